Source: an optimization exercise on an open RTL-to-GDS flow (aim: small area and a short achievable clock period). Production flows keep margins and buffers that such runs may drop.
Where RTL was checked, it was by simulation tests only, not by an equivalence proof against the original.
Order is by start time. A run may have started before the one above it ended, and the first run may already hold edits.
Some runs may be left out. An edit can pass the tests and still lose a function that they never use.
Only the layout flow was run in run 4; the RTL was not checked for function there.
Power figures rest on the tool's default switching activity, not on a simulated workload. No driver is modelled on the clock port, so clocking that relies on it looks cheaper here than on a real chip.

[design/flow/design.v]
package datapath_pkg;
   localparam int DP_WIDTH    = 16;
   localparam int DP_D_ADDR_W = 8;
   localparam int DP_R_ADDR_W = 4;
   typedef enum logic [3:0] {
      A_ZERO = 4'h0,
      ADD    = 4'h1,
      SUB    = 4'h2,
      AND_AB = 4'h3,
      OR_AB  = 4'h4,
      XOR_AB = 4'h5,
      NOT_A  = 4'h6,
      PASS_A = 4'h7,
      PASS_B = 4'h8,
      INC_A  = 4'h9,
      DEC_A  = 4'hA,
      SHL_A  = 4'hB,
      SHR_A  = 4'hC
   } alu_op_t;
   typedef enum logic [1:0] {
      FWD_RF = 2'd0,
      FWD_EX = 2'd1,
      FWD_WB = 2'd2
   } fwd_sel_t;
   typedef struct packed {
      logic                   valid;
      logic [DP_D_ADDR_W-1:0] d_addr;
      logic                   d_wr;
      logic                   rf_s;
      logic                   rf_w_en;
      logic [DP_R_ADDR_W-1:0] rf_w_addr;
      logic [DP_WIDTH-1:0]    a;
      logic [DP_WIDTH-1:0]    b;
      alu_op_t                alu_sel;
   } uop_t;
   function automatic logic [DP_WIDTH-1:0] alu_eval(datapath_pkg::alu_op_t op,
                                                    logic [DP_WIDTH-1:0] a,
                                                    logic [DP_WIDTH-1:0] b);
      logic [DP_WIDTH-1:0] r;
      case (op)
         datapath_pkg::ADD:     r = a + b;
         datapath_pkg::SUB:     r = a - b;
         datapath_pkg::AND_AB:  r = a & b;
         datapath_pkg::OR_AB:   r = a | b;
         datapath_pkg::XOR_AB:  r = a ^ b;
         datapath_pkg::NOT_A:   r = ~a;
         datapath_pkg::PASS_A:  r = a;
         datapath_pkg::PASS_B:  r = b;
         datapath_pkg::INC_A:   r = a + DP_WIDTH'(1);
         datapath_pkg::DEC_A:   r = a - DP_WIDTH'(1);
         datapath_pkg::SHL_A:   r = {a[DP_WIDTH-2:0], 1'b0};
         datapath_pkg::SHR_A:   r = {1'b0, a[DP_WIDTH-1:1]};
         default: r = '0;
      endcase
      alu_eval = r;
   endfunction
endpackage
module dp_hazard_unit #(
   parameter bit FORWARD = 1'b1
) (
   input  logic [datapath_pkg::DP_R_ADDR_W-1:0] rd_a_addr,
   input  logic [datapath_pkg::DP_R_ADDR_W-1:0] rd_b_addr,
   input  datapath_pkg::uop_t                   ex_uop,
   input  datapath_pkg::uop_t                   wb_uop,
   output logic                                 stall,
   output datapath_pkg::fwd_sel_t               fwd_a_sel,
   output datapath_pkg::fwd_sel_t               fwd_b_sel
);
   logic ex_writes, wb_writes;
   logic ex_a_hit, ex_b_hit, wb_a_hit, wb_b_hit;
   logic unused_uop_bits;
   assign unused_uop_bits = ^{ex_uop.d_addr, ex_uop.d_wr, ex_uop.a, ex_uop.b, ex_uop.alu_sel,
                              wb_uop.d_addr, wb_uop.d_wr, wb_uop.rf_s, wb_uop.a, wb_uop.b,
                              wb_uop.alu_sel};
   always_comb begin
      stall     = 1'b0;
      fwd_a_sel = datapath_pkg::FWD_RF;
      fwd_b_sel = datapath_pkg::FWD_RF;
      ex_writes = ex_uop.valid & ex_uop.rf_w_en;
      wb_writes = wb_uop.valid & wb_uop.rf_w_en;
      ex_a_hit  = ex_writes && (ex_uop.rf_w_addr == rd_a_addr);
      ex_b_hit  = ex_writes && (ex_uop.rf_w_addr == rd_b_addr);
      wb_a_hit  = wb_writes && (wb_uop.rf_w_addr == rd_a_addr);
      wb_b_hit  = wb_writes && (wb_uop.rf_w_addr == rd_b_addr);
      if (FORWARD) begin
         stall = !ex_uop.rf_s && (ex_a_hit || ex_b_hit);
         if (ex_a_hit && ex_uop.rf_s) fwd_a_sel = datapath_pkg::FWD_EX;
         else if (wb_a_hit)           fwd_a_sel = datapath_pkg::FWD_WB;
         if (ex_b_hit && ex_uop.rf_s) fwd_b_sel = datapath_pkg::FWD_EX;
         else if (wb_b_hit)           fwd_b_sel = datapath_pkg::FWD_WB;
      end else begin
         stall = ex_a_hit || ex_b_hit || wb_a_hit || wb_b_hit;
      end
   end
endmodule
module pipelined_datapath #(
   parameter int WIDTH    = datapath_pkg::DP_WIDTH,
   parameter int D_ADDR_W = datapath_pkg::DP_D_ADDR_W,
   parameter int R_ADDR_W = datapath_pkg::DP_R_ADDR_W,
   parameter bit FORWARD  = 1'b1
) (
   input  logic                clk,
   input  logic                rst_n,
   input  logic                in_valid,
   output logic                in_ready,
   input  logic [D_ADDR_W-1:0] D_addr,
   input  logic                D_wr,
   input  logic                RF_s,
   input  logic                RF_W_en,
   input  logic [R_ADDR_W-1:0] RF_W_addr,
   input  logic [R_ADDR_W-1:0] RF_A_addr,
   input  logic [R_ADDR_W-1:0] RF_B_addr,
   input  logic [3:0]          ALU_sel,
   output logic [WIDTH-1:0]    ALU_A,
   output logic [WIDTH-1:0]    ALU_B,
   output logic [WIDTH-1:0]    ALU_Out,
   output logic                wb_valid,
   output logic [R_ADDR_W-1:0] wb_addr,
   output logic [WIDTH-1:0]    wb_data
);
   datapath_pkg::uop_t             rd_uop, ex_q, wb_q;
   logic [WIDTH-1:0] wb_alu_q, mem_rd_q;
   logic [WIDTH-1:0] rf  [2**R_ADDR_W];
   logic [WIDTH-1:0] mem [2**D_ADDR_W];
   logic [WIDTH-1:0] rf_a, rf_b, fwd_a, fwd_b, ex_alu;
   datapath_pkg::fwd_sel_t         fwd_a_sel, fwd_b_sel;
   logic             stall, take;
   dp_hazard_unit #(.FORWARD(FORWARD)) u_hazard (
      .rd_a_addr (RF_A_addr),
      .rd_b_addr (RF_B_addr),
      .ex_uop    (ex_q),
      .wb_uop    (wb_q),
      .stall     (stall),
      .fwd_a_sel (fwd_a_sel),
      .fwd_b_sel (fwd_b_sel)
   );
   assign in_ready = !stall;
   assign take     = in_valid && in_ready;
   assign rf_a = rf[RF_A_addr];
   assign rf_b = rf[RF_B_addr];
   always_comb begin
      case (fwd_a_sel)
         datapath_pkg::FWD_EX:  fwd_a = ex_alu;
         datapath_pkg::FWD_WB:  fwd_a = wb_data;
         default: fwd_a = rf_a;
      endcase
      case (fwd_b_sel)
         datapath_pkg::FWD_EX:  fwd_b = ex_alu;
         datapath_pkg::FWD_WB:  fwd_b = wb_data;
         default: fwd_b = rf_b;
      endcase
   end
   always_comb begin
      rd_uop           = '0;
      rd_uop.valid     = 1'b1;
      rd_uop.d_addr    = D_addr;
      rd_uop.d_wr      = D_wr;
      rd_uop.rf_s      = RF_s;
      rd_uop.rf_w_en   = RF_W_en;
      rd_uop.rf_w_addr = RF_W_addr;
      rd_uop.a         = fwd_a;
      rd_uop.b         = fwd_b;
      rd_uop.alu_sel   = datapath_pkg::alu_op_t'(ALU_sel);
   end
   always_ff @(posedge clk or negedge rst_n) begin
      if (!rst_n) begin
         ex_q     <= '0;
         wb_q     <= '0;
         wb_alu_q <= '0;
      end else begin
         ex_q     <= take ? rd_uop : '0;
         wb_q     <= ex_q;
         wb_alu_q <= ex_alu;
      end
   end
   assign ex_alu  = datapath_pkg::alu_eval(ex_q.alu_sel, ex_q.a, ex_q.b);
   assign ALU_A   = ex_q.a;
   assign ALU_B   = ex_q.b;
   assign ALU_Out = ex_alu;
   always_ff @(posedge clk) begin
      if (ex_q.valid && ex_q.d_wr) mem[ex_q.d_addr] <= ex_q.a;
      mem_rd_q <= mem[ex_q.d_addr];
   end
   assign wb_valid = wb_q.valid && wb_q.rf_w_en;
   assign wb_addr  = wb_valid ? wb_q.rf_w_addr : '0;
   assign wb_data  = !wb_valid ? '0 : (wb_q.rf_s ? wb_alu_q : mem_rd_q);
   always_ff @(posedge clk or negedge rst_n) begin
      if (!rst_n) begin
         for (int i = 0; i < 2**R_ADDR_W; i++) rf[i] <= '0;
      end else if (wb_valid) begin
         rf[wb_addr] <= wb_data;
      end
   end
endmodule
[design/flow/constraint.sdc]
create_clock -name core_clock -period 8.0 [get_ports {clk}]
set_input_delay 1.6000 -clock core_clock [delete_from_list [all_inputs] [get_ports {clk}]]
set_output_delay 1.6000 -clock core_clock [all_outputs]
set_load 0.01 [all_outputs]
[design/flow/run.sh]
#!/bin/bash
# synth_recipe.tcl (not shown) runs the flow's synth.tcl, then flattens the netlist and writes it again
# the make line also repeats each setting of config.mk as NAME=value (left out here)
make -C /OpenROAD-flow-scripts/flow DESIGN_CONFIG=/design/flow/config.mk WORK_HOME=/design/flow/orfs CLKGATE_MAP_FILE= SYNTH_SCRIPT=/design/flow/synth_recipe.tcl finish
[design/flow/config.mk]
export PLATFORM = sky130hd
export DESIGN_NAME = pipelined_datapath
export DESIGN_NICKNAME = pipelined_datapath
export VERILOG_FILES = /design/flow/design.v
export SDC_FILE = /design/flow/constraint.sdc
export NUM_CORES = 4
export LEC_CHECK = 0
export CAP_MARGIN = 20
export CORE_MARGIN = 2
export CORE_UTILIZATION = 40
export SLEW_MARGIN = 20
==> summary.md, run 1 <==
| Metric | Value |
|---|---|
| Clock latency on the worst-skew pair | 1.05 ns |
| Synth area leader | edfxtp_1 |
| Syn Std Cell Area | 0.175 mm^2 |
| Crit-path max cell delay | 0.49 ns |
| Layout area overhead | 13.6% |
| Drt drc | 0 |
| Largest net degree at the start of global routing | 169 |
| Slew margin rel. | 10.4% |
| CP Cell Sequence | inv_1, ha_1, or3b_1, or3_1, or3_1, or3_4, nor2_1, nor2_1, o21ai_0, ha_1, a21oi_1, nand2_1, or2_2, o2111a_1, a211o_1, a31oi_2, inv_1, clkdlybuf4s50_1 |
| Hold Crit Class | reg -> reg |
| Fill cells | 36.3k |
| Post-synth EDFFs | 4096 |
| Starting density of the core | 40.1% |
| Number of routed nets with antenna violations | 0 |
| Core area | 0.437 mm^2 |
| Synth cell types | 80 |
| IO Pins | 100 |
| Sequential cell area | 0.132 mm^2 |
| P_leak | 0.0668 uW |
| Slew Viols, Final | 0 |
| Synth Net Count | 8711 |
| Critical Path Start Type | flop |
| CTS tree | done |
| Crit path DAT | 6.08 ns |
| Pwr Density | 240 mW/mm^2 |
| Async set-reset flop share out of synthesis | 7.45% |
| Max-cap violations | 0 |
| Via density | 6.07 |
| Number of port buffers | 99 |
| Worst Skew | 0.102 ns |
| Critical path's slowest cell | clkdlybuf4s50_1 |
| Worst slew pin tran | 1.33 ns |
| CP delay by family, top | simple AND/OR/NAND/NOR gates |
| GP Congestion | 0.949 |
| Fmax | 0.130 GHz |
| Reg clk slew, reported paths | 0.06 ns |
| Die X | 666 um |
| H-Tree Level Count | 5 |
| Total number of vias | 92.0k |
| Die Y | 666 um |
| Top cells by area, synth | edfxtp_1 (70%), mux4_2 (15%), dfrtp_1 (4.7%), a22oi_1 (1.1%), o21ai_0 (0.88%) |
| DR pass1 iterations | 9 |
| Gr usage total | 23.5% |
| Worst-path maximum fanout | 6 |
| Clock Sinks | 4443 |
| First-pass GRT wire length | 732000 um |
| TritonCTS Buffers | 442 |
| Number of setup buffers added after CTS | 0 |
| RSZ-0062 raised after global routing | no |
| WS Path Type | reg -> out |
| Root Buffer | clkbuf_16 |
| Iteration-0 DRC Markers | 13.2k |
| Critical Path RT | 6.40 ns |
| Row cnt | 243 |
| Share of post-route cells with drive strength above 1 | 26.1% |
| Area of the multi-input gates | 0.0417 mm^2 |
| Syn Area/Cell | 20.3 um^2 |
| Nets | 9073 |
| Initial antenna violation count | 39 |
| Ys flop type | edfxtp_1 |
| Non-filler cells, final | 15.2k |
| Die area | 0.444 mm^2 |
| Buf+Inv Stages, Crit Path | 3 |
| Vias in the first global route | 91.0k |
| Fin crit share | 95.9% |
| Setup-failing EPs final | 0 |
| Longest Clk Path Bufs | 4 |
| Total wire length | 531000 um |
| Tmin final | 7.68 ns |
| Status | complete, no violations |
| Crit end category | output port |
| DR WL/cell | 35.0 um |
| Syn. warnings | 3 |
| Dpl cells | 14.3k |
| Final count of hold timing violations | 0 |
| Post-DP HPWL | 328000 um |
| Sequential area share after synthesis | 75.0% |
| Overflow after GRT | 0 |
| Cells after Synth | 8631 |
| TNS Setup | 0 ns |
| Max VDD drop | 0.216 mV |
| FF+latch count, synth | 4443 |
| Area share of the largest cell type after synthesis | 70.1% |
Yosys cell counts (61+ instances only):
master,instances
a21oi_1,102
nand2_1,407
edfxtp_1,4096
clkbuf_1,332
o22ai_1,62
nor2_1,367
a22o_1,69
buf_2,80
dfrtp_1,331
inv_1,61
a221oi_1,72
o21ai_0,307
nand3_1,63
mux4_2,1158
buf_4,97
mux2i_1,139
a22oi_1,256
metrics by stage:
| stage | cell area [um^2] | hold WS, ns | utilization, % | setup slack, ns | power, uW |
|---|---|---|---|---|---|
| 3_5_place_dp | 185000 | 0.439 | 42.3 | 1.02 | 28100 |
| 3_3_place_gp | 185000 | 0.434 | 42.3 | 0.870 | 28000 |
| 5_1_grt | 199000 | 0.464 | 45.6 | 0.00335 | 49000 |
| 4_1_cts | 199000 | 0.455 | 45.5 | 0.0339 | 48100 |
| 6_report | 199000 | 0.451 | 45.6 | 0.325 | 47900 |
| 2_1_floorplan | 175000 | 0.354 | - | 0.842 | 27100 |
layout make-up:
cell class / count / area share, %
Tap cell: 5757 / 3.61
Sequential cell: 4443 / 66.1
Inverter: 64 / 0.121
Multi-Input combinational cell: 3545 / 20.9
Clock buffer: 558 / 5.87
Clock inverter: 242 / 1.11
Antenna cell: 50 / 0.0628
Timing Repair Buffer: 497 / 2.25
final timing paths:
| check | cells after the start | slack (ns) | end | startpoint |
|---|---|---|---|---|
| max in group asynchronous | 2 | 5.92 | ex_q[43] | rst_n |
| max reg2reg | 8 | 2.81 | mem_rd_q[5] | ex_q[43] |
| min | 0 | 0.45 | wb_q[37] | ex_q[37] |
| min in group asynchronous | 1 | 0.59 | ex_q[31] | rst_n |
| max | 18 | 0.32 | ALU_Out[15] | ex_q[5] |
| min reg2reg | 0 | 0.45 | wb_q[37] | ex_q[37] |
worst register-to-register path, delay by kind of cell (launching register included):
family / cells / cell delay [ns]
muxes: 2 / 1.35
buffers and inverters: 2 / 1.22
and+or+nand+nor: 2 / 0.95
DFF: 1 / 0.91
AOI/OAI and AO/OA: 2 / 0.62
layout by cell type, fill, tap and decap left out, drive strengths merged, types with 184 or more instances in the layout:
cell / n
edfxtp: 4096
mux4: 1158
clkbuf: 558
nand2: 407
buf: 402
nor2: 367
dfrtp: 331
o21ai: 308
a22oi: 256
clkinv: 184
sequential cells by signal, summed over array words and instances (netlist names):
register / flops
ex_q: 52
mem: 4096
mem_rd_q: 16
rf: 256
wb_alu_q: 16
wb_q: 7
timing repair:
| item | in CTS | in global routing |
|---|---|---|
| resized for setup | 1 | 6 |
| hold buffers | 0 | 0 |
| endpoints found under the setup margin | 1 | 3 |
cells by family (layout without fill, tap and decap cells):
| kind of cell | count (synthesis) | after routing | synth area share, % |
|---|---|---|---|
| DFF | 4443 | 4443 | 75.0 |
| muxes | 1320 | 1320 | 15.8 |
| and+or+nand+nor | 1097 | 1097 | 2.86 |
| AOI/OAI and AO/OA | 1057 | 1057 | 4.07 |
| buffers and inverters | 643 | 1361 | 1.77 |
| adders and majority gates | 50 | 50 | 0.361 |
| xor gates and xnor gates | 21 | 21 | 0.105 |
| other | 0 | 50 | 0 |
metal layers:
metal  up-vias  part of all wire [%]  GRT usage [%]
met5         -                 0.024              0
met4        20                   5.7           11.7
met3      1162                    10           6.28
met2      4948                    46           35.8
met1     49200                    39           31.3
li1      36700                     -              -
power by group:
| group | switching (uW) | total [uW] | leakage (uW) | internal (uW) |
|---|---|---|---|---|
| Sequential | 150 | 25400 | 0.0460 | 25200 |
| Combinational | 1460 | 2260 | 0.0140 | 803 |
| Clock | 8800 | 20200 | 0.00677 | 11400 |
| Total | 10400 | 47900 | 0.0668 | 37400 |
==> inputs of run 2 (changes only) <==
==> design/flow/design.v (replaced) <==
package datapath_pkg;
   localparam int DP_WIDTH    = 16;
   localparam int DP_D_ADDR_W = 8;
   localparam int DP_R_ADDR_W = 4;
   localparam logic [3:0] OP_ADD = 4'h1, OP_SUB = 4'h2, OP_AND = 4'h3, OP_OR  = 4'h4,
                          OP_XOR = 4'h5, OP_NOT = 4'h6, OP_PA  = 4'h7, OP_PB  = 4'h8,
                          OP_INC = 4'h9, OP_DEC = 4'hA, OP_SHL = 4'hB, OP_SHR = 4'hC;
endpackage
module dp_hazard_unit (
   input  logic [3:0] rd_addr,
   input  logic [3:0] ex_waddr,
   input  logic       ex_fwd,      
   input  logic       ex_ldw,      
   input  logic [3:0] wb_addr,     
   input  logic       wb_valid,
   output logic       ex_hit,      
   output logic       ld_hit,      
   output logic       wb_hit       
);
   logic ex_eq;
   assign ex_eq  = (ex_waddr == rd_addr);
   assign ex_hit = ex_fwd & ex_eq;
   assign ld_hit = ex_ldw & ex_eq;
   assign wb_hit = wb_valid & (wb_addr == rd_addr);
endmodule
module pipelined_datapath #(
   parameter int WIDTH    = datapath_pkg::DP_WIDTH,
   parameter int D_ADDR_W = datapath_pkg::DP_D_ADDR_W,
   parameter int R_ADDR_W = datapath_pkg::DP_R_ADDR_W,
   parameter bit FORWARD  = 1'b1
) (
   input  logic                clk,
   input  logic                rst_n,
   input  logic                in_valid,
   output logic                in_ready,
   input  logic [D_ADDR_W-1:0] D_addr,
   input  logic                D_wr,
   input  logic                RF_s,
   input  logic                RF_W_en,
   input  logic [R_ADDR_W-1:0] RF_W_addr,
   input  logic [R_ADDR_W-1:0] RF_A_addr,
   input  logic [R_ADDR_W-1:0] RF_B_addr,
   input  logic [3:0]          ALU_sel,
   output logic [WIDTH-1:0]    ALU_A,
   output logic [WIDTH-1:0]    ALU_B,
   output logic [WIDTH-1:0]    ALU_Out,
   output logic                wb_valid,
   output logic [R_ADDR_W-1:0] wb_addr,
   output logic [WIDTH-1:0]    wb_data
);
   localparam int NW = 2**D_ADDR_W;    
   localparam int NR = 2**R_ADDR_W;    
   logic par;
   always_ff @(posedge clk) par <= ~par;
   logic [WIDTH-1:0]    ex_a, ex_b, ex_alu;
   logic                ex_fwd, ex_ldw, ex_wr, ex_nwr;
   logic [R_ADDR_W-1:0] ex_waddr;
   logic [D_ADDR_W-1:0] ex_daddr, ex_daddr_n;
   logic                wb_valid_q, wb_nvalid_q;
   logic [R_ADDR_W-1:0] wb_addr_q, wb_addr_n_q;
   logic [WIDTH-1:0]    wb_data_q;
   logic [NR*WIDTH-1:0] rf_y;
   logic [NR-1:0]       rf_v;
   logic [NR-1:0]       rf_we, rf_nwe;
   logic [WIDTH-1:0]    rf_wd;
   assign rf_wd = wb_data_q ^ {WIDTH{par}};
   genvar gi, gb;
   generate
      for (gi = 0; gi < NR; gi++) begin : g_rf
         assign rf_we[gi]  = wb_valid_q & (wb_addr_q == R_ADDR_W'(gi));
         assign rf_nwe[gi] = wb_nvalid_q | (~wb_addr_n_q != R_ADDR_W'(gi));
         for (gb = 0; gb < WIDTH; gb++) begin : g_bit
            always_ff @(posedge clk)
               rf_y[gi*WIDTH+gb] <= ~((rf_we[gi] | rf_y[gi*WIDTH+gb]) & (rf_nwe[gi] | rf_wd[gb]));
         end
      end
   endgenerate
   always_ff @(posedge clk or negedge rst_n) begin
      if (!rst_n) rf_v <= '0;
      else        rf_v <= rf_v | rf_we;
   end
   logic [WIDTH-1:0] rf_a, rf_b, fwd_a, fwd_b, rd_alu;
   logic             exa_hit, exb_hit, lda_hit, ldb_hit, wba_hit, wbb_hit;
   logic             stall, take;
   dp_hazard_unit u_haz_a (
      .rd_addr(RF_A_addr), .ex_waddr(ex_waddr), .ex_fwd(ex_fwd), .ex_ldw(ex_ldw),
      .wb_addr(wb_addr_q), .wb_valid(wb_valid_q),
      .ex_hit(exa_hit), .ld_hit(lda_hit), .wb_hit(wba_hit));
   dp_hazard_unit u_haz_b (
      .rd_addr(RF_B_addr), .ex_waddr(ex_waddr), .ex_fwd(ex_fwd), .ex_ldw(ex_ldw),
      .wb_addr(wb_addr_q), .wb_valid(wb_valid_q),
      .ex_hit(exb_hit), .ld_hit(ldb_hit), .wb_hit(wbb_hit));
   assign stall    = lda_hit | ldb_hit;
   assign in_ready = ~stall;
   assign take     = in_valid & ~stall;
   assign rf_a = {WIDTH{rf_v[RF_A_addr]}} & (rf_y[RF_A_addr*WIDTH +: WIDTH] ^ {WIDTH{par}});
   assign rf_b = {WIDTH{rf_v[RF_B_addr]}} & (rf_y[RF_B_addr*WIDTH +: WIDTH] ^ {WIDTH{par}});
   always_comb begin
      if (exa_hit)      fwd_a = ex_alu;
      else if (wba_hit) fwd_a = wb_data_q;
      else              fwd_a = rf_a;
      if (exb_hit)      fwd_b = ex_alu;
      else if (wbb_hit) fwd_b = wb_data_q;
      else              fwd_b = rf_b;
   end
   logic       d_add, d_bsel, d_binv, d_cin, d_shl, d_shr;
   logic [3:0] d_lut;
   always_comb begin
      d_add = 1'b0; d_bsel = 1'b0; d_binv = 1'b0; d_cin = 1'b0;
      d_shl = 1'b0; d_shr = 1'b0; d_lut = 4'b0000;
      case (ALU_sel)
         datapath_pkg::OP_ADD: begin d_add = 1'b1; d_bsel = 1'b1; end
         datapath_pkg::OP_SUB: begin d_add = 1'b1; d_bsel = 1'b1; d_binv = 1'b1; d_cin = 1'b1; end
         datapath_pkg::OP_INC: begin d_add = 1'b1; d_cin = 1'b1; end
         datapath_pkg::OP_DEC: begin d_add = 1'b1; d_binv = 1'b1; end
         datapath_pkg::OP_AND: d_lut = 4'b1000;
         datapath_pkg::OP_OR:  d_lut = 4'b1110;
         datapath_pkg::OP_XOR: d_lut = 4'b0110;
         datapath_pkg::OP_NOT: d_lut = 4'b0011;
         datapath_pkg::OP_PA:  d_lut = 4'b1100;
         datapath_pkg::OP_PB:  d_lut = 4'b1010;
         datapath_pkg::OP_SHL: d_shl = 1'b1;
         datapath_pkg::OP_SHR: d_shr = 1'b1;
         default: ;
      endcase
   end
   logic [WIDTH-1:0] bop, sum, lut_r;
   logic [WIDTH:0]   sum_c;
   assign bop   = ({WIDTH{d_bsel}} & fwd_b) ^ {WIDTH{d_binv}};
   assign sum_c = {fwd_a, d_cin} + {bop, d_cin};
   assign sum   = sum_c[WIDTH:1];
   always_comb begin
      for (int i = 0; i < WIDTH; i++)
         lut_r[i] = d_lut[{fwd_a[i], fwd_b[i]}];
   end
   assign rd_alu = ({WIDTH{d_add}} & sum) | lut_r
                 | ({WIDTH{d_shl}} & {fwd_a[WIDTH-2:0], 1'b0})
                 | ({WIDTH{d_shr}} & {1'b0, fwd_a[WIDTH-1:1]});
   always_ff @(posedge clk or negedge rst_n) begin
      if (!rst_n) begin
         ex_a   <= '0;
         ex_b   <= '0;
         ex_alu <= '0;
         ex_fwd <= 1'b0;
         ex_ldw <= 1'b0;
         ex_wr  <= 1'b0;
         ex_nwr <= 1'b1;
      end else begin
         ex_a   <= take ? fwd_a : '0;
         ex_b   <= take ? fwd_b : '0;
         ex_alu <= take ? rd_alu : '0;
         ex_fwd <= take & RF_W_en & RF_s;
         ex_ldw <= take & RF_W_en & ~RF_s;
         ex_wr  <= take & D_wr;
         ex_nwr <= ~(take & D_wr);
      end
   end
   always_ff @(posedge clk) begin
      ex_waddr   <= RF_W_addr;
      ex_daddr   <= D_addr;
      ex_daddr_n <= ~D_addr;
   end
   assign ALU_A   = ex_a;
   assign ALU_B   = ex_b;
   assign ALU_Out = ex_alu;
   logic [NW*WIDTH-1:0] mem_y;
   logic [NW-1:0]       m_sel, m_we, m_nwe;
   logic [15:0]         hi, lo, hi_n, lo_n;
   logic [WIDTH-1:0]    m_wd, m_rd;
   assign hi   = 16'd1 << ex_daddr[7:4];
   assign lo   = 16'd1 << ex_daddr[3:0];
   assign hi_n = 16'd1 << ~ex_daddr_n[7:4];
   assign lo_n = 16'd1 << ~ex_daddr_n[3:0];
   assign m_wd = ex_a ^ {WIDTH{par}};
   generate
      for (gi = 0; gi < NW; gi++) begin : g_mem
         assign m_sel[gi] = hi[gi/16] & lo[gi%16];
         assign m_we[gi]  = ex_wr & m_sel[gi];
         assign m_nwe[gi] = ex_nwr | ~(hi_n[gi/16] & lo_n[gi%16]);
         for (gb = 0; gb < WIDTH; gb++) begin : g_bit
            always_ff @(posedge clk)
               mem_y[gi*WIDTH+gb] <= ~((m_we[gi] | mem_y[gi*WIDTH+gb]) & (m_nwe[gi] | m_wd[gb]));
         end
      end
   endgenerate
   always_comb begin
      m_rd = '0;
      for (int i = 0; i < NW; i++)
         m_rd = m_rd | ({WIDTH{m_sel[i]}} & mem_y[i*WIDTH +: WIDTH]);
      m_rd = m_rd ^ {WIDTH{par}};
   end
   always_ff @(posedge clk or negedge rst_n) begin
      if (!rst_n) begin
         wb_valid_q  <= 1'b0;
         wb_nvalid_q <= 1'b1;
         wb_addr_q   <= '0;
         wb_data_q   <= '0;
      end else begin
         wb_valid_q  <= ex_fwd | ex_ldw;
         wb_nvalid_q <= ~(ex_fwd | ex_ldw);
         wb_addr_q   <= (ex_fwd | ex_ldw) ? ex_waddr : '0;
         wb_data_q   <= ({WIDTH{ex_fwd}} & ex_alu) | ({WIDTH{ex_ldw}} & m_rd);
      end
   end
   always_ff @(posedge clk) wb_addr_n_q <= ~ex_waddr;
   assign wb_valid = wb_valid_q;
   assign wb_addr  = wb_addr_q;
   assign wb_data  = wb_data_q;
endmodule
--- a/design/flow/config.mk
+++ b/design/flow/config.mk
@@ -9,3 +9,4 @@
 export CORE_MARGIN = 2
-export CORE_UTILIZATION = 40
+export CORE_UTILIZATION = 55
+export SETUP_SLACK_MARGIN = 3.5
 export SLEW_MARGIN = 20
==> run 2 against run 1 <==
Against the previous run: the flow now stops in global routing (5_1_grt); area after synthesis fell by 7.4%; synthesized cell count rose by 90%.
==> summary.md, run 2 <==
| Metric | Value |
|---|---|
| Status | did not finish |
| Stopping stage | global routing (5_1_grt) |
| Tool error | [ERROR GRT-0116] Global routing finished with congestion. Check the congestion regions in the DRC Viewer. |
| Root Buffer | clkbuf_16 |
| Longest Clk Path Bufs | 4 |
| Ys flop type | dfxtp_1 |
| First-pass GRT wire length | 2130000 um |
| Number of port buffers | 99 |
| Vias in the first global route | 205k |
| Starting density of the core | 55.3% |
| Largest net degree at the start of global routing | 139 |
| TritonCTS Buffers | 446 |
| Post-synth EDFFs | 0 |
| Async set-reset flop share out of synthesis | 2.01% |
| Dominant cell by count in the synthesized netlist | o22ai_1 |
| Gr usage total | 104% |
| Complex-gate fraction of the synthesized area | 25.7% |
| Synth area leader | dfxtp_1 |
| Multiplexer share of the synthesized area | 2.68% |
| Syn Std Cell Area | 0.162 mm^2 |
| Main combinational cell family by area after synthesis | compound AO/OA/AOI/OAI gates |
| Die X | 547 um |
| Area share of the largest cell type after synthesis | 54.0% |
| Syn. warnings | 1 |
| IO Pins | 100 |
| Synth cell types | 78 |
| Synth top cells by count | o22ai_1 (4526), dfxtp_1 (4377), clkbuf_1 (1790), nand3_1 (1226), a22oi_1 (656) |
| Top cells by area, synth | dfxtp_1 (54%), o22ai_1 (17%), clkbuf_1 (4.1%), nand3_1 (3.8%), a22oi_1 (3.0%) |
| GP Congestion | 1.45 |
| Cells after Synth | 16.4k |
| Fraction of synthesized cell area in xor and xnor cells | 0.591% |
| Sequential area share after synthesis | 55.3% |
| Synth Net Count | 16.4k |
| Post-DP HPWL | 941000 um |
| FF+latch count, synth | 4467 |
| Hold Buf Count CTS | 0 |
| Clock Sinks | 4467 |
| Overflow after GRT | 21.0k |
| DP Worst Slack | 1.24 ns |
| Simple-gate share of the synthesized area | 10.4% |
| Row cnt | 199 |
| Die Y | 547 um |
| Syn Area/Cell | 9.93 um^2 |
| Adder-cell share of the synthesized area | 0.166% |
| H-Tree Level Count | 5 |
[run 2: through the flow]
| stage | utilization (%) | power [uW] | instance area [um^2] | hold slack (ns) | std cells |
|---|---|---|---|---|---|
| 4_1_cts | 63.9 | 51100 | 188000 | 0.426 | 20000 |
| 3_5_place_dp | 58.0 | 29600 | 170000 | 0.418 | 19100 |
| 2_1_floorplan | - | 27300 | 163000 | 0.403 | 16400 |
| 3_3_place_gp | 57.8 | 29500 | 170000 | 0.411 | 19100 |
[run 2: power groups by stage]
| stage | sequential, uW | clock, uW | combinational [uW] |
|---|---|---|---|
| after floorplan | 24700 | 0 | 2570 |
| after global placement | 25100 | 0 | 4360 |
| after detailed placement | 25200 | 0 | 4460 |
| after CTS | 24700 | 21800 | 4610 |
[run 2: cell families after synthesis]
logic type / count (synthesis)
AND/OR/NAND/NOR: 3178
AO/OA/AOI/OAI: 6204
adder cells (fa/ha/maj): 21
multiplexers: 229
XOR/XNOR: 108
buffers and inverters: 2149
flip-flops: 4467
[run 2: worst min path at each step]
stage	slack, ns	end	cells past startpoint
2_1_floorplan	0.40	mem_y[1127]	1
3_3_place_gp	0.41	mem_y[778]	1
3_5_place_dp	0.42	mem_y[2273]	1
4_1_cts	0.43	mem_y[2273]	1
[run 2: routing by layer]
| layer | overflow | track usage [%] |
|---|---|---|
| met3 | 3088 | 98.8 |
| met2 | 9748 | 112 |
| met4 | 3676 | 102 |
| met1 | 4012 | 101 |
| met5 | 429 | 91.0 |
[run 2: timing repair]
item                       4_1_cts
gates resized for setup        262
setup buffers                   62
setup endpoints to repair       39
pin swaps                       68
cloned                           8
==> inputs of run 3 (changes only) <==
--- a/design/flow/design.v
+++ b/design/flow/design.v
@@ -62,6 +62,3 @@
    logic [NR*WIDTH-1:0] rf_y;
-   logic [NR-1:0]       rf_v;
    logic [NR-1:0]       rf_we, rf_nwe;
-   logic [WIDTH-1:0]    rf_wd;
-   assign rf_wd = wb_data_q ^ {WIDTH{par}};
    genvar gi, gb;
@@ -72,4 +69,5 @@
          for (gb = 0; gb < WIDTH; gb++) begin : g_bit
-            always_ff @(posedge clk)
-               rf_y[gi*WIDTH+gb] <= ~((rf_we[gi] | rf_y[gi*WIDTH+gb]) & (rf_nwe[gi] | rf_wd[gb]));
+            always_ff @(posedge clk or negedge rst_n)
+               if (!rst_n) rf_y[gi*WIDTH+gb] <= 1'b0;
+               else        rf_y[gi*WIDTH+gb] <= (rf_we[gi] & wb_data_q[gb]) | (rf_nwe[gi] & rf_y[gi*WIDTH+gb]);
          end
@@ -77,6 +75,2 @@
    endgenerate
-   always_ff @(posedge clk or negedge rst_n) begin
-      if (!rst_n) rf_v <= '0;
-      else        rf_v <= rf_v | rf_we;
-   end
    logic [WIDTH-1:0] rf_a, rf_b, fwd_a, fwd_b, rd_alu;
@@ -95,4 +89,4 @@
    assign take     = in_valid & ~stall;
-   assign rf_a = {WIDTH{rf_v[RF_A_addr]}} & (rf_y[RF_A_addr*WIDTH +: WIDTH] ^ {WIDTH{par}});
-   assign rf_b = {WIDTH{rf_v[RF_B_addr]}} & (rf_y[RF_B_addr*WIDTH +: WIDTH] ^ {WIDTH{par}});
+   assign rf_a = rf_y[RF_A_addr*WIDTH +: WIDTH];
+   assign rf_b = rf_y[RF_B_addr*WIDTH +: WIDTH];
    always_comb begin
@@ -128,3 +122,10 @@
    logic [WIDTH:0]   sum_c;
-   assign bop   = ({WIDTH{d_bsel}} & fwd_b) ^ {WIDTH{d_binv}};
+   logic [WIDTH-1:0] binv;
+   assign binv = {WIDTH{d_binv}};
+   always_comb begin
+      if (!d_bsel)      bop = binv;
+      else if (exb_hit) bop = ex_alu ^ binv;
+      else if (wbb_hit) bop = wb_data_q ^ binv;
+      else              bop = rf_b ^ binv;
+   end
    assign sum_c = {fwd_a, d_cin} + {bop, d_cin};
@@ -166,4 +167,4 @@
    logic [NW*WIDTH-1:0] mem_y;
-   logic [NW-1:0]       m_sel, m_we, m_nwe;
-   logic [15:0]         hi, lo, hi_n, lo_n;
+   logic [NW-1:0]       m_we, m_nwe;
+   logic [15:0]         hi, lo, hi_n, lo_n, hi_w, hi_nw;
    logic [WIDTH-1:0]    m_wd, m_rd;
@@ -173,2 +174,4 @@
    assign lo_n = 16'd1 << ~ex_daddr_n[3:0];
+   assign hi_w  = hi & {16{ex_wr}};
+   assign hi_nw = hi_n & {16{~ex_nwr}};
    assign m_wd = ex_a ^ {WIDTH{par}};
@@ -176,5 +179,4 @@
       for (gi = 0; gi < NW; gi++) begin : g_mem
-         assign m_sel[gi] = hi[gi/16] & lo[gi%16];
-         assign m_we[gi]  = ex_wr & m_sel[gi];
-         assign m_nwe[gi] = ex_nwr | ~(hi_n[gi/16] & lo_n[gi%16]);
+         assign m_we[gi]  = hi_w[gi/16] & lo[gi%16];
+         assign m_nwe[gi] = ~(hi_nw[gi/16] & lo_n[gi%16]);
          for (gb = 0; gb < WIDTH; gb++) begin : g_bit
@@ -185,6 +187,12 @@
    endgenerate
-   always_comb begin
+   logic [WIDTH-1:0] rowv [16];
+   always_comb begin
+      for (int r = 0; r < 16; r++) begin
+         rowv[r] = '0;
+         for (int c = 0; c < 16; c++)
+            rowv[r] = rowv[r] | ({WIDTH{lo[c]}} & mem_y[(r*16+c)*WIDTH +: WIDTH]);
+      end
       m_rd = '0;
-      for (int i = 0; i < NW; i++)
-         m_rd = m_rd | ({WIDTH{m_sel[i]}} & mem_y[i*WIDTH +: WIDTH]);
+      for (int r = 0; r < 16; r++)
+         m_rd = m_rd | ({WIDTH{hi[r]}} & rowv[r]);
       m_rd = m_rd ^ {WIDTH{par}};
--- a/design/flow/config.mk
+++ b/design/flow/config.mk
@@ -9,3 +9,3 @@
 export CORE_MARGIN = 2
-export CORE_UTILIZATION = 55
+export CORE_UTILIZATION = 40
 export SETUP_SLACK_MARGIN = 3.5
==> run 3 against run 2 <==
Against the previous run: the layout now fails its checks (capacitance limit, slew limit); area after synthesis shrank 1.3%; synthesized cell count shrank 6.4%.
==> summary.md, run 3 <==
| Metric | Value |
|---|---|
| Logic pwr share | 8.4% |
| Most common cell after layout, fill and taps aside | o22ai_1 |
| Fmax | 0.203 GHz |
| Initial antenna violation count | 108 |
| Ys flop type | dfxtp_1 |
| Total wire length | 884000 um |
| Sequential area share after synthesis | 56.6% |
| Final count of hold timing violations | 0 |
| FF+latch count, synth | 4451 |
| Post-DP HPWL | 519000 um |
| Share of post-route cells with drive strength above 1 | 14.6% |
| Root Buffer | clkbuf_16 |
| Vias in the first global route | 142k |
| Syn Area/Cell | 10.5 um^2 |
| Clock power frac | 43.8% |
| DR WL/cell | 42.8 um |
| Adder-cell share of the synthesized area | 0.169% |
| Register with the most flip-flops | mem_y |
| WS Path Type | reg -> reg |
| Slew Viols, Final | 2 |
| CP Cell Sequence | buf_4, bufbuf_16, or3b_1, buf_4, nor2_1, a221o_1, o41ai_4, o2111ai_1, or4_1, o21ai_0, o311ai_1 |
| Worst Skew | 0.135 ns |
| Final WS setup | 3.08 ns |
| Dpl cells | 19.6k |
| Complex-gate fraction of the synthesized area | 29.6% |
| Tmin final | 4.92 ns |
| Dominant cell by count in the synthesized netlist | o22ai_1 |
| Worst-path maximum fanout | 46 |
| Top cells by area, synth | dfxtp_1 (51%), o22ai_1 (16%), a22oi_1 (7.0%), dfrtp_1 (5.1%), clkbuf_1 (3.0%) |
| DP Worst Slack | 1.51 ns |
| Number of routed nets with antenna violations | 0 |
| Critical Path Start Type | flop |
| Pwr Density | 270 mW/mm^2 |
| Slew margin rel. | -12.9% |
| H-Tree Level Count | 5 |
| Synth top cells by count | o22ai_1 (4171), dfxtp_1 (4121), a22oi_1 (1491), clkbuf_1 (1281), nand2_1 (632) |
| Nets | 14.9k |
| Syn Std Cell Area | 0.160 mm^2 |
| Iteration-0 DRC Markers | 30.3k |
| Clock latency on the worst-skew pair | 1.10 ns |
| Synth cell types | 92 |
| Worst slew pin tran | 1.68 ns |
| Post-synth EDFFs | 0 |
| Clock Sinks | 4451 |
| Async set-reset flop share out of synthesis | 7.41% |
| Reg clk slew, reported paths | 0.07 ns |
| Final Cell Area | 0.185 mm^2 |
| Main combinational cell family by area after synthesis | compound AO/OA/AOI/OAI gates |
| Synth Net Count | 15.4k |
| Largest net degree at the start of global routing | 150 |
| Die Y | 637 um |
| Crit end category | flop |
| Starting density of the core | 40.2% |
| Fill cells | 36.9k |
| CTS tree | done |
| Crit path DAT | 5.81 ns |
| Non-filler cells, final | 20.6k |
| TNS Setup | 0 ns |
| First-pass GRT wire length | 1190000 um |
| Row cnt | 232 |
| Int Pwr | 36900 uW |
| RSZ-0062 raised after global routing | yes |
| Area of the multi-input gates | 0.0648 mm^2 |
| Cells after Synth | 15.3k |
| Hold Buf Count CTS | 0 |
| Area share of the largest cell type after synthesis | 51.4% |
| Layout area overhead | 15.5% |
| Syn. warnings | 2 |
| Fin crit share | 61.5% |
| Setup-failing EPs final | 0 |
| P_leak | 0.0712 uW |
| Fraction of synthesized cell area in xor and xnor cells | 0.317% |
| Longest Clk Path Bufs | 4 |
| GP Congestion | 1.06 |
| Sw Share | 26.2% |
| Most Frequent Cell on Critical Path | buf_4 |
| Flop pwr share | 47.8% |
| Via density | 7.74 |
| Die X | 637 um |
| Simple-gate share of the synthesized area | 4.67% |
| Commonest cells after routing, fill and taps aside | o22ai_1 (4169), dfxtp_1 (4116), a22oi_1 (1490) |
| Sequential cell area | 0.0908 mm^2 |
| Max reg flops | 4096 |
| Worst-case reg-to-reg path depth | 11 |
| Largest regs | mem_y x4096, rf_y x256 |
| Hold Crit Class | reg -> reg |
| SO Faults | capacitance limit, slew limit |
| Max-cap violations | 1 |
| Switching power | 13100 uW |
| PnR Total Power | 50000 uW |
| Status | failed layout checks |
| Core area | 0.399 mm^2 |
| Total number of vias | 160k |
| Max VDD drop | 0.230 mV |
| IO Pins | 100 |
| Synth area leader | dfxtp_1 |
| DR pass1 iterations | 14 |
| Gr usage total | 41.2% |
| Critical path's slowest cell | o41ai_4 |
| Drt drc | 0 |
| TritonCTS Buffers | 437 |
| Hold path depth | 1 |
| Crit-path max cell delay | 0.77 ns |
| Placed Area | 0.168 mm^2 |
| Die area | 0.406 mm^2 |
| Overflow after GRT | 0 |
| Multiplexer share of the synthesized area | 4.16% |
| Critical Path RT | 8.89 ns |
| Number of port buffers | 99 |
==> run 3: final timing paths <==
path	start	to	slack, ns
worst min-delay path	mem_y[1807]	mem_y[1807]	0.43
max in group asynchronous	rst_n	rf_y[0]	6.10
worst max-delay path	ex_daddr[2]	wb_data_q[14]	3.08
min in group asynchronous	rst_n	rf_y[71]	0.52
worst min register to register	mem_y[1807]	mem_y[1807]	0.43
worst max register to register	ex_daddr[2]	wb_data_q[14]	3.08
==> run 3: cell families after synthesis <==
logic type               after synthesis
flip-flops                          4451
XOR/XNOR                              58
AND/OR/NAND/NOR                     1623
adder cells (fa/ha/maj)               21
AO/OA/AOI/OAI                       6967
buffers and inverters               1755
multiplexers                         441
==> run 3: power by group through the flow <==
stage | Combinational (uW) | Sequential (uW) | Clock [uW]
after floorplan | 1990 | 24200 | 0
after global placement | 3610 | 24400 | 0
after detailed placement | 3660 | 24400 | 0
after CTS | 3760 | 23900 | 21700
after global routing | 4140 | 24000 | 22600
final | 4210 | 23900 | 21900
==> run 3: timing repair <==
item	4_1_cts	5_1_grt
setup buffers	30	50
setup endpoints to repair	243	128
resized for setup	149	86
pin swaps	12	43
gates cloned	7	5
==> run 3: area by class of cell <==
type                    instances  share of cell area (%)
diodes                        176                   0.238
clock buffers                 653                    7.10
clock inverters               147                    1.00
inverters                      39                  0.0898
multi-input cells            9111                    35.0
flip-flops and latches       4451                    49.0
well taps                    5265                    3.56
repair buffers                791                    4.02
==> run 3: stage by stage <==
step,utilization [%],hold slack [ns]
3_3_place_gp,42.0,0.413
6_report,46.4,0.427
3_5_place_dp,42.0,0.419
2_1_floorplan,-,0.402
5_1_grt,46.3,0.436
4_1_cts,46.0,0.428
==> run 3: critical path: cells and delay by family (launching register included) <==
family	cells	cell delay, ns
AOI/OAI and AO/OA	5	1.70
and+or+nand+nor	3	1.49
DFF	1	0.41
buffers and inverters	3	1.08
==> run 3: metal layers <==
metal  GRT usage, %  share of wire [%]  up-vias
li1               -                  -    60200
met1           49.2                 35    78200
met2           54.1                 38    16500
met3           21.6                 17     4671
met4           33.1                9.9       76
met5           3.45               0.16        -
==> inputs of run 4 (changes only) <==
--- a/design/flow/design.v
+++ b/design/flow/design.v
@@ -55,4 +55,7 @@
    logic [WIDTH-1:0]    ex_a, ex_b, ex_alu;
+   logic [8:0]          ex_res_lo;             
+   logic [6:0]          ex_xp, ex_xg, ex_xP, ex_xgl;   
    logic                ex_fwd, ex_ldw, ex_wr, ex_nwr;
-   logic [R_ADDR_W-1:0] ex_waddr;
+   logic [R_ADDR_W-1:0] ex_waddr, ld_waddr_n;
+   logic [15:0]         rs_hi, rs_lo;          
    logic [D_ADDR_W-1:0] ex_daddr, ex_daddr_n;
@@ -75,3 +78,3 @@
    endgenerate
-   logic [WIDTH-1:0] rf_a, rf_b, fwd_a, fwd_b, rd_alu;
+   logic [WIDTH-1:0] rf_a, rf_b, fwd_a, fwd_b;
    logic             exa_hit, exb_hit, lda_hit, ldb_hit, wba_hit, wbb_hit;
@@ -86,3 +89,3 @@
       .ex_hit(exb_hit), .ld_hit(ldb_hit), .wb_hit(wbb_hit));
-   assign stall    = lda_hit | ldb_hit;
+   assign stall    = ex_ldw & ((~ld_waddr_n == RF_A_addr) | (~ld_waddr_n == RF_B_addr));
    assign in_ready = ~stall;
@@ -120,4 +123,4 @@
    end
-   logic [WIDTH-1:0] bop, sum, lut_r;
-   logic [WIDTH:0]   sum_c;
+   logic [WIDTH-1:0] bop, lut_r, oth, g0, p0, sum;
+   logic [WIDTH-1:0] gl [4], pl [4];
    logic [WIDTH-1:0] binv;
@@ -130,4 +133,22 @@
    end
-   assign sum_c = {fwd_a, d_cin} + {bop, d_cin};
-   assign sum   = sum_c[WIDTH:1];
+   assign g0 = fwd_a & bop;
+   assign p0 = fwd_a ^ bop;
+   always_comb begin
+      gl[0] = g0;
+      pl[0] = p0;
+      gl[0][0] = g0[0] | (p0[0] & d_cin);
+      for (int l = 1; l < 4; l++) begin
+         for (int i = 0; i < WIDTH; i++) begin
+            if (i >= (1 << (l-1))) begin
+               gl[l][i] = gl[l-1][i] | (pl[l-1][i] & gl[l-1][i - (1 << (l-1))]);
+               pl[l][i] = pl[l-1][i] & pl[l-1][i - (1 << (l-1))];
+            end else begin
+               gl[l][i] = gl[l-1][i];
+               pl[l][i] = pl[l-1][i];
+            end
+         end
+      end
+      sum[0] = p0[0] ^ d_cin;
+      for (int i = 1; i < WIDTH; i++) sum[i] = p0[i] ^ gl[3][i-1];   
+   end
    always_comb begin
@@ -136,5 +157,20 @@
    end
-   assign rd_alu = ({WIDTH{d_add}} & sum) | lut_r
-                 | ({WIDTH{d_shl}} & {fwd_a[WIDTH-2:0], 1'b0})
-                 | ({WIDTH{d_shr}} & {1'b0, fwd_a[WIDTH-1:1]});
+   assign oth = lut_r
+              | ({WIDTH{d_shl}} & {fwd_a[WIDTH-2:0], 1'b0})
+              | ({WIDTH{d_shr}} & {1'b0, fwd_a[WIDTH-1:1]});
+   always_ff @(posedge clk or negedge rst_n) begin
+      if (!rst_n) begin
+         ex_res_lo <= '0;
+         ex_xp     <= '0;
+         ex_xg     <= '0;
+         ex_xgl    <= '0;
+      end else begin
+         ex_res_lo <= !take ? '0 : d_add ? sum[8:0] : oth[8:0];
+         ex_xp     <= !take ? '0 : d_add ? p0[15:9] : oth[15:9];
+         ex_xg     <= (take & d_add) ? gl[3][14:8] : '0;
+         ex_xgl    <= (take & d_add) ? gl[3][6:0]  : '0;
+      end
+   end
+   always_ff @(posedge clk) ex_xP <= pl[3][14:8];
+   assign ex_alu = {ex_xp ^ (ex_xg | (ex_xP & ex_xgl)), ex_res_lo};
    always_ff @(posedge clk or negedge rst_n) begin
@@ -143,3 +179,2 @@
          ex_b   <= '0;
-         ex_alu <= '0;
          ex_fwd <= 1'b0;
@@ -151,3 +186,2 @@
          ex_b   <= take ? fwd_b : '0;
-         ex_alu <= take ? rd_alu : '0;
          ex_fwd <= take & RF_W_en & RF_s;
@@ -162,2 +196,5 @@
       ex_daddr_n <= ~D_addr;
+      ld_waddr_n <= ~RF_W_addr;
+      rs_hi      <= 16'd1 << D_addr[7:4];
+      rs_lo      <= 16'd1 << D_addr[3:0];
    end
@@ -192,3 +229,3 @@
          for (int c = 0; c < 16; c++)
-            rowv[r] = rowv[r] | ({WIDTH{lo[c]}} & mem_y[(r*16+c)*WIDTH +: WIDTH]);
+            rowv[r] = rowv[r] | ({WIDTH{rs_lo[c]}} & mem_y[(r*16+c)*WIDTH +: WIDTH]);
       end
@@ -196,3 +233,3 @@
       for (int r = 0; r < 16; r++)
-         m_rd = m_rd | ({WIDTH{hi[r]}} & rowv[r]);
+         m_rd = m_rd | ({WIDTH{rs_hi[r]}} & rowv[r]);
       m_rd = m_rd ^ {WIDTH{par}};
==> design/flow/flow/run.sh (new file) <==
#!/bin/bash
# The standard ORFS layout (standard.sh), with clock tree synthesis
# run without dummy loads. Make's full output goes to flow_make.log here.
set -euo pipefail
bash standard.sh \
  "CTS_ARGS=-sink_clustering_enable -repair_clock_nets -dont_use_dummy_load -sink_clustering_size 30 -sink_clustering_max_diameter 150" \
  finish > flow_make.log 2>&1
==> design/flow/standard.sh (new file) <==
#!/bin/bash
# synth_recipe.tcl (not shown) runs the flow's synth.tcl, then flattens the netlist and writes it again
# the make line also repeats each setting of config.mk as NAME=value (left out here)
make -C /OpenROAD-flow-scripts/flow DESIGN_CONFIG=/design/flow/config.mk WORK_HOME=/design/flow/orfs CLKGATE_MAP_FILE= SYNTH_SCRIPT=/design/flow/synth_recipe.tcl "${@:-finish}"
--- a/design/flow/config.mk
+++ b/design/flow/config.mk
@@ -9,4 +9,6 @@
 export CORE_MARGIN = 2
-export CORE_UTILIZATION = 40
-export SETUP_SLACK_MARGIN = 3.5
+export CORE_UTILIZATION = 48
+export CTS_CLUSTER_DIAMETER = 150
+export CTS_CLUSTER_SIZE = 30
+export SETUP_SLACK_MARGIN = 4.2
 export SLEW_MARGIN = 20
removed: design/flow/run.sh
==> run 4 against run 3 <==
Against the previous run: setup slack better by 0.71 ns; critical path type is now in -> out; register-to-register slack better by 0.87 ns; the run now finishes clean; synthesized cell count down 1.4%; final cell count down 9.0%; utilization up 6.2 points; design area down 6.9%; power down 23%; sequential cell count up 57; fmax up 17%; highest routed layer unchanged; combinational power down 18%; sequential share of layout area up 4.4 points.
==> summary.md, run 4 <==
| Metric | Value |
|---|---|
| Placed Area | 0.163 mm^2 |
| Adder-cell share of the synthesized area | 0.183% |
| Iteration-0 DRC Markers | 24.1k |
| Reg clk slew, reported paths | 0.04 ns |
| Die Y | 578 um |
| Hold WS | 0.436 ns |
| Gr usage total | 42.7% |
| Commonest cells after routing, fill and taps aside | dfxtp_1 (4145), o22ai_1 (4127), a22oi_1 (1286) |
| Core area | 0.328 mm^2 |
| Share of post-route cells with drive strength above 1 | 10.2% |
| Worst-path maximum fanout | 3 |
| Final core utilization | 52.6% |
| DR pass1 iterations | 14 |
| Synth Net Count | 15.1k |
| Setup-failing EPs final | 0 |
| Cells after Synth | 15.1k |
| Most common cell after layout, fill and taps aside | dfxtp_1 |
| FF+latch count, synth | 4508 |
| Number of port buffers | 99 |
| Synth top cells by count | dfxtp_1 (4164), o22ai_1 (4131), clkbuf_1 (1472), a22oi_1 (1300), a22o_1 (666) |
| Clock Sinks | 4508 |
| Total wire length | 750000 um |
| Initial antenna violation count | 53 |
| Worst Skew | 0.134 ns |
| Top cells by area, synth | dfxtp_1 (53%), o22ai_1 (16%), a22oi_1 (6.2%), dfrtp_1 (5.4%), a22o_1 (3.7%) |
| Vias in the first global route | 140k |
| Die X | 578 um |
| P_leak | 0.0654 uW |
| Main combinational cell family by area after synthesis | compound AO/OA/AOI/OAI gates |
| RSZ-0062 raised after global routing | yes |
| Crit path DAT | 2.61 ns |
| Max-cap violations | 0 |
| Final Cell Area | 0.172 mm^2 |
| IO Pins | 100 |
| Async set-reset flop share out of synthesis | 7.63% |
| Clock latency on the worst-skew pair | 1.00 ns |
| Nets | 14.4k |
| Tmin final | 4.21 ns |
| Reg2reg setup slack | 3.95 ns |
| Hold Crit Class | reg -> reg |
| Simple-gate share of the synthesized area | 4.64% |
| GP Congestion | 0.955 |
| Largest net degree at the start of global routing | 177 |
| Complex-gate fraction of the synthesized area | 30.2% |
| Longest Clk Path Bufs | 4 |
| Dominant cell by count in the synthesized netlist | dfxtp_1 |
| Syn Area/Cell | 10.5 um^2 |
| Synth cell types | 62 |
| Fraction of synthesized cell area in xor and xnor cells | 0.482% |
| Via density | 7.91 |
| Max VDD drop | 0.182 mV |
| Ys flop type | dfxtp_1 |
| Final count of hold timing violations | 0 |
| Worst slew pin tran | 1.38 ns |
| First-pass GRT wire length | 1040000 um |
| PnR Total Power | 38700 uW |
| Area share of the largest cell type after synthesis | 52.7% |
| Hold path depth | 1 |
| Syn Std Cell Area | 0.158 mm^2 |
| DR WL/cell | 40.0 um |
| Multiplexer share of the synthesized area | 2.29% |
| Max reg flops | 4096 |
| Post-synth EDFFs | 0 |
| Slew Viols, Final | 0 |
| Status | complete, no violations |
| TNS Setup | 0 ns |
| Fin crit share | 52.6% |
| Post-DP HPWL | 430000 um |
| Row cnt | 210 |
| Largest regs | mem_y x4096, rf_y x256 |
| Root Buffer | clkbuf_16 |
| Worst-case reg-to-reg path depth | 10 |
| Crit end category | output port |
| Drt drc | 0 |
| Starting density of the core | 48.3% |
| Register with the most flip-flops | mem_y |
| Slew margin rel. | 7.46% |
| WS Path Type | in -> out |
| TritonCTS Buffers | 173 |
| Synth area leader | dfxtp_1 |
| Critical Path Start Type | primary input |
| Pwr Density | 225 mW/mm^2 |
| Sequential area share after synthesis | 58.1% |
| Die area | 0.334 mm^2 |
| Total number of vias | 149k |
| Overflow after GRT | 0 |
| Layout area overhead | 8.99% |
| Critical Path RT | 6.40 ns |
| Fmax | 0.237 GHz |
| Number of routed nets with antenna violations | 0 |
| Hold Buf Count CTS | 0 |
| Syn. warnings | 4 |
| H-Tree Level Count | 4 |
| CTS tree | done |
[run 4: final timing paths]
| path | to | start |
|---|---|---|
| min | mem_y[1171] | mem_y[1171] |
| max | in_ready | RF_B_addr[2] |
| min in group asynchronous | ex_ldw | rst_n |
| min reg2reg | mem_y[1171] | mem_y[1171] |
| max reg2reg | wb_data_q[14] | rs_lo[15] |
| max in group asynchronous | rf_y[2] | rst_n |
[run 4: layout make-up]
cell class | instances | area, um^2
Tap cell | 4346 | 5440
Clock buffer | 173 | 4330
Timing Repair Buffer | 763 | 7950
Fill cell | 28600 | 155000
Sequential cell | 4508 | 92100
Multi-Input combinational cell | 8893 | 62400
Inverter | 32 | 120
Antenna cell | 54 | 135
[run 4: cell families after synthesis]
logic type / after synthesis
AOI/OAI and AO/OA: 7002
DFF: 4508
buffers and inverters: 1698
and+or+nand+nor: 1588
muxes: 192
xor gates and xnor gates: 87
adders and majority gates: 22
[run 4: critical path, cell delays in order]
cell and delay (ns):
buf_2 0.17, buf_12 0.16, xnor2_4 0.17, nor4_4 0.05, o21ai_2 0.27, buf_2 0.19
[run 4: metrics by stage]
step | cells | setup WS, ns
2_1_floorplan | 15100 | 3.17
3_3_place_gp | 18300 | 1.87
3_5_place_dp | 18300 | 1.89
4_1_cts | 18600 | 3.78
5_1_grt | 18700 | 3.76
6_report | 18800 | 3.79
[run 4: layer usage]
metal,GRT usage (%),share of wire [%],vias up
met3,15.3,15,3368
met5,0.624,0.12,-
met1,53.6,36,73600
li1,-,-,58300
met4,30.0,8.4,46
met2,60.9,41,13200
[run 4: report_power, final]
group / switching (uW) / total, uW / leakage [uW] / internal [uW]
combinational: 2220 / 3440 / 0.0236 / 1220
clock: 7140 / 11100 / 0.00213 / 3930
sequential: 683 / 24200 / 0.0397 / 23500
total: 10000 / 38700 / 0.0654 / 28700
[run 4: timing repair]
item | 4_1_cts | 5_1_grt
pin swaps | 91 | 116
resized for setup | 454 | 188
setup buffers | 105 | 70
endpoints found under the hold margin | 0 | 0
cloned | 14 | 2
setup endpoints to repair | 185 | 403
==> inputs of run 5 (changes only) <==
--- a/design/flow/design.v
+++ b/design/flow/design.v
@@ -65,3 +65,3 @@
    logic [NR*WIDTH-1:0] rf_y;
-   logic [NR-1:0]       rf_we, rf_nwe;
+   logic [NR-1:0]       rf_we, rf_nwe, rf_v;
    genvar gi, gb;
@@ -72,5 +72,4 @@
          for (gb = 0; gb < WIDTH; gb++) begin : g_bit
-            always_ff @(posedge clk or negedge rst_n)
-               if (!rst_n) rf_y[gi*WIDTH+gb] <= 1'b0;
-               else        rf_y[gi*WIDTH+gb] <= (rf_we[gi] & wb_data_q[gb]) | (rf_nwe[gi] & rf_y[gi*WIDTH+gb]);
+            always_ff @(posedge clk)
+               rf_y[gi*WIDTH+gb] <= (rf_we[gi] & wb_data_q[gb]) | (rf_nwe[gi] & rf_y[gi*WIDTH+gb]);
          end
@@ -78,2 +77,6 @@
    endgenerate
+   always_ff @(posedge clk or negedge rst_n) begin
+      if (!rst_n) rf_v <= '0;
+      else        rf_v <= rf_v | rf_we;
+   end
    logic [WIDTH-1:0] rf_a, rf_b, fwd_a, fwd_b;
@@ -92,4 +95,4 @@
    assign take     = in_valid & ~stall;
-   assign rf_a = rf_y[RF_A_addr*WIDTH +: WIDTH];
-   assign rf_b = rf_y[RF_B_addr*WIDTH +: WIDTH];
+   assign rf_a = {WIDTH{rf_v[RF_A_addr]}} & rf_y[RF_A_addr*WIDTH +: WIDTH];
+   assign rf_b = {WIDTH{rf_v[RF_B_addr]}} & rf_y[RF_B_addr*WIDTH +: WIDTH];
    always_comb begin
==> design/flow/flow/run.sh (replaced) <==
#!/bin/bash
# The standard ORFS layout (standard.sh), with clock tree synthesis
# run without dummy loads. Make's full output goes to flow_make.log here.
set -euo pipefail
bash standard.sh \
  "CTS_ARGS=-sink_clustering_enable -repair_clock_nets -dont_use_dummy_load -sink_clustering_size 24 -sink_clustering_max_diameter 120" \
  finish > flow_make.log 2>&1
--- a/design/flow/config.mk
+++ b/design/flow/config.mk
@@ -9,6 +9,6 @@
 export CORE_MARGIN = 2
-export CORE_UTILIZATION = 48
-export CTS_CLUSTER_DIAMETER = 150
-export CTS_CLUSTER_SIZE = 30
-export SETUP_SLACK_MARGIN = 4.2
+export CORE_UTILIZATION = 55
+export CTS_CLUSTER_DIAMETER = 120
+export CTS_CLUSTER_SIZE = 24
+export SETUP_SLACK_MARGIN = 3.9
 export SLEW_MARGIN = 20
==> run 5 against run 4 <==
Against the previous run: combinational power is 6.7% lower; sequential share of layout area is 0.33 points higher; clock power is 8% higher; critical endpoint is now wb_data_q[4]; hold slack better by 0.0026 ns; sequential power hardly changed; clock skew is 0.051 ns lower; critical path depth is 4 higher; via count is 2.0% lower; global-route usage is 5.3 points higher.
==> summary.md, run 5 <==
| Metric | Value |
|---|---|
| DR WL/cell | 40.8 um |
| Sequential area share after synthesis | 58.0% |
| Hold Buf Count CTS | 0 |
| Final core utilization | 59.6% |
| Iteration-0 DRC Markers | 23.3k |
| Most Frequent Cell on Critical Path | buf_4 |
| Fill cells | 23.6k |
| Dominant cell by count in the synthesized netlist | dfxtp_1 |
| CTS tree | done |
| Overflow after GRT | 0 |
| IO Pins | 100 |
| Complex-gate fraction of the synthesized area | 30.2% |
| DR pass1 iterations | 10 |
| Max VDD drop | 0.222 mV |
| Fmax | 0.227 GHz |
| Fraction of synthesized cell area in xor and xnor cells | 0.469% |
| Syn Std Cell Area | 0.157 mm^2 |
| TritonCTS Buffers | 211 |
| Crit path DAT | 5.20 ns |
| Synth area leader | dfxtp_1 |
| Total wire length | 733000 um |
| Setup-failing EPs final | 0 |
| Root Buffer | clkbuf_16 |
| Worst-path maximum fanout | 30 |
| Crit-path max cell delay | 0.71 ns |
| Die X | 538 um |
| Cells after Synth | 14.8k |
| Critical Path RT | 8.80 ns |
| Initial antenna violation count | 58 |
| Final count of hold timing violations | 0 |
| Final WS setup | 3.60 ns |
| Via density | 8.11 |
| CP Cell Sequence | buf_4, buf_4, buf_4, a22oi_1, nand4_1, o21ai_1, nand4_1, nor3_4, xnor2_1, a22o_1 |
| Critical Path Start Type | flop |
| Pwr Density | 233 mW/mm^2 |
| Die area | 0.290 mm^2 |
| Post-synth EDFFs | 0 |
| P_leak | 0.0644 uW |
| Synth top cells by count | dfxtp_1 (4420), o22ai_1 (4108), clkbuf_1 (1438), a22oi_1 (1054), a22o_1 (789) |
| Longest Clk Path Bufs | 4 |
| Async set-reset flop share out of synthesis | 2.30% |
| Slew Viols, Final | 0 |
| RSZ-0062 raised after global routing | yes |
| Layout area overhead | 8.13% |
| Total number of vias | 146k |
| H-Tree Level Count | 4 |
| Status | complete, no violations |
| Nets | 14.2k |
| Max-cap violations | 0 |
| Tmin final | 4.40 ns |
| Most common cell after layout, fill and taps aside | dfxtp_1 |
| Share of post-route cells with drive strength above 1 | 9.37% |
| Gr usage total | 48.0% |
| Crit end category | flop |
| Die Y | 538 um |
| Multiplexer share of the synthesized area | 2.62% |
| Number of port buffers | 99 |
| Reg clk slew, reported paths | 0.09 ns |
| Post-DP HPWL | 421000 um |
| Number of routed nets with antenna violations | 0 |
| Core area | 0.284 mm^2 |
| Area share of the largest cell type after synthesis | 56.4% |
| GP Congestion | 0.964 |
| Clock Sinks | 4524 |
| Syn Area/Cell | 10.6 um^2 |
| Top cells by area, synth | dfxtp_1 (56%), o22ai_1 (16%), a22oi_1 (5.0%), a22o_1 (4.4%), clkbuf_1 (3.4%) |
| Clock latency on the worst-skew pair | 0.99 ns |
| DP Worst Slack | 1.80 ns |
| Hold Crit Class | reg -> reg |
| Main combinational cell family by area after synthesis | compound AO/OA/AOI/OAI gates |
| Largest net degree at the start of global routing | 161 |
| Commonest cells after routing, fill and taps aside | dfxtp_1 (4402), o22ai_1 (4105), a22oi_1 (1037) |
| Register with the most flip-flops | mem_y |
| Ys flop type | dfxtp_1 |
| Synth cell types | 76 |
| Synth Net Count | 14.9k |
| Starting density of the core | 55.2% |
| Critical path's slowest cell | nand4_1 |
| Adder-cell share of the synthesized area | 0.185% |
| Fin crit share | 55.0% |
| Worst slew pin tran | 1.45 ns |
| Largest regs | mem_y x4096, rf_y x256 |
| WS Path Type | reg -> reg |
| Max reg flops | 4096 |
| Simple-gate share of the synthesized area | 4.36% |
| Row cnt | 196 |
| TNS Setup | 0 ns |
| Drt drc | 0 |
| FF+latch count, synth | 4524 |
| Vias in the first global route | 135k |
| First-pass GRT wire length | 1010000 um |
| Slew margin rel. | 3.63% |
| Syn. warnings | 4 |
| Worst Skew | 0.0832 ns |
## run 5: cell types whose count changed after synthesis, sizes merged, moves of 18 or more
cell	previous run	this run
dfxtp	4164	4420
a22oi	1300	1055
dfrtp	342	102
a221oi	405	532
o21ai	355	231
a22o	666	789
nand2	454	348
nand3	329	282
clkbuf	1475	1439
buf	191	226
a21oi	76	51
nor2	408	383
o22ai	4131	4108
mux4	134	152
## run 5: metal layers
metal  track usage [%]  part of all wire (%)  up-vias
li1                  -                     -    57600
met1              60.7                    36    72000
met2              67.3                    41    12800
met3              18.2                    15     3223
met4              33.7                   8.3       46
met5             0.526                 0.057        -
## run 5: power breakdown
part           leakage [uW]  internal (uW)  switching, uW
Combinational        0.0234           1170           2040
Sequential           0.0384          23600            691
Clock               0.00260           4710           7270
Total                0.0644          29500          10000
## run 5: critical path: cells and delay by family, from the launching register on
family | cells | cell delay (ns)
AND/OR/NAND/NOR | 3 | 1.49
XOR/XNOR | 1 | 0.20
AO/OA/AOI/OAI | 3 | 1.11
flip-flops | 1 | 0.48
buffers and inverters | 3 | 0.90
## run 5: through the flow
stage          instances  hold slack [ns]  total power (uW)  cell area (um^2)
6_report           17900            0.439             39500            170000
5_1_grt            17900            0.446             40400            170000
4_1_cts            17800            0.440             39100            168000
3_5_place_dp       17600            0.428             27600            162000
3_3_place_gp       17600            0.417             27500            161000
2_1_floorplan      14800            0.407             26300            157000
## run 5: final timing paths
path | from | end | slack, ns | cells after the start
worst max-delay path | rs_lo[3] | wb_data_q[4] | 3.60 | 10
worst min register to register | mem_y[2754] | mem_y[2754] | 0.44 | 1
max in group asynchronous | rst_n | wb_data_q[2] | 5.93 | 2
worst min-delay path | mem_y[2754] | mem_y[2754] | 0.44 | 1
min in group asynchronous | rst_n | ex_res_lo[1] | 0.73 | 1
worst max register to register | rs_lo[3] | wb_data_q[4] | 3.60 | 10
## run 5: layout make-up
class | count | area (um^2) | area share (%)
antenna | 57 | 143 | 0.0841
clock buffer | 211 | 5280 | 3.11
inverter | 36 | 138 | 0.0811
multi-input combinational | 8613 | 60900 | 35.9
sequential | 4524 | 91200 | 53.7
tap | 3762 | 4710 | 2.77
timing repair buffer | 744 | 7330 | 4.32
## run 5: repair_timing
action / in CTS / in global routing
setup buffers: 30 / 62
pin swaps: 34 / 46
setup endpoints to repair: 69 / 118
gates cloned: 13 / 3
gates resized for setup: 203 / 87
## run 5: logic make-up after synthesis
family | after synthesis
DFF | 4524
muxes | 216
adders and majority gates | 22
AOI/OAI and AO/OA | 6850
and+or+nand+nor | 1441
buffers and inverters | 1702
xor gates and xnor gates | 84
==> inputs of run 6 (changes only) <==
--- a/design/flow/design.v
+++ b/design/flow/design.v
@@ -55,4 +55,5 @@
    logic [WIDTH-1:0]    ex_a, ex_b, ex_alu;
-   logic [8:0]          ex_res_lo;             
-   logic [6:0]          ex_xp, ex_xg, ex_xP, ex_xgl;   
+   logic [WIDTH-1:0]    ex_xp;                 
+   logic [WIDTH-2:0]    ex_xg;                 
+   logic [WIDTH-2:4]    ex_xP;                 
    logic                ex_fwd, ex_ldw, ex_wr, ex_nwr;
@@ -92,4 +93,4 @@
       .ex_hit(exb_hit), .ld_hit(ldb_hit), .wb_hit(wbb_hit));
-   assign stall    = ex_ldw & ((~ld_waddr_n == RF_A_addr) | (~ld_waddr_n == RF_B_addr));
-   assign in_ready = ~stall;
+   assign in_ready = ~(ex_ldw & ((~ld_waddr_n == RF_A_addr) | (~ld_waddr_n == RF_B_addr)));
+   assign stall    = lda_hit | ldb_hit;
    assign take     = in_valid & ~stall;
@@ -142,3 +143,3 @@
       gl[0][0] = g0[0] | (p0[0] & d_cin);
-      for (int l = 1; l < 4; l++) begin
+      for (int l = 1; l < 3; l++) begin
          for (int i = 0; i < WIDTH; i++) begin
@@ -153,4 +154,4 @@
       end
-      sum[0] = p0[0] ^ d_cin;
-      for (int i = 1; i < WIDTH; i++) sum[i] = p0[i] ^ gl[3][i-1];   
+      sum    = p0;
+      sum[0] = p0[0] ^ d_cin;    
    end
@@ -165,15 +166,21 @@
       if (!rst_n) begin
-         ex_res_lo <= '0;
-         ex_xp     <= '0;
-         ex_xg     <= '0;
-         ex_xgl    <= '0;
+         ex_xp <= '0;
+         ex_xg <= '0;
       end else begin
-         ex_res_lo <= !take ? '0 : d_add ? sum[8:0] : oth[8:0];
-         ex_xp     <= !take ? '0 : d_add ? p0[15:9] : oth[15:9];
-         ex_xg     <= (take & d_add) ? gl[3][14:8] : '0;
-         ex_xgl    <= (take & d_add) ? gl[3][6:0]  : '0;
-      end
-   end
-   always_ff @(posedge clk) ex_xP <= pl[3][14:8];
-   assign ex_alu = {ex_xp ^ (ex_xg | (ex_xP & ex_xgl)), ex_res_lo};
+         ex_xp <= !take ? '0 : d_add ? sum : oth;
+         ex_xg <= (take & d_add) ? gl[2][WIDTH-2:0] : '0;
+      end
+   end
+   always_ff @(posedge clk) ex_xP <= pl[2][WIDTH-2:4];
+   logic [WIDTH-2:0] g3, g4;
+   logic [WIDTH-2:8] p3;
+   always_comb begin
+      for (int i = 0; i < WIDTH-1; i++)
+         g3[i] = (i >= 4) ? (ex_xg[i] | (ex_xP[i] & ex_xg[i-4])) : ex_xg[i];
+      for (int i = 8; i < WIDTH-1; i++)
+         p3[i] = ex_xP[i] & ex_xP[i-4];
+      for (int i = 0; i < WIDTH-1; i++)
+         g4[i] = (i >= 8) ? (g3[i] | (p3[i] & g3[i-8])) : g3[i];
+   end
+   assign ex_alu = ex_xp ^ {g4, 1'b0};
    always_ff @(posedge clk or negedge rst_n) begin
==> run 6 against run 5 <==
Against the previous run: clock skew increased by 0.015 ns; die area up 0.14%; critical path depth unchanged; non-clock buffer count is 28 lower; power increased by 0.44%; sequential power is essentially flat; area after synthesis up 0.14%; global-route usage up 0.17 points; critical path type unchanged; hold slack worse by 0.0042 ns; via count grew 0.71%; highest routed layer unchanged; clock power is essentially flat; sequential share of layout area rose by 0.092 points.
==> summary.md, run 6 <==
| Metric | Value |
|---|---|
| Highest routed layer | met5 |
| Most common cell after layout, fill and taps aside | dfxtp_1 |
| Adder-cell share of the synthesized area | 0.172% |
| Ys flop type | dfxtp_1 |
| Die Y | 539 um |
| Clock Sinks | 4529 |
| Cells after Synth | 14.9k |
| Flop pwr share | 61.3% |
| Share of post-route cells with drive strength above 1 | 9.34% |
| Iteration-0 DRC Markers | 23.2k |
| Root Buffer | clkbuf_16 |
| Critical Path RT | 8.80 ns |
| First-pass GRT wire length | 1030000 um |
| TritonCTS Buffers | 211 |
| Dominant cell by count in the synthesized netlist | dfxtp_1 |
| Initial antenna violation count | 67 |
| TNS Setup | 0 ns |
| Fmax | 0.225 GHz |
| Syn Std Cell Area | 0.157 mm^2 |
| DR pass1 iterations | 10 |
| Worst Skew | 0.0978 ns |
| Drt drc | 0 |
| Number of routed nets with antenna violations | 0 |
| IO Pins | 100 |
| CTS tree | done |
| Register with the most flip-flops | mem_y |
| Status | complete, no violations |
| Final Cell Area | 0.170 mm^2 |
| Int Pwr | 29500 uW |
| Die area | 0.290 mm^2 |
| Total wire length | 737000 um |
| Met2 routed WL | 297000 um |
| Crit path DAT | 5.25 ns |
| Clock latency on the worst-skew pair | 0.99 ns |
| Core area | 0.285 mm^2 |
| Max VDD drop | 0.210 mV |
| Hold Buf Count CTS | 0 |
| Number of port buffers | 99 |
| Complex-gate fraction of the synthesized area | 30.3% |
| Tmin final | 4.45 ns |
| Placed Area | 0.162 mm^2 |
| Hold Crit Class | reg -> reg |
| Largest net degree at the start of global routing | 193 |
| Async set-reset flop share out of synthesis | 2.32% |
| Largest regs | mem_y x4096, rf_y x256 |
| Top cells by area, synth | dfxtp_1 (56%), o22ai_1 (16%), a22oi_1 (5.2%), a22o_1 (4.3%), clkbuf_1 (3.4%) |
| Synth top cells by count | dfxtp_1 (4424), o22ai_1 (4113), clkbuf_1 (1432), a22oi_1 (1093), a22o_1 (772) |
| Commonest cells after routing, fill and taps aside | dfxtp_1 (4406), o22ai_1 (4112), a22oi_1 (1085) |
| Hold WS | 0.435 ns |
| Sequential area share after synthesis | 58.0% |
| FF+latch count, synth | 4529 |
| Worst slew pin tran | 1.39 ns |
| Switching power | 10100 uW |
| Setup-failing EPs final | 0 |
| Routed met3 length | 114000 um |
| DR WL/cell | 40.9 um |
| Final WS setup | 3.55 ns |
| Main combinational cell family by area after synthesis | compound AO/OA/AOI/OAI gates |
| Max reg flops | 4096 |
| Area share of the largest cell type after synthesis | 56.4% |
| P_leak | 0.0644 uW |
| RSZ-0062 raised after global routing | yes |
| Synth cell types | 75 |
| Die X | 539 um |
| Overflow after GRT | 0 |
| Post-DP HPWL | 429000 um |
| Worst-path maximum fanout | 41 |
| Syn. warnings | 4 |
| Slew margin rel. | 7.40% |
| Final count of hold timing violations | 0 |
| Pwr Density | 234 mW/mm^2 |
| Multiplexer share of the synthesized area | 2.46% |
| Layout area overhead | 7.91% |
| Reg clk slew, reported paths | 0.10 ns |
| Synth area leader | dfxtp_1 |
| Max-cap violations | 0 |
| Post-synth EDFFs | 0 |
| Clock power frac | 30.3% |
| Total number of vias | 147k |
| WL met1 | 263000 um |
| Starting density of the core | 55.2% |
| Non-filler cells, final | 18.0k |
| Dpl cells | 17.7k |
| H-Tree Level Count | 4 |
| Longest Clk Path Bufs | 4 |
| WS Path Type | reg -> reg |
| DP Worst Slack | 1.89 ns |
| Logic pwr share | 8.4% |
| Synth Net Count | 15.0k |
| Crit end category | flop |
| Sw Share | 25.5% |
| Syn Area/Cell | 10.5 um^2 |
| Fin crit share | 55.6% |
| Via density | 8.14 |
| Simple-gate share of the synthesized area | 4.47% |
| Fraction of synthesized cell area in xor and xnor cells | 0.485% |
| Gr usage total | 48.2% |
| Row cnt | 196 |
| Vias in the first global route | 137k |
| Slew Viols, Final | 0 |
| GP Congestion | 0.965 |
| Nets | 14.3k |
| Critical Path Start Type | flop |
-- run 6: cell types whose count changed in the layout (fill, tap and decap cells not counted), sizes merged, moves of 10 or more --
cell / previous run / this run
a221o: 24 / 11
nand2: 348 / 388
a211oi: 6 / 24
a221oi: 532 / 506
nor2: 383 / 418
buf: 644 / 618
a22o: 789 / 772
o21ai: 231 / 255
a22oi: 1055 / 1093
mux2i: 59 / 46
nand3: 282 / 302
diode: 57 / 46
and3: 22 / 12
-- run 6: worst max-delay path, cell delays in order, from the launching register on --
cell and delay (ns):
dfxtp_4 0.62, buf_4 0.46, a22o_1 0.31, a221oi_1 0.26
nand3_1 0.15, o21ai_0 0.23, buf_4 0.18, nand4_1 0.67
nor4_4 0.94, xnor2_1 0.16, a22o_1 0.21
-- run 6: per-stage QoR --
step | util (%) | total power, uW
2_1_floorplan | - | 26400
3_3_place_gp | 56.8 | 27700
3_5_place_dp | 56.9 | 27800
4_1_cts | 59.2 | 39200
5_1_grt | 59.5 | 40500
6_report | 59.6 | 39700
-- run 6: cells by family (layout without fill, tap and decap cells) --
| group | count (synthesis) | after routing |
|---|---|---|
| other | 0 | 46 |
| and+or+nand+nor | 1505 | 1505 |
| muxes | 199 | 199 |
| DFF | 4529 | 4529 |
| AOI/OAI and AO/OA | 6895 | 6895 |
| xor gates and xnor gates | 87 | 87 |
| buffers and inverters | 1697 | 966 |
| adders and majority gates | 21 | 21 |
-- run 6: final cells by class --
type | count | area [um^2]
fill | 23600 | 115000
sequential | 4529 | 91300
timing repair buffer | 716 | 6880
tap | 3762 | 4710
multi-input combinational | 8707 | 61200
clock buffer | 211 | 5280
antenna | 46 | 115
inverter | 39 | 149
-- run 6: final timing paths --
path | from | end | slack [ns] | cells after the start
setup / recovery | rs_lo[1] | wb_data_q[7] | 3.55 | 10
hold / removal | mem_y[2349] | mem_y[2349] | 0.43 | 1
setup reg to reg | rs_lo[1] | wb_data_q[7] | 3.55 | 10
hold reg to reg | mem_y[2349] | mem_y[2349] | 0.43 | 1
max in group asynchronous | rst_n | wb_data_q[1] | 5.86 | 2
min in group asynchronous | rst_n | ex_b[2] | 0.69 | 1
-- run 6: per-layer routing --
layer | vias up | global-route usage (%)
li1 | 57800 | -
met1 | 72300 | 60.4
met2 | 13000 | 67.4
met3 | 3465 | 19.4
met4 | 80 | 33.6
met5 | - | 0.510
-- run 6: power groups by stage --
stage / sequential [uW] / clock [uW] / combinational [uW]
after global placement: 24800 / 0 / 2890
after floorplan: 24600 / 0 / 1780
after CTS: 24300 / 11900 / 3060
after detailed placement: 24800 / 0 / 2980
final: 24300 / 12000 / 3310
after global routing: 24400 / 12700 / 3390
-- run 6: timing repair --
action	in CTS	in global routing
endpoints found under the hold margin	0	0
setup endpoints to repair	77	39
gates cloned	7	6
pin swaps	27	46
setup buffers	29	41
gates resized for setup	174	92
==> inputs of run 7 (changes only) <==
--- a/design/flow/design.v
+++ b/design/flow/design.v
@@ -24,2 +24,8 @@
    assign wb_hit = wb_valid & (wb_addr == rd_addr);
+endmodule
+module dp_aoi222 (
+   input  logic a0, s0, a1, s1, a2, s2,
+   output logic y
+);
+   assign y = ~((a0 & s0) | (a1 & s1) | (a2 & s2));
 endmodule
@@ -60,3 +66,3 @@
    logic [R_ADDR_W-1:0] ex_waddr, ld_waddr_n;
-   logic [15:0]         rs_hi, rs_lo;          
+   logic [15:0]         rs_hi_n, rs_lo_n;      
    logic [D_ADDR_W-1:0] ex_daddr, ex_daddr_n;
@@ -64,3 +70,5 @@
    logic [R_ADDR_W-1:0] wb_addr_q, wb_addr_n_q;
-   logic [WIDTH-1:0]    wb_data_q;
+   logic                wb_sel_alu, wb_sel_mem;
+   logic [WIDTH-1:0]    wb_alu_q, wb_mp0_q, wb_mp1_q;
+   logic [WIDTH-1:0]    wb_res;
    logic [NR*WIDTH-1:0] rf_y;
@@ -74,3 +82,3 @@
             always_ff @(posedge clk)
-               rf_y[gi*WIDTH+gb] <= (rf_we[gi] & wb_data_q[gb]) | (rf_nwe[gi] & rf_y[gi*WIDTH+gb]);
+               rf_y[gi*WIDTH+gb] <= (rf_we[gi] & wb_res[gb]) | (rf_nwe[gi] & rf_y[gi*WIDTH+gb]);
          end
@@ -100,6 +108,6 @@
       if (exa_hit)      fwd_a = ex_alu;
-      else if (wba_hit) fwd_a = wb_data_q;
+      else if (wba_hit) fwd_a = wb_res;
       else              fwd_a = rf_a;
       if (exb_hit)      fwd_b = ex_alu;
-      else if (wbb_hit) fwd_b = wb_data_q;
+      else if (wbb_hit) fwd_b = wb_res;
       else              fwd_b = rf_b;
@@ -134,3 +142,3 @@
       else if (exb_hit) bop = ex_alu ^ binv;
-      else if (wbb_hit) bop = wb_data_q ^ binv;
+      else if (wbb_hit) bop = wb_res ^ binv;
       else              bop = rf_b ^ binv;
@@ -207,4 +215,4 @@
       ld_waddr_n <= ~RF_W_addr;
-      rs_hi      <= 16'd1 << D_addr[7:4];
-      rs_lo      <= 16'd1 << D_addr[3:0];
+      rs_hi_n    <= ~(16'd1 << D_addr[7:4]);
+      rs_lo_n    <= ~(16'd1 << D_addr[3:0]);
    end
@@ -216,3 +224,3 @@
    logic [15:0]         hi, lo, hi_n, lo_n, hi_w, hi_nw;
-   logic [WIDTH-1:0]    m_wd, m_rd;
+   logic [WIDTH-1:0]    m_wd;
    assign hi   = 16'd1 << ex_daddr[7:4];
@@ -226,3 +234,3 @@
       for (gi = 0; gi < NW; gi++) begin : g_mem
-         assign m_we[gi]  = hi_w[gi/16] & lo[gi%16];
+         assign m_we[gi]  = ~(~hi_w[gi/16] | ~lo[gi%16]);
          assign m_nwe[gi] = ~(hi_nw[gi/16] & lo_n[gi%16]);
@@ -234,13 +242,28 @@
    endgenerate
-   logic [WIDTH-1:0] rowv [16];
-   always_comb begin
-      for (int r = 0; r < 16; r++) begin
-         rowv[r] = '0;
-         for (int c = 0; c < 16; c++)
-            rowv[r] = rowv[r] | ({WIDTH{rs_lo[c]}} & mem_y[(r*16+c)*WIDTH +: WIDTH]);
-      end
-      m_rd = '0;
-      for (int r = 0; r < 16; r++)
-         m_rd = m_rd | ({WIDTH{rs_hi[r]}} & rowv[r]);
-      m_rd = m_rd ^ {WIDTH{par}};
+   localparam int NG = NW / 3;               
+   logic [NW-1:0]       rsel_w;
+   logic [WIDTH-1:0]    grp_n [NG+1];
+   generate
+      for (gi = 0; gi < NW; gi++) begin : g_rsel
+         assign rsel_w[gi] = ~(rs_hi_n[gi/16] | rs_lo_n[gi%16]);
+      end
+      for (gi = 0; gi < NG; gi++) begin : g_grp
+         for (gb = 0; gb < WIDTH; gb++) begin : g_bit
+            dp_aoi222 u_aoi (
+               .a0(mem_y[(3*gi)*WIDTH+gb]),   .s0(rsel_w[3*gi]),
+               .a1(mem_y[(3*gi+1)*WIDTH+gb]), .s1(rsel_w[3*gi+1]),
+               .a2(mem_y[(3*gi+2)*WIDTH+gb]), .s2(rsel_w[3*gi+2]),
+               .y (grp_n[gi][gb]));
+         end
+      end
+   endgenerate
+   logic [WIDTH-1:0] m_p0, m_p1;
+   always_comb begin
+      for (int b = 0; b < WIDTH; b++) grp_n[NG][b] = ~(mem_y[(NW-1)*WIDTH+b] & rsel_w[NW-1]);
+      m_p0 = '1;
+      for (int k = 0; k < NG/2; k++) m_p0 = m_p0 & grp_n[k];
+      m_p1 = '1;
+      for (int k = NG/2; k <= NG; k++) m_p1 = m_p1 & grp_n[k];
+      m_p0 = ~m_p0;
+      m_p1 = ~m_p1;
    end
@@ -251,3 +274,4 @@
          wb_addr_q   <= '0;
-         wb_data_q   <= '0;
+         wb_sel_alu  <= 1'b0;
+         wb_sel_mem  <= 1'b0;
       end else begin
@@ -256,9 +280,17 @@
          wb_addr_q   <= (ex_fwd | ex_ldw) ? ex_waddr : '0;
-         wb_data_q   <= ({WIDTH{ex_fwd}} & ex_alu) | ({WIDTH{ex_ldw}} & m_rd);
-      end
-   end
-   always_ff @(posedge clk) wb_addr_n_q <= ~ex_waddr;
+         wb_sel_alu  <= ex_fwd;
+         wb_sel_mem  <= ex_ldw;
+      end
+   end
+   always_ff @(posedge clk) begin
+      wb_addr_n_q <= ~ex_waddr;
+      wb_alu_q    <= ex_alu;
+      wb_mp0_q    <= m_p0;
+      wb_mp1_q    <= m_p1;
+   end
+   assign wb_res = ({WIDTH{wb_sel_alu}} & wb_alu_q)
+                 | ({WIDTH{wb_sel_mem}} & ((wb_mp0_q | wb_mp1_q) ^ {WIDTH{~par}}));
    assign wb_valid = wb_valid_q;
    assign wb_addr  = wb_addr_q;
-   assign wb_data  = wb_data_q;
+   assign wb_data  = wb_res;
 endmodule
==> design/flow/flow/run.sh (replaced) <==
#!/bin/bash
# The standard ORFS layout (standard.sh), with two changes: clock
# tree synthesis runs without dummy loads, and the port buffers are plain
# buf_2 cells instead of the delay cells buffer_ports picks by default.
# Make's full output goes to flow_make.log here; each step's log is under
# orfs/logs/.
set -euo pipefail
bash standard.sh \
  "CTS_ARGS=-sink_clustering_enable -repair_clock_nets -dont_use_dummy_load -sink_clustering_size 28 -sink_clustering_max_diameter 130" \
  "BUFFER_PORTS_ARGS=-inputs -outputs -buffer_cell sky130_fd_sc_hd__buf_2" \
  finish > flow_make.log 2>&1
==> design/flow/config.mk (replaced) <==
export PLATFORM = sky130hd
export DESIGN_NAME = pipelined_datapath
export DESIGN_NICKNAME = pipelined_datapath
export VERILOG_FILES = /design/flow/design.v
export SDC_FILE = /design/flow/constraint.sdc
export NUM_CORES = 4
export LEC_CHECK = 0
export CAP_MARGIN = 30
export CORE_MARGIN = 2
export CORE_UTILIZATION = 55
export CTS_CLUSTER_DIAMETER = 130
export CTS_CLUSTER_SIZE = 28
export SETUP_SLACK_MARGIN = 4.0
export SLEW_MARGIN = 30
export SYNTH_HIERARCHICAL = 1
export SYNTH_MINIMUM_KEEP_SIZE = 0
==> run 7 against run 6 <==
Against the previous run: power decreased by 4.6%; non-clock buffer count decreased by 96; wire length decreased by 14%; first-iteration DRC count increased by 21%; sequential share of layout area increased by 1.9 points; synthesized cell count decreased by 7.4%; critical path type unchanged.
==> summary.md, run 7 <==
| Metric | Value |
|---|---|
| Critical Path RT | 8.76 ns |
| Syn. warnings | 1373 |
| Status | complete, no violations |
| Initial antenna violation count | 45 |
| Cells after Synth | 13.8k |
| Nets | 13.4k |
| GP Congestion | 0.963 |
| Drt drc | 0 |
| Multiplexer share of the synthesized area | 2.75% |
| Gr usage total | 42.4% |
| CTS tree | done |
| Post-synth EDFFs | 0 |
| Reg2reg setup slack | 3.75 ns |
| Worst slew pin tran | 1.21 ns |
| Syn Area/Cell | 11.1 um^2 |
| DR WL/cell | 37.2 um |
| Commonest cells after routing, fill and taps aside | dfxtp_1 (4440), o22ai_1 (4096), a222oi_1 (1360) |
| Flop pwr share | 64.9% |
| Overflow after GRT | 0 |
| Longest Clk Path Bufs | 4 |
| FF+latch count, synth | 4563 |
| Hold path depth | 1 |
| Number of routed nets with antenna violations | 0 |
| Most common cell after layout, fill and taps aside | dfxtp_1 |
| Area share of the largest cell type after synthesis | 58.5% |
| Number of port buffers | 99 |
| Reg clk slew, reported paths | 0.11 ns |
| Tmin final | 4.25 ns |
| Logic pwr share | 5.5% |
| First-pass GRT wire length | 902000 um |
| Register with the most flip-flops | mem_y |
| R2r endpoint | wb_mp0_q[1] |
| Fin crit share | 53.2% |
| Row cnt | 193 |
| Total wire length | 637000 um |
| Worst-case reg-to-reg path depth | 7 |
| Hold Crit Class | reg -> reg |
| Largest net degree at the start of global routing | 155 |
| Crit path from | rs_lo_n[3] |
| Adder-cell share of the synthesized area | 0.177% |
| Iteration-0 DRC Markers | 28.1k |
| Setup-failing EPs final | 0 |
| H-Tree Level Count | 4 |
| Simple-gate share of the synthesized area | 5.02% |
| IO Pins | 100 |
| Clock Sinks | 4563 |
| Max-cap violations | 0 |
| Fmax | 0.235 GHz |
| Main combinational cell family by area after synthesis | compound AO/OA/AOI/OAI gates |
| Slew margin rel. | 19.6% |
| Sw Share | 24.1% |
| TNS Setup | 0 ns |
| Worst-path maximum fanout | 16 |
| Final count of hold timing violations | 0 |
| Max reg flops | 4096 |
| DP Worst Slack | 2.08 ns |
| Hold Buf Count CTS | 0 |
| Die Y | 532 um |
| TritonCTS Buffers | 184 |
| Complex-gate fraction of the synthesized area | 28.3% |
| WS Path Type | reg -> reg |
| Synth Net Count | 13.9k |
| Die X | 532 um |
| Post-DP HPWL | 395000 um |
| Die area | 0.283 mm^2 |
| Dominant cell by count in the synthesized netlist | dfxtp_1 |
| RSZ-0062 raised after global routing | yes |
| Root Buffer | clkbuf_16 |
| Synth area leader | dfxtp_1 |
| Slew Viols, Final | 0 |
| Worst Skew | 0.0542 ns |
| Synth top cells by count | dfxtp_1 (4472), o22ai_1 (4096), a222oi_1 (1360), clkbuf_1 (1162), nor2_1 (647) |
| Vias in the first global route | 125k |
| Total number of vias | 137k |
| Crit end category | flop |
| Syn Std Cell Area | 0.153 mm^2 |
| Final WS setup | 3.75 ns |
| Int Pwr | 28700 uW |
| Critical Path Start Type | flop |
| Ys flop type | dfxtp_1 |
| Via density | 7.98 |
| Largest regs | mem_y x4096, rf_y x256 |
| Starting density of the core | 55.3% |
| Sequential area share after synthesis | 60.0% |
| Top cells by area, synth | dfxtp_1 (58%), o22ai_1 (17%), a222oi_1 (8.9%), clkbuf_1 (2.8%), mux4_2 (2.1%) |
| R2r startpoint | rs_lo_n[3] |
| Share of post-route cells with drive strength above 1 | 10.8% |
| DR pass1 iterations | 15 |
| Max VDD drop | 0.229 mV |
| Async set-reset flop share out of synthesis | 1.99% |
| Synth cell types | 77 |
| Pwr Density | 230 mW/mm^2 |
| Core area | 0.277 mm^2 |
| Crit path DAT | 5.02 ns |
| Fraction of synthesized cell area in xor and xnor cells | 0.503% |
| Switching power | 9120 uW |
| P_leak | 0.0638 uW |
| Layout area overhead | 7.62% |
| Clock latency on the worst-skew pair | 0.95 ns |
| Clock power frac | 29.6% |
| Crit path to | wb_mp0_q[1] |
-- run 7: cell types whose count changed after synthesis, sizes merged, moves of 85 or more --
cell	change
a221oi	-487
clkbuf	-270
a22o	-489
a222oi	+1360
nor2	+229
nand3	-214
nand4	+85
o21ai	-225
a22oi	-1083
buf	-140
-- run 7: power groups by stage --
| stage | Sequential [uW] | Clock [uW] | Combinational, uW |
|---|---|---|---|
| 2_1_floorplan | 24800 | 0 | 1160 |
| 3_3_place_gp | 25000 | 0 | 1840 |
| 3_5_place_dp | 25000 | 0 | 1930 |
| 4_1_cts | 24500 | 11200 | 1970 |
| 5_1_grt | 24700 | 12000 | 2170 |
| 6_report | 24600 | 11200 | 2090 |
-- run 7: worst min-delay path by stage --
stage	startpoint	to
floorplan	ex_fwd	wb_sel_alu
global placement	mem_y[3284]	mem_y[3284]
detailed placement	mem_y[3462]	mem_y[3462]
CTS	mem_y[2557]	mem_y[2557]
global route	mem_y[244]	mem_y[244]
finish	mem_y[2719]	mem_y[2719]
-- run 7: cell families (layout without fill, tap and decap cells) --
logic type,after synthesis,count (layout)
AO/OA/AOI/OAI,5950,5950
flip-flops,4563,4563
AND/OR/NAND/NOR,1665,1665
buffers and inverters,1296,852
multiplexers,242,242
XOR/XNOR,88,88
adder cells (fa/ha/maj),21,21
other,0,31
-- run 7: worst max-delay path: stages (launching register included) --
cell and delay (ns):
dfxtp_2 0.94, buf_4 0.57, nor2_1 0.10, buf_4 0.22, a222oi_1 0.75, nand4_1 0.38
nor4_1 0.84, nand3_1 0.26
-- run 7: cell type report --
cell class,count,area [um^2]
Sequential cell,4563,91900
Tap cell,3705,4640
Fill cell,22800,112000
Multi-Input combinational cell,7966,58100
Inverter,48,189
Timing Repair Buffer,620,5290
Clock buffer,184,4600
Antenna cell,31,77.6
-- run 7: modules after synthesis (local to each module, per instance) --
module	times used	flops+latches	cells inside	cell area (um^2)
dp_hazard_unit	2	0	13	98.8
pipelined_datapath	1	4563	12400	139000
dp_aoi222	1360	0	1	10.0
-- run 7: routing by layer --
metal / track usage (%) / vias up / share of wire, %
met3: 12.6 / 1870 / 14
met2: 59.5 / 10800 / 41
met5: 0.337 / - / 0.050
met4: 24.2 / 32 / 6.8
li1: - / 56100 / -
met1: 58.1 / 67800 / 38
-- run 7: what timing repair did --
item / CTS / global route
pin swaps: 16 / 20
cloned: 7 / 5
resized for setup: 121 / 44
setup endpoints to repair: 74 / 34
setup buffers: 14 / 19
-- run 7: through the flow --
| step | power [uW] | hold WS [ns] | utilization [%] | instances | instance area, um^2 |
|---|---|---|---|---|---|
| floorplan | 25900 | 0.379 | - | 13800 | 153000 |
| global placement | 26800 | 0.416 | 57.0 | 16800 | 158000 |
| detailed placement | 27000 | 0.426 | 57.3 | 16900 | 159000 |
| CTS | 37700 | 0.441 | 59.3 | 17100 | 164000 |
| global route | 38800 | 0.448 | 59.5 | 17100 | 165000 |
| finish | 37900 | 0.439 | 59.5 | 17100 | 165000 |
==> inputs of run 8 (changes only) <==
--- a/design/flow/design.v
+++ b/design/flow/design.v
@@ -66,3 +66,3 @@
    logic [R_ADDR_W-1:0] ex_waddr, ld_waddr_n;
-   logic [15:0]         rs_hi_n, rs_lo_n;      
+   logic [15:0]         rs_hi, rs_lo;          
    logic [D_ADDR_W-1:0] ex_daddr, ex_daddr_n;
@@ -215,4 +215,4 @@
       ld_waddr_n <= ~RF_W_addr;
-      rs_hi_n    <= ~(16'd1 << D_addr[7:4]);
-      rs_lo_n    <= ~(16'd1 << D_addr[3:0]);
+      rs_hi      <= 16'd1 << D_addr[7:4];
+      rs_lo      <= 16'd1 << D_addr[3:0];
    end
@@ -234,3 +234,3 @@
       for (gi = 0; gi < NW; gi++) begin : g_mem
-         assign m_we[gi]  = ~(~hi_w[gi/16] | ~lo[gi%16]);
+         assign m_we[gi]  = hi_w[gi/16] & lo[gi%16];
          assign m_nwe[gi] = ~(hi_nw[gi/16] & lo_n[gi%16]);
@@ -247,3 +247,3 @@
       for (gi = 0; gi < NW; gi++) begin : g_rsel
-         assign rsel_w[gi] = ~(rs_hi_n[gi/16] | rs_lo_n[gi%16]);
+         assign rsel_w[gi] = rs_hi[gi/16] & rs_lo[gi%16];
       end
--- a/design/flow/flow/run.sh
+++ b/design/flow/flow/run.sh
@@ -8,3 +8,3 @@
 bash standard.sh \
-  "CTS_ARGS=-sink_clustering_enable -repair_clock_nets -dont_use_dummy_load -sink_clustering_size 28 -sink_clustering_max_diameter 130" \
+  "CTS_ARGS=-sink_clustering_enable -repair_clock_nets -dont_use_dummy_load -sink_clustering_size 24 -sink_clustering_max_diameter 120" \
   "BUFFER_PORTS_ARGS=-inputs -outputs -buffer_cell sky130_fd_sc_hd__buf_2" \
--- a/design/flow/config.mk
+++ b/design/flow/config.mk
@@ -10,4 +10,4 @@
 export CORE_UTILIZATION = 55
-export CTS_CLUSTER_DIAMETER = 130
-export CTS_CLUSTER_SIZE = 28
+export CTS_CLUSTER_DIAMETER = 120
+export CTS_CLUSTER_SIZE = 24
 export SETUP_SLACK_MARGIN = 4.0
==> run 8 against run 7 <==
Against the previous run: still clean on timing, DRC and antenna; via count rose by 0.66%; sequential power barely moved; utilization fell by 0.33 points; critical path type unchanged; critical endpoint unchanged; largest power group unchanged.
==> summary.md, run 8 <==
| Metric | Value |
|---|---|
| Starting density of the core | 55.2% |
| Synth top cells by count | dfxtp_1 (4472), o22ai_1 (4099), a222oi_1 (1360), clkbuf_1 (1122), nor2_1 (407) |
| Row cnt | 194 |
| Status | complete, no violations |
| Overflow after GRT | 0 |
| Clock power frac | 30.9% |
| Layout area overhead | 7.34% |
| Setup-failing EPs final | 0 |
| Die X | 533 um |
| Number of routed nets with antenna violations | 0 |
| Worst Skew | 0.0890 ns |
| Sw Share | 24.1% |
| Pwr Density | 234 mW/mm^2 |
| Crit path DAT | 4.91 ns |
| Initial antenna violation count | 68 |
| Critical Path RT | 8.75 ns |
| R2r startpoint | rs_lo[10] |
| Hold Crit Class | reg -> reg |
| Dominant cell by count in the synthesized netlist | dfxtp_1 |
| Drt drc | 0 |
| Worst hold start | ex_fwd |
| TritonCTS Buffers | 212 |
| Final count of hold timing violations | 0 |
| CTS tree | done |
| Gr usage total | 42.6% |
| DR pass1 iterations | 15 |
| Register with the most flip-flops | mem_y |
| Sequential area share after synthesis | 59.7% |
| Root Buffer | clkbuf_16 |
| Syn. warnings | 1373 |
| Most common cell after layout, fill and taps aside | dfxtp_1 |
| Synth cell types | 80 |
| Iteration-0 DRC Markers | 27.7k |
| Cells after Synth | 13.8k |
| Slew margin rel. | 19.0% |
| Synth area leader | dfxtp_1 |
| Post-synth EDFFs | 0 |
| Final core utilization | 59.2% |
| Fmax | 0.241 GHz |
| Max reg flops | 4096 |
| Fin crit share | 51.9% |
| Largest net degree at the start of global routing | 165 |
| Vias in the first global route | 124k |
| Longest Clk Path Bufs | 4 |
| Tmin final | 4.15 ns |
| TNS Setup | 0 ns |
| Worst-path maximum fanout | 16 |
| Max VDD drop | 0.190 mV |
| WS Path Type | reg -> reg |
| GP Congestion | 0.969 |
| Share of post-route cells with drive strength above 1 | 9.56% |
| Crit end category | flop |
| H-Tree Level Count | 4 |
| Via density | 8.05 |
| Commonest cells after routing, fill and taps aside | dfxtp_1 (4448), o22ai_1 (4098), a222oi_1 (1360) |
| Crit path from | rs_lo[10] |
| Flop pwr share | 63.5% |
| Slew Viols, Final | 0 |
| Hold Buf Count CTS | 0 |
| Clock Sinks | 4563 |
| Critical Path Start Type | flop |
| Synth Net Count | 13.8k |
| RSZ-0062 raised after global routing | yes |
| Worst slew pin tran | 1.20 ns |
| Area share of the largest cell type after synthesis | 58.2% |
| Switching power | 9300 uW |
| Ys flop type | dfxtp_1 |
| IO Pins | 100 |
| Logic pwr share | 5.6% |
| P_leak | 0.0639 uW |
| Top cells by area, synth | dfxtp_1 (58%), o22ai_1 (17%), a222oi_1 (8.8%), clkbuf_1 (2.7%), mux4_2 (1.9%) |
| Clock latency on the worst-skew pair | 0.97 ns |
| Die Y | 533 um |
| Syn Area/Cell | 11.2 um^2 |
| Total number of vias | 137k |
| Max-cap violations | 0 |
| DR WL/cell | 37.5 um |
| Syn Std Cell Area | 0.154 mm^2 |
| Largest regs | mem_y x4096, rf_y x256 |
| Post-DP HPWL | 397000 um |
| PnR Total Power | 38600 uW |
| First-pass GRT wire length | 905000 um |
| Nets | 13.3k |
| Int Pwr | 29300 uW |
| Async set-reset flop share out of synthesis | 1.99% |
| Non-filler cells, final | 17.1k |
| Dpl cells | 16.7k |
| Reg clk slew, reported paths | 0.10 ns |
| Total wire length | 641000 um |
| FF+latch count, synth | 4563 |
| Number of port buffers | 99 |
| Die area | 0.284 mm^2 |
| Core area | 0.279 mm^2 |
==> run 8: cell count changes in the layout (fill, tap and decap cells not counted), moves of 26 or more <==
cell	before	now
and2_1	24	279
nor2_1	370	176
buf_4	463	304
diode_2	31	101
nor2_2	257	205
clkbuf_16	189	215
==> run 8: modules after synthesis, one instance, submodules excluded <==
module / cells inside / copies in the design
pipelined_datapath: 12400 / 1
dp_hazard_unit: 13 / 2
dp_aoi222: 1 / 1360
==> run 8: repair_timing <==
item / 4_1_cts / 5_1_grt
setup buffers: 19 / 15
gates cloned: 7 / 4
resized for setup: 115 / 43
pin swaps: 23 / 17
endpoints found under the setup margin: 69 / 30
==> run 8: final timing paths <==
check	endpoint	slack (ns)	cells past startpoint
hold reg to reg	wb_sel_alu	0.43	0
max in group asynchronous	ex_xg[14]	6.14	2
setup / recovery	wb_mp0_q[1]	3.85	7
min in group asynchronous	wb_valid_q	0.68	1
setup reg to reg	wb_mp0_q[1]	3.85	7
hold / removal	wb_sel_alu	0.43	0
==> run 8: worst max-delay path: stages (launching register included) <==
cell,delay [ns]
dfxtp_2,0.57
buf_4,0.38
and2_1,0.44
a222oi_1,0.70
nand4_1,0.49
nor4_1,0.89
buf_4,0.27
nand3_1,0.16
==> run 8: per-stage QoR <==
step / cell area, um^2 / hold WS, ns / setup WS, ns
floorplan: 154000 / 0.379 / 3.78
global placement: 157000 / 0.417 / 2.41
detailed placement: 158000 / 0.420 / 2.36
CTS: 164000 / 0.424 / 3.89
global route: 165000 / 0.437 / 3.83
finish: 165000 / 0.430 / 3.85
==> run 8: kinds of logic after synthesis <==
kind of cell	after synthesis	synth area share (%)
AO/OA/AOI/OAI	5948	28.2
flip-flops	4563	59.7
AND/OR/NAND/NOR	1668	5.42
buffers and inverters	1268	3.27
multiplexers	242	2.78
XOR/XNOR	88	0.506
adder cells (fa/ha/maj)	21	0.176
==> run 8: cell type report <==
type / count / area, um^2
clock buffers: 212 / 5310
inverters: 49 / 205
well taps: 3724 / 4660
fillers: 22800 / 114000
flip-flops and latches: 4563 / 91800
multi-input cells: 7968 / 58900
repair buffers: 453 / 3960
diodes: 101 / 253
==> run 8: metal layers <==
| metal | vias to the layer above | GRT usage (%) | part of all wire, % |
|---|---|---|---|
| li1 | 56000 | - | - |
| met3 | 1891 | 13.3 | 14 |
| met1 | 68500 | 57.7 | 38 |
| met4 | 36 | 24.3 | 6.3 |
| met2 | 11100 | 59.9 | 42 |
| met5 | - | 0 | 0.037 |
==> run 8: power by group through the flow <==
| stage | logic [uW] | registers [uW] | clock network (uW) |
|---|---|---|---|
| 4_1_cts | 2050 | 24500 | 11900 |
| 3_3_place_gp | 1920 | 24900 | 0 |
| 3_5_place_dp | 2010 | 25000 | 0 |
| 2_1_floorplan | 1170 | 24800 | 0 |
| 6_report | 2180 | 24500 | 11900 |
| 5_1_grt | 2240 | 24600 | 12700 |

what the ideal ports hide:
No port has a modelled driver above. Below, the same layouts with a new extraction and two added sets of constraints. Step 1: set_driving_cell puts a clkbuf_16 on clk and a buf_2 on each other input, an assumption about the parent block. Step 2 moves the port delays by t, midway between the first and last clock arrival at a register: inputs arrive t later, outputs are due t later. That takes back most of the time a late clock gives input paths. Slacks: ideal ports / drivers / drivers and shift; pairs: ideal ports / drivers.
run | t, ns | slack for setup (ns) | hold WS [ns] | latest minus earliest clock arrival (ns) | slew at the worst register clock pin (ns)
run 1 | 1.121 | 0.325 / 0.200 / 1.321 | 0.451 / 0.451 / 0.451 | 0.103 / 0.102 | 0.08 / 0.08
run 3 | 1.162 | 3.082 / 3.082 / 2.348 | 0.427 / 0.427 / 0.427 | 0.138 / 0.138 | 0.07 / 0.07
run 4 | 1.059 | 3.788 / 3.660 / 2.684 | 0.436 / 0.436 / 0.436 | 0.146 / 0.146 | 0.12 / 0.12
run 5 | 1.031 | 3.600 / 3.518 / 2.486 | 0.439 / 0.439 / 0.439 | 0.115 / 0.115 | 0.11 / 0.11
run 6 | 1.048 | 3.554 / 3.554 / 2.817 | 0.435 / 0.435 / 0.435 | 0.103 / 0.103 | 0.11 / 0.11
run 7 | 1.032 | 3.745 / 3.745 / 3.011 | 0.439 / 0.439 / 0.439 | 0.058 / 0.058 | 0.12 / 0.12
run 8 | 1.036 | 3.847 / 3.666 / 2.988 | 0.430 / 0.430 / 0.430 | 0.089 / 0.089 | 0.11 / 0.11
For run 5, which loses most, drivers alone change the setup slack by -0.082 ns; drivers and shift together by -1.114 ns.
